Source: an optimization exercise on an open RTL-to-GDS flow (aim: small area, a short achievable clock period and few clock cycles per item). Production flows keep margins and buffers that such runs may drop.
In this exercise RTL edits were held to simulation tests only and were not proved equivalent to the original.
The runs stand in the order in which they began. Some may have run side by side, so a run need not build on the results above it, and the first need not be the original design.
Not every run is shown, and edits may drop behaviour that the tests do not exercise.

`config.mk`:
```
export PLATFORM = sky130hd
export DESIGN_NAME = radial_alpha_falloff_unit
export DESIGN_NICKNAME = radial_alpha_falloff_unit
export VERILOG_FILES = /design/flow/design.v
export SDC_FILE = /design/flow/constraint.sdc
export NUM_CORES = 4
export LEC_CHECK = 0
export CAP_MARGIN = 20
export CORE_MARGIN = 2
export CORE_UTILIZATION = 40
export SLEW_MARGIN = 20
```
`constraint.sdc`:
```
create_clock -name core_clock -period 11.0 [get_ports {clk}]
set_input_delay 2.2000 -clock core_clock [delete_from_list [all_inputs] [get_ports {clk}]]
set_output_delay 2.2000 -clock core_clock [all_outputs]
set_load 0.01 [all_outputs]
```
`design.v`:
```
package raf_pkg;
	localparam int COORD_W      = 10;
	localparam int SIDE_REG_W   = 11;
	localparam int INV_W        = 24;
	localparam int ALPHA_W      = 8;
	localparam int FRAC_W       = 16;
	localparam int LIN_W        = FRAC_W + 1;
	localparam int SHAPE_STAGES = 5;
	localparam int MAX_SIDE_DEF = 1024;
	localparam int CFG_INDEX_W  = 1;
	localparam int CFG_DATA_W   = 24;
	localparam int IN_TDATA_W   = 24;
	localparam int OUT_TDATA_W  = 8;
	localparam logic [LIN_W-1:0] UNITY = LIN_W'(65536);
	localparam logic [SIDE_REG_W-1:0] SIDE_RESET = SIDE_REG_W'(64);
	localparam logic [INV_W-1:0]      INV_RESET  = INV_W'(185363);
	localparam logic [CFG_INDEX_W-1:0] REG_SIDE_LENGTH      = 1'b0;
	localparam logic [CFG_INDEX_W-1:0] REG_INVERSE_DIAGONAL = 1'b1;
endpackage
module raf_sqrt_cell #(
	parameter int ROOT_W = 20
) (
	input  logic                  clk,
	input  logic                  arst_n,
	input  logic                  in_valid,
	output logic                  in_ready,
	input  logic [2*ROOT_W-1:0]   in_op,
	input  logic [ROOT_W:0]       in_rem,
	input  logic [ROOT_W-1:0]     in_root,
	output logic                  out_valid,
	input  logic                  out_ready,
	output logic [2*ROOT_W-1:0]   out_op,
	output logic [ROOT_W:0]       out_rem,
	output logic [ROOT_W-1:0]     out_root
);
	logic [ROOT_W+2:0] cur;
	logic [ROOT_W+2:0] trial;
	logic              ge;
	logic [ROOT_W:0]   nrem;
	logic [ROOT_W-1:0] nroot;
	logic                valid_q;
	logic [2*ROOT_W-1:0] op_q;
	logic [ROOT_W:0]     rem_q;
	logic [ROOT_W-1:0]   root_q;
	always_comb begin
		cur   = {in_rem, in_op[2*ROOT_W-1 -: 2]};
		trial = {1'b0, in_root, 2'b01};
		ge    = (cur >= trial);
		nrem  = ge ? (ROOT_W+1)'(cur - trial) : (ROOT_W+1)'(cur);
		nroot = {in_root[ROOT_W-2:0], ge};
	end
	assign in_ready = !valid_q || out_ready;
	always_ff @(posedge clk or negedge arst_n) begin
		if (!arst_n) begin
			valid_q <= 1'b0;
		end else if (in_ready) begin
			valid_q <= in_valid;
		end
	end
	always_ff @(posedge clk) begin
		if (in_ready) begin
			op_q   <= {in_op[2*ROOT_W-3:0], 2'b00};
			rem_q  <= nrem;
			root_q <= nroot;
		end
	end
	assign out_valid = valid_q;
	assign out_op    = op_q;
	assign out_rem   = rem_q;
	assign out_root  = root_q;
endmodule
module raf_shape #(
	parameter int ROOT_W = 20
) (
	input  logic                           clk,
	input  logic                           arst_n,
	input  logic                           in_valid,
	output logic                           in_ready,
	input  logic [ROOT_W-1:0]              root,
	input  logic [raf_pkg::INV_W-1:0]      inverse_diagonal,
	output logic                           out_valid,
	input  logic                           out_ready,
	output logic [raf_pkg::ALPHA_W-1:0]    alpha
);
	localparam int NS     = raf_pkg::SHAPE_STAGES;
	localparam int PROD_W = ROOT_W + raf_pkg::INV_W;
	localparam int RAT_W  = PROD_W - raf_pkg::FRAC_W;
	localparam int LW     = raf_pkg::LIN_W;
	localparam int SQ_W   = 2 * LW;
	localparam int SC_W   = LW + 8;
	logic [NS-1:0] v_q;
	logic [NS-1:0] en;
	logic [PROD_W-1:0]              prod_s1;
	logic [LW-1:0]                  lin_s2;
	logic [LW-1:0]                  sq_s3;
	logic [LW-1:0]                  quad_s4;
	logic [raf_pkg::ALPHA_W-1:0]    alpha_s5;
	logic [RAT_W-1:0] ratio;
	logic [LW-1:0]    lin;
	logic [SQ_W-1:0]  sq_full;
	logic [SQ_W-1:0]  quad_full;
	logic [SC_W-1:0]  scaled;
	always_comb begin
		en[NS-1] = !v_q[NS-1] || out_ready;
		for (int k = NS - 2; k >= 0; k--) begin
			en[k] = !v_q[k] || en[k+1];
		end
	end
	assign in_ready = en[0];
	always_ff @(posedge clk or negedge arst_n) begin
		if (!arst_n) begin
			v_q <= '0;
		end else begin
			if (en[0]) begin
				v_q[0] <= in_valid;
			end
			for (int k = 1; k < NS; k++) begin
				if (en[k]) begin
					v_q[k] <= v_q[k-1];
				end
			end
		end
	end
	always_comb begin
		ratio     = prod_s1[PROD_W-1:raf_pkg::FRAC_W];
		lin       = (ratio >= RAT_W'(raf_pkg::UNITY)) ? '0 : LW'(RAT_W'(raf_pkg::UNITY) - ratio);
		sq_full   = SQ_W'(lin_s2) * SQ_W'(lin_s2);
		quad_full = SQ_W'(sq_s3) * SQ_W'(sq_s3);
		scaled    = (SC_W'(quad_s4) << 8) - SC_W'(quad_s4);
	end
	always_ff @(posedge clk) begin
		if (en[0]) begin
			prod_s1 <= PROD_W'(root) * PROD_W'(inverse_diagonal);
		end
		if (en[1]) begin
			lin_s2 <= lin;
		end
		if (en[2]) begin
			sq_s3 <= sq_full[raf_pkg::FRAC_W +: LW];
		end
		if (en[3]) begin
			quad_s4 <= quad_full[raf_pkg::FRAC_W +: LW];
		end
		if (en[4]) begin
			alpha_s5 <= scaled[raf_pkg::FRAC_W +: raf_pkg::ALPHA_W];
		end
	end
	assign out_valid = v_q[NS-1];
	assign alpha     = alpha_s5;
endmodule
module radial_alpha_falloff_unit #(
	parameter int MAX_SIDE = raf_pkg::MAX_SIDE_DEF
) (
	input  logic                               clk,
	input  logic                               arst_n,
	input  logic                               cfg_we,
	input  logic [raf_pkg::CFG_INDEX_W-1:0]    cfg_index,
	input  logic [raf_pkg::CFG_DATA_W-1:0]     cfg_data,
	input  logic                               s_tvalid,
	output logic                               s_tready,
	input  logic [raf_pkg::IN_TDATA_W-1:0]     s_tdata,    
	output logic                               m_tvalid,
	input  logic                               m_tready,
	output logic [raf_pkg::OUT_TDATA_W-1:0]    m_tdata     
);
	localparam int CW     = raf_pkg::COORD_W;
	localparam int SIDE_W = $clog2(MAX_SIDE + 1);
	localparam int DX_W   = (SIDE_W > CW + 1) ? SIDE_W : CW + 1;
	localparam int SUM_W  = 2 * DX_W + 1;
	localparam int ROOT_W = (SUM_W + raf_pkg::FRAC_W + 1) / 2;
	localparam int OP_W   = 2 * ROOT_W;
	localparam int DEPTH  = 1 + ROOT_W + raf_pkg::SHAPE_STAGES;
	localparam int OCC_W  = $clog2(DEPTH + 1);
	logic [raf_pkg::SIDE_REG_W-1:0] side_length_q;
	logic [raf_pkg::INV_W-1:0]      inverse_diagonal_q;
	always_ff @(posedge clk or negedge arst_n) begin
		if (!arst_n) begin
			side_length_q      <= raf_pkg::SIDE_RESET;
			inverse_diagonal_q <= raf_pkg::INV_RESET;
		end else if (cfg_we) begin
			unique case (cfg_index)
				raf_pkg::REG_SIDE_LENGTH: begin
					side_length_q <= cfg_data[raf_pkg::SIDE_REG_W-1:0];
				end
				raf_pkg::REG_INVERSE_DIAGONAL: begin
					inverse_diagonal_q <= cfg_data[raf_pkg::INV_W-1:0];
				end
			endcase
		end
	end
	logic [CW-1:0]    pixel_x;
	logic [CW-1:0]    pixel_y;
	logic [DX_W-1:0]  side_ext;
	logic [DX_W-1:0]  side_eff;
	logic [DX_W-1:0]  x2;
	logic [DX_W-1:0]  y2;
	logic [DX_W-1:0]  dx;
	logic [DX_W-1:0]  dy;
	logic [SUM_W-1:0] sum;
	always_comb begin
		pixel_x  = s_tdata[CW-1:0];
		pixel_y  = s_tdata[2*CW-1:CW];
		side_ext = DX_W'(side_length_q);
		side_eff = (side_ext > DX_W'(MAX_SIDE)) ? DX_W'(MAX_SIDE) : side_ext;
		x2       = DX_W'({pixel_x, 1'b0});
		y2       = DX_W'({pixel_y, 1'b0});
		dx       = (x2 >= side_eff) ? x2 - side_eff : side_eff - x2;
		dy       = (y2 >= side_eff) ? y2 - side_eff : side_eff - y2;
		sum      = SUM_W'(dx) * SUM_W'(dx) + SUM_W'(dy) * SUM_W'(dy);
	end
	logic             v_s1;
	logic [SUM_W-1:0] sum_s1;
	logic             front_ready;
	logic              v_c    [0:ROOT_W];
	logic              r_c    [0:ROOT_W];
	logic [OP_W-1:0]   op_c   [0:ROOT_W];
	logic [ROOT_W:0]   rem_c  [0:ROOT_W];
	logic [ROOT_W-1:0] root_c [0:ROOT_W];
	assign front_ready = !v_s1 || r_c[0];
	assign s_tready    = front_ready;
	always_ff @(posedge clk or negedge arst_n) begin
		if (!arst_n) begin
			v_s1 <= 1'b0;
		end else if (front_ready) begin
			v_s1 <= s_tvalid;
		end
	end
	always_ff @(posedge clk) begin
		if (front_ready) begin
			sum_s1 <= sum;
		end
	end
	assign v_c[0]    = v_s1;
	assign op_c[0]   = OP_W'({sum_s1, {raf_pkg::FRAC_W{1'b0}}});
	assign rem_c[0]  = '0;
	assign root_c[0] = '0;
	for (genvar i = 0; i < ROOT_W; i++) begin : g_cell
		raf_sqrt_cell #(
			.ROOT_W (ROOT_W)
		) u_cell (
			.clk       (clk),
			.arst_n    (arst_n),
			.in_valid  (v_c[i]),
			.in_ready  (r_c[i]),
			.in_op     (op_c[i]),
			.in_rem    (rem_c[i]),
			.in_root   (root_c[i]),
			.out_valid (v_c[i+1]),
			.out_ready (r_c[i+1]),
			.out_op    (op_c[i+1]),
			.out_rem   (rem_c[i+1]),
			.out_root  (root_c[i+1])
		);
	end
	logic [raf_pkg::ALPHA_W-1:0] alpha;
	raf_shape #(
		.ROOT_W (ROOT_W)
	) u_shape (
		.clk              (clk),
		.arst_n           (arst_n),
		.in_valid         (v_c[ROOT_W]),
		.in_ready         (r_c[ROOT_W]),
		.root             (root_c[ROOT_W]),
		.inverse_diagonal (inverse_diagonal_q),
		.out_valid        (m_tvalid),
		.out_ready        (m_tready),
		.alpha            (alpha)
	);
	assign m_tdata = alpha;
endmodule
```
`run.sh`:
```
#!/bin/bash
# synth_recipe.tcl (not shown) runs the flow's synth.tcl, then flattens the netlist and writes it again
# the make line also repeats each setting of config.mk as NAME=value (left out here)
make -C /OpenROAD-flow-scripts/flow DESIGN_CONFIG=/design/flow/config.mk WORK_HOME=/design/flow/orfs CLKGATE_MAP_FILE= SYNTH_SCRIPT=/design/flow/synth_recipe.tcl finish
```
==> flow_metrics.tcl, run 1 <==
set metrics [dict create \
    status "complete, no violations" \
    ys.flop_type "edfxtp_1" \
    netlist_area_um2 78500 \
    start_util_pct 40.3 \
    synth.avg_cell_area_um2 10.6 \
    vias 50300 \
    fin_crit_ps 10520 \
    avgRoutedWirePerCell_um 15.9 \
    grt_remaining_overflow 0 \
    grt_pass1_wl_um 276000 \
    drc 0 \
    cp_max_fo 6 \
    finalWeightedCongestion 0.870 \
    holdBufCountCts 0 \
    arrival_ps 10960 \
    postCtsSetupRepairBufs 0 \
    rows 162 \
    fin_util_pct 44.3 \
    die-area_um2 200000 \
    synth.most_common_cell "inv_1" \
    timing_hold_violations_final 0 \
    hpwlAfterDp_um 130000 \
    finalWirelength_um 163000 \
    worstPathRequired_ps 11450 \
    final_cell_area_um2 86300 \
    crit_top_cell "fa_1" \
    critPathLaunchType "input pin" \
    ys.warnings.count 12 \
    synth_top_cells_by_count "inv_1, fa_1, edfxtp_1" \
    via_per_inst 4.91 \
    ctsResizeCount 0 \
    setup_viol 0 \
    io_buffer_count 59 \
    grt_max_degree 46 \
    worst_slew_pin_slew_ps 1100 \
    drv_slew 0 \
    max_stage_delay_ps 560 \
    skew_ps 91.0 \
    end_kind "flop" \
    dpl_cell_area_um2 82900 \
    first_pass_iters 8 \
    pin_count 64 \
    cp-startpoint "s_tdata[10]" \
    r2r_start "side_length_q[10]" \
    grtUsageTotal_pct 17.0 \
    drv_cap 0 \
    synth.area.top_cells "edfxtp_1, fa_1, ha_1" \
    synth-async-reset-ratio_pct 7.09 \
    core_area_um2 195000 \
    layout-drive-gt1-share_pct 6.11 \
    die_width_um 447 \
    worstSetupPathType "in2reg" \
    cts_root_buf "clkbuf_16" \
    yosys.area.top_type_share_pct 30.6 \
    syn_inst 7413 \
    synth.net_count 9134 \
    finalCritPeriodShare_pct 95.6 \
    ctsHtreeMaxLevel 3 \
    hold_path.class "reg2reg" \
    grt_pass1_vias 53900 \
    tns_ps 0 \
    synth_edf_count 799 \
    ys_seq_area_share_pct 32.5 \
    worstSkewPairLatency_ps 740 \
    rsz0062_at_grt "no" \
    nets 9258 \
    fillerInstances 18400 \
    synth.distinct_cells 74 \
    yosys.area.top_type "edfxtp_1" \
    drtAntennaViolNets 0 \
    cts_buffer_depth 3 \
    cts_tree "done" \
    ys_ff_latch 860 \
    antenna_found_initial 2 \
    clkTransAtPathRegs_ps 60 \
    cts_buffers 96 \
    hp-start "g_cell[6].u_cell.op_q[37]" \
    area_growth_pct 9.92 \
    cts.sinks 860 \
    drt_iter0_markers 2319 \
    cp_slowest_cell "clkdlybuf4s50_1" \
    die_h_um 447 \
    slew_headroom_pct 27.0 \
    max_freq_ghz 0.0951 \
]
-- per-layer routing --
layer | global-route usage (%) | up-vias | part of all wire [%]
met3 | 1.84 | 305 | 3.3
li1 | - | 24200 | -
met1 | 21.9 | 25000 | 43
met4 | 5.75 | 0 | 3.4
met2 | 29.8 | 807 | 50
met5 | 0 | - | 0
-- cell families after synthesis --
kind of cell,count (synthesis),synth area share (%)
multiplexers,86,1.21
flip-flops,860,32.5
XOR/XNOR,406,4.53
AO/OA/AOI/OAI,808,6.44
other,1,0.00478
AND/OR/NAND/NOR,1935,11.8
adder cells (fa/ha/maj),1667,35.6
buffers and inverters,1650,7.89
-- cell usage in the layout (no fill, tap or decap), types with 18 or more instances in the layout --
cell type / count
xor2_1: 168
or3_1: 42
nor2b_1: 40
clkinv_2: 19
nand3_1: 73
a211oi_1: 34
nand2b_1: 81
a21o_1: 102
nor2_1: 356
o21a_1: 50
dfrtp_1: 52
nand4_1: 30
clkbuf_1: 22
o31ai_1: 22
ha_1: 720
o21bai_1: 39
o21ai_0: 177
inv_1: 1452
fa_1: 947
clkbuf_16: 98
nor3_1: 104
buf_4: 161
and3_1: 19
a31oi_1: 18
or2_2: 49
edfxtp_1: 799
xnor2_1: 238
mux2_2: 70
nor4_1: 39
clkdlybuf4s50_1: 58
nand2_1: 735
a21oi_1: 261
and2_1: 290
-- metrics by stage --
step	setup slack (ps)	instances	hold slack (ps)
after detailed placement	-116	10100	405
after floorplan	594	7413	400
after global routing	67.9	10200	344
after CTS	587	10200	335
after global placement	-51.3	10100	401
final	484	10200	341
-- flip-flops by register name, indices dropped and copies added, names as in the netlist, 20 cells and up --
| name | count |
|---|---|
| inverse_diagonal_q | 24 |
| sum_s1 | 22 |
| g_cell.u_cell.root_q | 209 |
| g_cell.u_cell.valid_q | 20 |
| g_cell.u_cell.rem_q | 360 |
| g_cell.u_cell.op_q | 121 |
| u_shape.prod_s1 | 28 |
-- layout make-up --
type / count / area (um2) / share of cell area (%)
Multi-Input combinational cell: 4903 / 46900 / 54.3
Sequential cell: 860 / 25500 / 29.6
Inverter: 1456 / 5470 / 6.33
Tap cell: 2624 / 3280 / 3.80
Clock buffer: 127 / 2630 / 3.05
Timing Repair Buffer: 220 / 1800 / 2.09
Clock inverter: 55 / 741 / 0.858
Antenna cell: 2 / 5.00 / 0.00580
-- worst paths after layout --
check | end | slack [ps] | cells after the start
max in group asynchronous | g_cell[6].u_cell.valid_q | 8560 | 2
max reg2reg | sum_s1[22] | 1580 | 31
min | g_cell[7].u_cell.op_q[39] | 340 | 0
min in group asynchronous | u_shape.v_q[3] | 1360 | 1
min reg2reg | g_cell[7].u_cell.op_q[39] | 340 | 0
max | sum_s1[22] | 480 | 30
-- worst max-delay path, delay by kind of cell --
family                   cells  cell delay (ps)
buffers and inverters        5              980
adder cells (fa/ha/maj)     10             4450
XOR/XNOR                     2              480
AO/OA/AOI/OAI               10             2450
multiplexers                 1              110
AND/OR/NAND/NOR              2              290
Testbench counts, summed over its fixed seeds: cycles 16,832, items 16,000.
Power of run 1 is not shown: default switching activity piles up to over one toggle a cycle in this logic, so the estimate is an artifact.
## Run 2: large edit since run 1, in outline
design.v: 270 -> 1588 lines; modules unchanged: 0
  radial_alpha_falloff_unit: edited, 120 -> 1585 lines, shown in part
  removed: raf_sqrt_cell, raf_shape
  code outside the modules changed too, not shown
==> module radial_alpha_falloff_unit, changes in run 2, first 44 of 1691 lines <==
@@ -1,120 +1,1585 @@
-module radial_alpha_falloff_unit #(
-	parameter int MAX_SIDE = raf_pkg::MAX_SIDE_DEF
-) (
-	input  logic                               clk,
-	input  logic                               arst_n,
-	input  logic                               cfg_we,
-	input  logic [raf_pkg::CFG_INDEX_W-1:0]    cfg_index,
-	input  logic [raf_pkg::CFG_DATA_W-1:0]     cfg_data,
-	input  logic                               s_tvalid,
-	output logic                               s_tready,
-	input  logic [raf_pkg::IN_TDATA_W-1:0]     s_tdata,    
-	output logic                               m_tvalid,
-	input  logic                               m_tready,
-	output logic [raf_pkg::OUT_TDATA_W-1:0]    m_tdata     
+module radial_alpha_falloff_unit (
+	input  logic        clk,
+	input  logic        arst_n,
+	input  logic        cfg_we,
+	input  logic [0:0]  cfg_index,
+	input  logic [23:0] cfg_data,
+	input  logic        s_tvalid,
+	output logic        s_tready,
+	input  logic [23:0] s_tdata,
+	output logic        m_tvalid,
+	input  logic        m_tready,
+	output logic [7:0]  m_tdata
 );
-	localparam int CW     = raf_pkg::COORD_W;
-	localparam int SIDE_W = $clog2(MAX_SIDE + 1);
-	localparam int DX_W   = (SIDE_W > CW + 1) ? SIDE_W : CW + 1;
-	localparam int SUM_W  = 2 * DX_W + 1;
-	localparam int ROOT_W = (SUM_W + raf_pkg::FRAC_W + 1) / 2;
-	localparam int OP_W   = 2 * ROOT_W;
-	localparam int DEPTH  = 1 + ROOT_W + raf_pkg::SHAPE_STAGES;
-	localparam int OCC_W  = $clog2(DEPTH + 1);
-	logic [raf_pkg::SIDE_REG_W-1:0] side_length_q;
-	logic [raf_pkg::INV_W-1:0]      inverse_diagonal_q;
+	localparam int L = 26;
+	localparam int K = 27;
+	logic [10:0] side_q;
+	logic [23:0] inv_q;
 	always_ff @(posedge clk or negedge arst_n) begin
 		if (!arst_n) begin
==> flow_metrics.tcl, run 2 <==
set metrics [dict create \
    largest_register_ff_count 216 \
    drv_slew 0 \
    die_width_um 401 \
    core_area_um2 156000 \
    status "complete, no violations" \
    finalCritPeriodShare_pct 42.4 \
    grt_max_degree 48 \
    ys_seq_area_share_pct 40.5 \
    seq_area_um2 25500 \
    end_kind "flop" \
    synth.net_count 6821 \
    ys.warnings.count 1 \
    fillerInstances 14600 \
    cts_root_buf "clkbuf_16" \
    reg2reg_depth 9 \
    synth.area.top_cells "dfxtp_1, edfxtp_1, fa_1" \
    netlist_area_um2 63100 \
    ys_ff_latch 1131 \
    r2r_slack_ps 6340 \
    max_freq_ghz 0.215 \
    nets 6780 \
    postCtsSetupRepairBufs 0 \
    worst_slew_pin_slew_ps 1120 \
    top_regs "fifo_q x216, mb_s20 x44, ma_s20 x43" \
    r2r_start "bsel3_s19[0]" \
    area_growth_pct 10.4 \
    ctsResizeCount 0 \
    dp_slack_ps 6310 \
    rows 145 \
    tns_ps 0 \
    mostFrequentLayoutCells "dfxtp_1, inv_1, ha_1" \
    slew_headroom_pct 25.3 \
    start_util_pct 40.3 \
    hpwlAfterDp_um 95700 \
    cp-endpoint "ma_s20[26]" \
    avgRoutedWirePerCell_um 16.1 \
    multi_input_area_um2 33800 \
    via_per_inst 5.14 \
    ctsHtreeMaxLevel 3 \
    cts_tree "done" \
    rsz0062_at_grt "no" \
    finalWirelength_um 130000 \
    drv_cap 0 \
    synth.distinct_cells 90 \
    ys.flop_type "dfxtp_1" \
    critPathLaunchType "flop" \
    cp_max_fo 16 \
    yosys.area.top_type "dfxtp_1" \
    grt_remaining_overflow 0 \
    cts.sinks 1131 \
    grt_pass1_vias 42300 \
    synth_top_cells_by_count "dfxtp_1, inv_1, ha_1" \
    drt_iter0_markers 2692 \
    worstSetupPathType "reg2reg" \
    syn_inst 5938 \
    vias 41400 \
    drtAntennaViolNets 0 \
    antenna_found_initial 5 \
    clkTransAtPathRegs_ps 60 \
    fin_crit_ps 4660 \
    skew_ps 68.2 \
    die_h_um 401 \
    drc 0 \
    grt_pass1_wl_um 216000 \
    hold_slack_ps 286 \
    top_register "fifo_q" \
    first_pass_iters 7 \
    synth-async-reset-ratio_pct 7.34 \
    arrival_ps 5240 \
    io_buffer_count 59 \
    worstSkewPairLatency_ps 740 \
    fin_util_pct 44.5 \
    die-area_um2 161000 \
    hold_path.class "reg2reg" \
    worstPathRequired_ps 11590 \
    final_common_cell "dfxtp_1" \
    cts_buffers 119 \
    setup_viol 0 \
    cp-startpoint "bsel3_s19[0]" \
    yosys.area.top_type_share_pct 25.5 \
    timing_hold_violations_final 0 \
    holdBufCountCts 0 \
    synth.avg_cell_area_um2 10.6 \
    fin_ws_ps 6340 \
    layout-drive-gt1-share_pct 7.12 \
    synth.most_common_cell "dfxtp_1" \
    finalWeightedCongestion 0.874 \
    synth_edf_count 244 \
    grtUsageTotal_pct 16.2 \
    cts_buffer_depth 3 \
    r2r-end "ma_s20[26]" \
    pin_count 64 \
]
## run 2: cell count changes after synthesis, sizes merged, moves of 253 or more
cell / delta
ha: -253
edfxtp: -555
nand2: -436
inv: -713
fa: -585
dfxtp: +804
## run 2: area by class of cell
class                           instances  share of cell area, %
Sequential cell                      1131                   36.6
Clock buffer                          176                   5.04
Clock inverter                         46                  0.769
Inverter                              743                   4.00
Timing Repair Buffer                   94                   1.24
Tap cell                             2058                   3.70
Antenna cell                            1                0.00359
Multi-Input combinational cell       3808                   48.6
## run 2: stage by stage
stage | cell area (um2) | std cells
floorplan | 63100 | 5938
global placement | 65500 | 7832
detailed placement | 65600 | 7833
CTS | 69600 | 8055
global route | 69600 | 8056
finish | 69600 | 8057
## run 2: worst min path at each step
stage               from   endpoint  slack [ps]  cells after the start
5_1_grt          v_q[22]    v_q[23]         310                      0
3_3_place_gp    n5_s5[5]   n7_s6[5]         310                      0
6_report         v_q[22]    v_q[23]         290                      0
2_1_floorplan   full_s21   full_s22         310                      0
4_1_cts          v_q[22]    v_q[23]         280                      0
3_5_place_dp   n3_s4[10]  n5_s5[10]         310                      0
## run 2: cells by family after synthesis
family | count (synthesis) | synth area share, %
compound gates | 1146 | 12.8
buf+inv | 999 | 5.95
flops | 1131 | 40.5
xor+xnor | 466 | 6.47
simple gates | 1184 | 9.38
mux | 182 | 4.18
other cells | 1 | 0.00595
fa+ha+maj | 829 | 20.8
## run 2: layer usage
layer / vias to the layer above / global-route usage [%] / share of wire [%]
li1: 20200 / - / -
met1: 20100 / 21.2 / 45
met2: 912 / 27.2 / 47
met3: 236 / 2.92 / 5.4
met4: 8 / 4.81 / 2.6
met5: - / 0 / 0.038
## run 2: worst max-delay path, cell delays in order (launching register included)
cell and delay, ps:
dfxtp_1 1010, clkinv_1 950, xnor2_1 390, fa_1 550, inv_1 50, fa_1 520
inv_1 50, fa_1 500, inv_1 60, fa_1 430
Testbench counts for the RTL of run 2, summed over its fixed seeds: cycles 16,864, items 16,000.
Power of run 2 is left out for the same reason.
--- run 3: outline of the changes from run 2 ---
design.v: 1588 -> 1594 lines; modules unchanged: 0
  radial_alpha_falloff_unit: edited, 1585 -> 1591 lines, shown in part
==> module radial_alpha_falloff_unit, changes in run 3, first 79 of 1396 lines <==
@@ -12,6 +12,6 @@
 	output logic [7:0]  m_tdata
 );
-	localparam int L = 26;
-	localparam int K = 27;
+	localparam int L = 27;
+	localparam int K = 28;
 	logic [10:0] side_q;
 	logic [23:0] inv_q;
@@ -69,66 +69,69 @@
 	logic [6:0] w_rem6;
 	logic [5:0] w_r6;
+	logic [11:0] n6_s6;
+	logic [5:0] r6_s6;
+	logic [6:0] rem6_s6;
 	logic [9:0] w_n7;
 	logic [7:0] w_rem7;
 	logic [6:0] w_r7;
-	logic [9:0] n7_s6;
-	logic [6:0] r7_s6;
-	logic [7:0] rem7_s6;
+	logic [9:0] n7_s7;
+	logic [6:0] r7_s7;
+	logic [7:0] rem7_s7;
 	logic [7:0] w_n8;
 	logic [8:0] w_rem8;
 	logic [7:0] w_r8;
-	logic [7:0] n8_s7;
-	logic [7:0] r8_s7;
-	logic [8:0] rem8_s7;
+	logic [7:0] n8_s8;
+	logic [7:0] r8_s8;
+	logic [8:0] rem8_s8;
 	logic [5:0] w_n9;
 	logic [9:0] w_rem9;
 	logic [8:0] w_r9;
-	logic [5:0] n9_s8;
-	logic [8:0] r9_s8;
-	logic [9:0] rem9_s8;
+	logic [5:0] n9_s9;
+	logic [8:0] r9_s9;
+	logic [9:0] rem9_s9;
 	logic [3:0] w_n10;
 	logic [10:0] w_rem10;
 	logic [9:0] w_r10;
-	logic [3:0] n10_s9;
-	logic [9:0] r10_s9;
-	logic [10:0] rem10_s9;
+	logic [3:0] n10_s10;
+	logic [9:0] r10_s10;
+	logic [10:0] rem10_s10;
 	logic [1:0] w_n11;
 	logic [11:0] w_rem11;
 	logic [10:0] w_r11;
-	logic [1:0] n11_s10;
-	logic [10:0] r11_s10;
-	logic [11:0] rem11_s10;
+	logic [1:0] n11_s11;
+	logic [10:0] r11_s11;
+	logic [11:0] rem11_s11;
 	logic [12:0] w_rem12;
 	logic [11:0] w_r12;
-	logic [11:0] r12_s11;
-	logic [12:0] rem12_s11;
+	logic [11:0] r12_s12;
+	logic [12:0] rem12_s12;
 	logic [13:0] w_rem13;
 	logic [12:0] w_r13;
-	logic [12:0] r13_s12;
-	logic [13:0] rem13_s12;
+	logic [12:0] r13_s13;
+	logic [13:0] rem13_s13;
 	logic [14:0] w_rem14;
 	logic [13:0] w_r14;
-	logic [13:0] r14_s13;
-	logic [14:0] rem14_s13;
+	logic [13:0] r14_s14;
+	logic [14:0] rem14_s14;
 	logic [15:0] w_rem15;
--- a/config.mk
+++ b/config.mk
@@ -6,6 +6,6 @@
 export NUM_CORES = 4
 export LEC_CHECK = 0
-export CAP_MARGIN = 20
+export CAP_MARGIN = 50
 export CORE_MARGIN = 2
 export CORE_UTILIZATION = 40
-export SLEW_MARGIN = 20
+export SLEW_MARGIN = 70
==> flow_metrics.tcl, run 3 <==
set metrics [dict create \
    top_regs "fifo_q x224, mb_s21 x44, ma_s21 x43" \
    hpwlAfterDp_um 95300 \
    use_met2_pct 27.3 \
    area_growth_pct 12.4 \
    ys_seq_area_share_pct 41.3 \
    status "complete, no violations" \
    ys.flop_type "dfxtp_1" \
    grt_pass1_wl_um 216000 \
    synth.net_count 6677 \
    n_antenna_cell 0 \
    finalNonFillerCells 7975 \
    dp.cells 7736 \
    ctsResizeCount 0 \
    die-area_um2 162000 \
    drv_cap 0 \
    avgRoutedWirePerCell_um 16.2 \
    cp_max_fo 25 \
    path_delay_family "compound AO/OA/AOI/OAI gates" \
    synth_top_cells_by_count "dfxtp_1, inv_1, ha_1" \
    antenna_found_initial 3 \
    via_per_inst 5.10 \
    tns_ps 0 \
    arrival_ps 4540 \
    start_util_pct 40.2 \
    crit_top_cell "o21ai_0" \
    synth.avg_cell_area_um2 11.0 \
    final_common_cell "dfxtp_1" \
    rsz0062_at_grt "no" \
    finalCritPeriodShare_pct 35.6 \
    crit_chain "ha_1 > inv_1 > fa_1 > nor2b_1 > o21ai_0 > a21boi_0 > o21ai_0 > a211oi_1 > o31ai_1 > a211oi_1 > o21ai_0 > a21boi_1 > o41ai_4 > xor2_1" \
    clkTransAtPathRegs_ps 60 \
    finalWeightedCongestion 0.825 \
    ys_ff_latch 1164 \
    cts.sinks 1164 \
    cts_tree "done" \
    max_stage_delay_ps 790 \
    synth.area.top_cells "dfxtp_1, edfxtp_1, fa_1" \
    synth.distinct_cells 87 \
    cp_slowest_cell "dfstp_4" \
    fin_crit_ps 3920 \
    cts_buffer_depth 3 \
    ys.warnings.count 1 \
    largest_register_ff_count 224 \
    finalWirelength_um 130000 \
    grtUsageMet3_pct 2.72 \
    grtUsageMet1_pct 21.0 \
    holdBufCountCts 0 \
    grt_remaining_overflow 0 \
    path_buf_inv 1 \
    die_h_um 403 \
    grtUsageTotal_pct 16.1 \
    first_pass_iters 6 \
    ctsHtreeMaxLevel 4 \
    die_width_um 403 \
    top_register "fifo_q" \
    synth.most_common_cell "dfxtp_1" \
    timing_hold_violations_final 0 \
    yosys.area.top_type "dfxtp_1" \
    layout-drive-gt1-share_pct 11.5 \
    drtAntennaViolNets 0 \
    skew_ps 27.8 \
    hold_path.class "reg2reg" \
    worstSkewPairLatency_ps 740 \
    fillerInstances 14400 \
    synth_edf_count 252 \
    r2r_slack_ps 7080 \
    postCtsSetupRepairBufs 0 \
    drc 0 \
    vias 40700 \
    grt_pass1_vias 42300 \
    synth-async-reset-ratio_pct 7.22 \
    worstPathRequired_ps 11620 \
    io_buffer_count 59 \
    pin_count 64 \
    drv_slew 0 \
    rows 146 \
    grt_busiest_layer "met2" \
    yosys.area.top_type_share_pct 26.1 \
    syn_inst 5795 \
    setup_viol 0 \
    drt_iter0_markers 2513 \
    core_area_um2 158000 \
    mostFrequentLayoutCells "dfxtp_1, inv_1, ha_1" \
    nets 6684 \
    critPathLaunchType "flop" \
    cts_buffers 130 \
    worstSetupPathType "reg2reg" \
    netlist_area_um2 63500 \
    end_kind "flop" \
    cts_root_buf "clkbuf_16" \
    max_freq_ghz 0.255 \
    grt_max_degree 36 \
]
[run 3: layout make-up]
cell class,count,area [um2],area share (%)
clock inverters,61,813,1.14
well taps,2072,2590,3.63
multi-input cells,3645,33900,47.5
flip-flops and latches,1164,26500,37.1
clock buffers,172,3610,5.05
inverters,740,2800,3.92
repair buffers,121,1170,1.64
[run 3: metrics by stage]
stage,util [%],setup WS [ps],hold slack [ps],cell area [um2]
finish,45.2,7080,322,71400
global route,45.2,6740,329,71400
CTS,45.1,7040,323,71200
detailed placement,42.3,6370,312,66800
global placement,41.8,6360,310,66000
floorplan,-,6980,310,63500
[run 3: worst reg2reg max path, cell delays in order, from the launching register on]
cell and delay [ps]:
dfstp_4 790, ha_1 240, inv_1 60, fa_1 400
nor2b_1 120, o21ai_0 100, a21boi_0 270, o21ai_0 200
a211oi_1 370, o31ai_1 180, a211oi_1 300, o21ai_0 170
a21boi_1 330, o41ai_4 140, xor2_1 150
[run 3: path summary, 6_finish.rpt]
path,cells past startpoint,startpoint,end
max in group asynchronous,3,arst_n,inv_q[4]
worst max-delay path,14,inv_q[1],inv3_q[23]
min in group asynchronous,1,arst_n,rp_q[0]
worst max register to register,14,inv_q[1],inv3_q[23]
worst min-delay path,0,n3_s4[13],n5_s5[13]
worst min register to register,0,n3_s4[13],n5_s5[13]
[run 3: logic make-up (layout without fill, tap and decap cells)]
| logic type | after synthesis | in the layout | share of synthesized area, % |
|---|---|---|---|
| buffers and inverters | 986 | 1094 | 5.85 |
| AND/OR/NAND/NOR | 1050 | 1050 | 8.42 |
| AO/OA/AOI/OAI | 1057 | 1057 | 12.0 |
| multiplexers | 241 | 241 | 5.37 |
| adder cells (fa/ha/maj) | 828 | 828 | 20.6 |
| flip-flops | 1164 | 1164 | 41.3 |
| other | 1 | 1 | 0.00590 |
| XOR/XNOR | 468 | 468 | 6.45 |
[run 3: metal layers]
layer,wire length (um),share of wire [%]
met2,61100,47
met4,3270,2.5
met3,6100,4.7
met1,59000,46
met5,36,0.028
Testbench counts for the RTL of run 3, summed over its fixed seeds: cycles 16,896, items 16,000.
Power of run 3 is left out for the same reason.
==> run 4: changes to the inputs <==
==> flow/run.sh (new file) <==
#!/bin/bash
# Layout: the standard flow (standard.sh, synthesis unchanged), with two changes:
# the ports are buffered with buf_4 cells instead of the delay buffers that
# buffer_ports picks by default, and timing repair works toward a 3.5 ns target
# (a setup margin of 7.5 ns against the 11 ns clock). The SDC is not changed.
# make's full output goes to standard_flow.log here; ORFS keeps each step's log
# under orfs/logs/.
set -euo pipefail
bash standard.sh SETUP_SLACK_MARGIN=7.5 "BUFFER_PORTS_ARGS=-buffer_cell sky130_fd_sc_hd__buf_4" finish > standard_flow.log 2>&1
==> standard.sh (new file) <==
#!/bin/bash
# synth_recipe.tcl (not shown) runs the flow's synth.tcl, then flattens the netlist and writes it again
# the make line also repeats each setting of config.mk as NAME=value (left out here)
make -C /OpenROAD-flow-scripts/flow DESIGN_CONFIG=/design/flow/config.mk WORK_HOME=/design/flow/orfs CLKGATE_MAP_FILE= SYNTH_SCRIPT=/design/flow/synth_recipe.tcl "${@:-finish}"
removed: run.sh
==> flow_metrics.tcl, run 4 <==
set metrics [dict create \
    die-area_um2 162000 \
    hold_path.class "reg2reg" \
    top_regs "fifo_q x224, mb_s21 x44, ma_s21 x43" \
    cts_root_buf "clkbuf_16" \
    crit_chain "buf_6" \
    critPathLaunchType "flop" \
    grtUsageTotal_pct 16.5 \
    n_antenna_cell 0 \
    tns_ps 0 \
    mostFrequentLayoutCells "dfxtp_1, inv_1, ha_1" \
    worstPathRequired_ps 8800 \
    top_register "fifo_q" \
    drtAntennaViolNets 0 \
    arrival_ps 1350 \
    max_stage_delay_ps 440 \
    drt_iter0_markers 2231 \
    die_h_um 403 \
    cts_buffers 131 \
    core_area_um2 158000 \
    area_growth_pct 15.4 \
    synth.net_count 6677 \
    synth.area.top_cells "dfxtp_1, edfxtp_1, fa_1" \
    path_buf_inv 1 \
    yosys.area.top_type_share_pct 26.1 \
    grt_pass1_wl_um 219000 \
    fillerInstances 14200 \
    cp_slowest_cell "dfrtp_1" \
    synth.most_common_cell "dfxtp_1" \
    grt_remaining_overflow 0 \
    finalCritPeriodShare_pct 32.3 \
    setup_viol 0 \
    largest_register_ff_count 224 \
    cp_max_fo 2 \
    finalWirelength_um 135000 \
    worstSetupPathType "reg2out" \
    synth.distinct_cells 87 \
    avgRoutedWirePerCell_um 16.7 \
    netlist_area_um2 63500 \
    path_delay_family "flip-flops" \
    die_width_um 403 \
    vias 41300 \
    status "complete, no violations" \
    first_pass_iters 6 \
    synth.avg_cell_area_um2 11.0 \
    ys_seq_area_share_pct 41.3 \
    skew_ps 51.1 \
    ys.warnings.count 1 \
    rsz0062_at_grt "yes" \
    end_kind "output port" \
    synth_top_cells_by_count "dfxtp_1, inv_1, ha_1" \
    timing_hold_violations_final 0 \
    hold_slack_ps 323 \
    cts_tree "done" \
    max_freq_ghz 0.282 \
    hpwlAfterDp_um 96100 \
    finalWeightedCongestion 0.831 \
    ctsHtreeMaxLevel 4 \
    layout-drive-gt1-share_pct 16.6 \
    worstSkewPairLatency_ps 770 \
    drv_cap 0 \
    fin_crit_ps 3550 \
    synth_edf_count 252 \
    syn_inst 5795 \
    final_common_cell "dfxtp_1" \
    via_per_inst 5.12 \
    yosys.area.top_type "dfxtp_1" \
    drc 0 \
    rows 146 \
    pin_count 64 \
    nets 6777 \
    io_buffer_count 59 \
    drv_slew 0 \
    grt_max_degree 51 \
    synth-async-reset-ratio_pct 7.22 \
    cts.sinks 1164 \
    cts_buffer_depth 3 \
    grt_pass1_vias 42600 \
    start_util_pct 40.2 \
    ys_ff_latch 1164 \
    clkTransAtPathRegs_ps 60 \
    antenna_found_initial 2 \
    ys.flop_type "dfxtp_1" \
]
run 4: cell counts after synthesis:
No cell type changed its count.
run 4: cells by family (layout without fill, tap and decap cells):
| group | after synthesis | in the layout | synth area share [%] |
|---|---|---|---|
| flops | 1164 | 1164 | 41.3 |
| simple gates | 1050 | 1053 | 8.42 |
| buf+inv | 986 | 1192 | 5.85 |
| other cells | 1 | 1 | 0.00590 |
| compound gates | 1057 | 1057 | 12.0 |
| mux | 241 | 241 | 5.37 |
| fa+ha+maj | 828 | 828 | 20.6 |
| xor+xnor | 468 | 468 | 6.45 |
run 4: metal layers:
metal	GRT usage, %	up-vias	wire length, um
li1	-	20000	-
met1	21.7	20100	60700
met2	27.2	981	62800
met3	3.31	255	7770
met4	4.95	4	3230
met5	0	-	29
run 4: per-stage QoR:
| stage | std cells | setup WS [ps] | util, % | instance area (um2) |
|---|---|---|---|---|
| 2_1_floorplan | 5795 | 7240 | - | 63600 |
| 3_3_place_gp | 7706 | 6370 | 41.7 | 66000 |
| 3_5_place_dp | 7732 | 7020 | 42.2 | 66700 |
| 4_1_cts | 8024 | 7390 | 45.6 | 72000 |
| 5_1_grt | 8076 | 7300 | 46.4 | 73300 |
| 6_report | 8076 | 7450 | 46.4 | 73300 |
run 4: worst paths after layout:
| kind | startpoint | to | slack, ps | cells after the start |
|---|---|---|---|---|
| setup / recovery | s_rdy_q | s_tready | 7450 | 1 |
| hold reg to reg | n6_s6[3] | n7_s7[3] | 320 | 0 |
| max in group asynchronous | arst_n | inv_q[12] | 8830 | 3 |
| min in group asynchronous | arst_n | rp_q[4] | 1360 | 1 |
| hold / removal | n6_s6[3] | n7_s7[3] | 320 | 0 |
| setup reg to reg | rem15_s15[0] | rem16_s16[10] | 7500 | 15 |
run 4: final cells by class:
class / instances / area [um2] / share of cell area [%]
flip-flops and latches: 1164 / 26500 / 36.2
well taps: 2072 / 2590 / 3.54
inverters: 740 / 2810 / 3.83
clock inverters: 70 / 1020 / 1.40
multi-input cells: 3648 / 34800 / 47.5
clock buffers: 172 / 3640 / 4.97
repair buffers: 210 / 1920 / 2.62
run 4: worst reg2reg max path: cells and delay by family (launching register included):
family                     cells  cell delay (ps)
buffers and inverters          2              350
AOI/OAI and AO/OA              8             1610
and+or+nand+nor                2              190
muxes                          1              300
DFF                            1              360
adders and majority gates      2              570
run 4: repair_timing:
item / 4_1_cts / 5_1_grt
setup buffers: 47 / 44
pin swaps: 18 / 99
hold buffers: 0 / 0
setup endpoints to repair: 111 / 284
gates resized for setup: 56 / 172
gates cloned: 3 / 2
Power of run 4 is left out for the same reason.
==> run 5: too many edits to list; what changed since run 4 <==
design.v: 1594 -> 1532 lines; modules unchanged: 0
  radial_alpha_falloff_unit: edited, 1591 -> 1529 lines, shown in part
==> module radial_alpha_falloff_unit, changes in run 5, first 79 of 1657 lines <==
@@ -12,6 +12,6 @@
 	output logic [7:0]  m_tdata
 );
-	localparam int L = 27;
-	localparam int K = 28;
+	localparam int L = 25;
+	localparam int K = 26;
 	logic [10:0] side_q;
 	logic [23:0] inv_q;
@@ -69,69 +69,63 @@
 	logic [6:0] w_rem6;
 	logic [5:0] w_r6;
-	logic [11:0] n6_s6;
-	logic [5:0] r6_s6;
-	logic [6:0] rem6_s6;
 	logic [9:0] w_n7;
 	logic [7:0] w_rem7;
 	logic [6:0] w_r7;
-	logic [9:0] n7_s7;
-	logic [6:0] r7_s7;
-	logic [7:0] rem7_s7;
+	logic [9:0] n7_s6;
+	logic [6:0] r7_s6;
+	logic [7:0] rem7_s6;
 	logic [7:0] w_n8;
 	logic [8:0] w_rem8;
 	logic [7:0] w_r8;
-	logic [7:0] n8_s8;
-	logic [7:0] r8_s8;
-	logic [8:0] rem8_s8;
 	logic [5:0] w_n9;
 	logic [9:0] w_rem9;
 	logic [8:0] w_r9;
-	logic [5:0] n9_s9;
-	logic [8:0] r9_s9;
-	logic [9:0] rem9_s9;
+	logic [5:0] n9_s7;
+	logic [8:0] r9_s7;
+	logic [9:0] rem9_s7;
 	logic [3:0] w_n10;
 	logic [10:0] w_rem10;
 	logic [9:0] w_r10;
-	logic [3:0] n10_s10;
-	logic [9:0] r10_s10;
-	logic [10:0] rem10_s10;
+	logic [3:0] n10_s8;
+	logic [9:0] r10_s8;
+	logic [10:0] rem10_s8;
 	logic [1:0] w_n11;
 	logic [11:0] w_rem11;
 	logic [10:0] w_r11;
-	logic [1:0] n11_s11;
-	logic [10:0] r11_s11;
-	logic [11:0] rem11_s11;
+	logic [1:0] n11_s9;
+	logic [10:0] r11_s9;
+	logic [11:0] rem11_s9;
 	logic [12:0] w_rem12;
 	logic [11:0] w_r12;
-	logic [11:0] r12_s12;
-	logic [12:0] rem12_s12;
+	logic [11:0] r12_s10;
+	logic [12:0] rem12_s10;
 	logic [13:0] w_rem13;
 	logic [12:0] w_r13;
-	logic [12:0] r13_s13;
-	logic [13:0] rem13_s13;
+	logic [12:0] r13_s11;
+	logic [13:0] rem13_s11;
 	logic [14:0] w_rem14;
 	logic [13:0] w_r14;
-	logic [13:0] r14_s14;
-	logic [14:0] rem14_s14;
+	logic [13:0] r14_s12;
+	logic [14:0] rem14_s12;
 	logic [15:0] w_rem15;
 	logic [14:0] w_r15;
-	logic [14:0] r15_s15;
-	logic [15:0] rem15_s15;
--- a/config.mk
+++ b/config.mk
@@ -8,4 +8,6 @@
 export CAP_MARGIN = 50
 export CORE_MARGIN = 2
-export CORE_UTILIZATION = 40
+export CORE_UTILIZATION = 55
+export CTS_CLUSTER_DIAMETER = 100
+export CTS_CLUSTER_SIZE = 24
 export SLEW_MARGIN = 70
==> flow_metrics.tcl, run 5 <==
set metrics [dict create \
    r2r_slack_ps 7240 \
    worstSetupPathType "reg2reg" \
    finalWirelength_um 135000 \
    cp-startpoint "r7_s6[0]" \
    area_growth_pct 10.3 \
    finalWeightedCongestion 0.880 \
    cp_max_fo 6 \
    vias 39700 \
    hp-start "sa_s2[0]" \
    antenna_found_initial 4 \
    cts.sinks 1046 \
    start_util_pct 55.6 \
    holdBufCountCts 0 \
    ys_seq_area_share_pct 39.8 \
    layout-drive-gt1-share_pct 14.5 \
    crit_top_cell "buf_6" \
    reg2reg_depth 18 \
    io_buffer_count 59 \
    worstPathRequired_ps 11590 \
    drt-met1-wl_um 63000 \
    top_register "fifo_q" \
    cp-endpoint "rem9_s7[4]" \
    ys.flop_type "dfxtp_1" \
    mostFrequentLayoutCells "inv_1, dfxtp_1, ha_1" \
    worstSkewPairLatency_ps 690 \
    grtUsageTotal_pct 24.0 \
    finalNonFillerCells 7084 \
    min_path_cells 0 \
    synth.net_count 6439 \
    rows 120 \
    arrival_ps 4350 \
    timing_hold_violations_final 0 \
    yosys.area.top_type_share_pct 24.5 \
    dp.cells 6872 \
    ctsHtreeMaxLevel 2 \
    fin_util_pct 61.3 \
    drt_iter0_markers 2802 \
    synth_top_cells_by_count "dfxtp_1, inv_1, ha_1" \
    synth-async-reset-ratio_pct 7.84 \
    die_h_um 333 \
    crit_chain "inv_2 > ha_4 > nor2b_4 > o31a_1 > o211a_1 > or2_4 > a21oi_4 > buf_4 > buf_6 > mux2_2 > ha_4 > o21ai_2 > a31oi_4 > nor4_4 > nor3_4 > buf_6 > buf_6 > mux2_4" \
    r2r-end "rem9_s7[4]" \
    first_pass_iters 6 \
    max_stage_delay_ps 370 \
    yosys.area.top_type "dfxtp_1" \
    setup_viol 0 \
    top_regs "fifo_q x208, mb_s19 x33, ma_s19 x32" \
    synth.avg_cell_area_um2 10.7 \
    hold_slack_ps 326 \
    hpwlAfterDp_um 94100 \
    drv_cap 0 \
    finalCritPeriodShare_pct 34.2 \
    avgRoutedWirePerCell_um 19.1 \
    drtAntennaViolNets 0 \
    cts_buffer_depth 3 \
    synth.most_common_cell "dfxtp_1" \
    via_per_inst 5.61 \
    synth.distinct_cells 85 \
    fin_crit_ps 3760 \
    cp_slowest_cell "mux2_2" \
    r2r_start "r7_s6[0]" \
    grt_pass1_wl_um 213000 \
    drv_slew 0 \
    cts_root_buf "clkbuf_16" \
    largest_register_ff_count 208 \
    slew_headroom_pct 39.8 \
    syn_inst 5580 \
    synth.area.top_cells "dfxtp_1, edfxtp_1, fa_1" \
    synth_edf_count 236 \
    core_area_um2 107000 \
    netlist_area_um2 59600 \
    cts_tree "done" \
    die-area_um2 111000 \
    final_common_cell "inv_1" \
    fillerInstances 8940 \
    grt_max_degree 41 \
    critPathLaunchType "flop" \
    ys.warnings.count 1 \
    grt_remaining_overflow 0 \
    drc 0 \
    pin_count 64 \
    tns_ps 0 \
    grt_pass1_vias 39100 \
    worst_slew_pin_slew_ps 900 \
    rsz0062_at_grt "yes" \
    clkTransAtPathRegs_ps 100 \
    skew_ps 44.9 \
    hold_path.class "reg2reg" \
    routed.top_layer "met4" \
    end_kind "flop" \
    ys_ff_latch 1046 \
    wl_met2_um 60300 \
    wl_met3_um 6930 \
    nets 6504 \
    status "complete, no violations" \
    cts_buffers 54 \
    max_freq_ghz 0.266 \
    die_width_um 333 \
]
[run 5: stage by stage]
step	setup slack, ps	instance area [um2]
final	7240	65700
after global routing	7140	65700
after CTS	7060	64500
after detailed placement	6640	62000
after global placement	6400	61400
after floorplan	7220	59800
[run 5: logic make-up after synthesis]
kind of cell / after synthesis / share of synthesized area, %
and+or+nand+nor: 1099 / 9.25
other: 1 / 0.00629
buffers and inverters: 960 / 6.12
xor gates and xnor gates: 436 / 6.41
AOI/OAI and AO/OA: 1025 / 12.1
muxes: 208 / 5.01
adders and majority gates: 805 / 21.3
DFF: 1046 / 39.8
[run 5: repair_timing]
item / CTS / global route
setup buffers: 58 / 54
setup endpoints to repair: 49 / 133
resized for setup: 92 / 140
pin swaps: 22 / 75
cloned: 1 / 5
[run 5: routing by layer]
layer	vias up	track usage (%)
met5	-	0
met4	0	7.54
met3	281	3.23
met2	1042	37.7
met1	19400	34.4
li1	19100	-
[run 5: final cells by class]
cell class	instances	area [um2]	area share, %
clock buffers	78	1490	2.27
inverters	728	2740	4.17
repair buffers	238	2130	3.23
diodes	2	5.00	0.00761
well taps	1403	1760	2.67
flip-flops and latches	1046	24000	36.5
clock inverters	12	189	0.287
multi-input cells	3577	33500	50.9
[run 5: worst min path at each step]
| stage | end | slack, ps |
|---|---|---|
| 6_report | n0_s3[1] | 330 |
| 5_1_grt | n7_s6[8] | 330 |
| 4_1_cts | n0_s3[1] | 330 |
| 3_5_place_dp | n0_s3[1] | 310 |
| 3_3_place_gp | n5_s5[2] | 310 |
| 2_1_floorplan | full_s22 | 310 |
[run 5: critical path, delay by kind of cell, from the launching register on]
family          cells  cell delay (ps)
fa+ha+maj           2              470
buf+inv             5              570
flops               1              330
simple gates        4              580
compound gates      5             1010
mux                 2              670
Testbench counts for the RTL of run 5, summed over its fixed seeds: cycles 16,832, items 16,000.
Power of run 5 is left out for the same reason.
==> run 6: too many edits to list; what changed since run 5 <==
design.v: 1532 -> 1529 lines; modules unchanged: 0
  radial_alpha_falloff_unit: edited, 1529 -> 1526 lines, shown in part
==> module radial_alpha_falloff_unit, changes in run 6, first 81 of 1708 lines <==
@@ -12,6 +12,6 @@
 	output logic [7:0]  m_tdata
 );
-	localparam int L = 25;
-	localparam int K = 26;
+	localparam int L = 24;
+	localparam int K = 25;
 	logic [10:0] side_q;
 	logic [23:0] inv_q;
@@ -34,15 +34,14 @@
 	assign acc  = s_tvalid && s_rdy_q;
 	assign take = m_tvalid && m_tready;
-	logic [9:0] px_s0, py_s0;
 	logic [11:0] w_dx;
 	logic [11:0] w_dy;
-	logic [11:0] dx_s1;
-	logic [11:0] dy_s1;
+	logic [11:0] dx_s0;
+	logic [11:0] dy_s0;
 	logic [22:0] w_sa;
 	logic [22:0] w_sb;
-	logic [22:0] sa_s2;
-	logic [22:0] sb_s2;
+	logic [22:0] sa_s1;
+	logic [22:0] sb_s1;
 	logic [23:0] w_n0;
-	logic [23:0] n0_s3;
+	logic [23:0] n0_s2;
 	logic [21:0] w_n1;
 	logic [1:0] w_rem1;
@@ -54,7 +53,7 @@
 	logic [3:0] w_rem3;
 	logic [2:0] w_r3;
-	logic [17:0] n3_s4;
-	logic [2:0] r3_s4;
-	logic [3:0] rem3_s4;
+	logic [17:0] n3_s3;
+	logic [2:0] r3_s3;
+	logic [3:0] rem3_s3;
 	logic [15:0] w_n4;
 	logic [4:0] w_rem4;
@@ -63,7 +62,7 @@
 	logic [5:0] w_rem5;
 	logic [4:0] w_r5;
-	logic [13:0] n5_s5;
-	logic [4:0] r5_s5;
-	logic [5:0] rem5_s5;
+	logic [13:0] n5_s4;
+	logic [4:0] r5_s4;
+	logic [5:0] rem5_s4;
 	logic [11:0] w_n6;
 	logic [6:0] w_rem6;
@@ -72,7 +71,7 @@
 	logic [7:0] w_rem7;
 	logic [6:0] w_r7;
-	logic [9:0] n7_s6;
-	logic [6:0] r7_s6;
-	logic [7:0] rem7_s6;
+	logic [9:0] n7_s5;
+	logic [6:0] r7_s5;
+	logic [7:0] rem7_s5;
 	logic [7:0] w_n8;
 	logic [8:0] w_rem8;
@@ -81,51 +80,51 @@
 	logic [9:0] w_rem9;
 	logic [8:0] w_r9;
-	logic [5:0] n9_s7;
-	logic [8:0] r9_s7;
-	logic [9:0] rem9_s7;
+	logic [5:0] n9_s6;
+	logic [8:0] r9_s6;
+	logic [9:0] rem9_s6;
 	logic [3:0] w_n10;
 	logic [10:0] w_rem10;
 	logic [9:0] w_r10;
-	logic [3:0] n10_s8;
-	logic [9:0] r10_s8;
-	logic [10:0] rem10_s8;
+	logic [3:0] n10_s7;
+	logic [9:0] r10_s7;
+	logic [10:0] rem10_s7;
==> flow_metrics.tcl, run 6 <==
set metrics [dict create \
    status "complete, no violations" \
    worstSetupPathType "reg2reg" \
    hold_path.class "reg2reg" \
    rows 119 \
    synth_compound_area_share_pct 11.8 \
    synth.net_count 6298 \
    hpwlAfterDp_um 93200 \
    skew_ps 41.4 \
    r2r_slack_ps 7460 \
    synth-async-reset-ratio_pct 7.96 \
    antenna_found_initial 0 \
    final_cell_area_um2 65100 \
    synth.area.top_cells "dfxtp_1, fa_1, edfxtp_1" \
    grt_max_degree 38 \
    synth_top_cells_by_count "inv_1, dfxtp_1, ha_1" \
    synth_comb_area_leader "adder cells" \
    holdBufCountCts 0 \
    first_pass_iters 6 \
    worstSkewPairLatency_ps 680 \
    yosys.area_share.simple_pct 8.83 \
    finalCritPeriodShare_pct 32.2 \
    layout-drive-gt1-share_pct 17.0 \
    min_path_cells 0 \
    drtAntennaViolNets 0 \
    yosys.area.top_type "dfxtp_1" \
    grt_pass1_wl_um 210000 \
    arrival_ps 4140 \
    max_freq_ghz 0.282 \
    finalWeightedCongestion 0.837 \
    mostFrequentLayoutCells "inv_1, dfxtp_1, ha_1" \
    synth.most_common_cell "inv_1" \
    via_per_inst 5.50 \
    cts_buffer_depth 3 \
    grt_pass1_vias 38400 \
    reg2reg_depth 10 \
    wl_met3_um 6180 \
    cts_buffers 51 \
    timing_hold_violations_final 0 \
    whs_endpoint "full_s21" \
    crit_top_cell "fa_1" \
    ys_ff_latch 1017 \
    core_area_um2 105000 \
    hp-start "full_s20" \
    area_growth_pct 11.6 \
    avgRoutedWirePerCell_um 18.8 \
    syn_inst 5439 \
    top_register "fifo_q" \
    cp_slowest_cell "fa_2" \
    r2r-end "ma_s18[16]" \
    end_kind "flop" \
    worstPathRequired_ps 11590 \
    final_common_cell "inv_1" \
    ys.flop_type "dfxtp_1" \
    cts_root_buf "clkbuf_16" \
    routed.top_layer "met4" \
    yosys.area.top_type_share_pct 24.2 \
    ys_seq_area_share_pct 39.6 \
    synth-xor-area-share_pct 6.49 \
    critPathLaunchType "flop" \
    io_buffer_count 59 \
    start_util_pct 55.4 \
    synth_edf_count 231 \
    clkTransAtPathRegs_ps 100 \
    grtUsageTotal_pct 24.3 \
    fin_util_pct 61.8 \
    cp_max_fo 7 \
    tns_ps 0 \
    largest_register_ff_count 200 \
    nets 6461 \
    cp-startpoint "inv_q[16]" \
    die_width_um 330 \
    drt-met1-wl_um 61500 \
    setup_viol 0 \
    die_h_um 330 \
    netlist_area_um2 58300 \
    synth.distinct_cells 85 \
    r2r_start "inv_q[16]" \
    cts.sinks 1017 \
    drt_iter0_markers 2676 \
    max_stage_delay_ps 570 \
    drc 0 \
    grt_remaining_overflow 0 \
    dpl_cell_area_um2 60800 \
    rsz0062_at_grt "yes" \
    wl_met2_um 61300 \
    fin_crit_ps 3540 \
    top_regs "fifo_q x200, mb_s18 x33, ma_s18 x32" \
    die-area_um2 109000 \
    vias 38700 \
    pin_count 64 \
    ctsHtreeMaxLevel 2 \
    crit_chain "buf_6 > a221oi_4 > xnor2_2 > fa_1 > inv_1 > fa_1 > inv_2 > fa_1 > inv_2 > fa_2" \
    synth.avg_cell_area_um2 10.7 \
    synth-adder-area-share_pct 21.8 \
    n_antenna_cell 0 \
    hold_slack_ps 317 \
    synthMuxAreaShare_pct 5.31 \
    drv_slew 0 \
    cts_tree "done" \
    drv_cap 0 \
    finalWirelength_um 132000 \
    ys.warnings.count 1 \
]
[run 6: cell count changes in the layout (fill, tap and decap cells not counted), sizes merged, moves of 8 or more]
cell,previous run,this run
o21ai,186,177
nor3,72,64
a21oi,201,174
a31oi,22,10
nor2,214,205
mux2,127,149
dfxtp,728,705
buf,232,328
a21o,93,70
nand3,60,40
[run 6: stage by stage]
step | worst slack (ps) | std cells
2_1_floorplan | 7120 | 5439
3_3_place_gp | 6390 | 6712
3_5_place_dp | 6680 | 6763
4_1_cts | 7430 | 6953
5_1_grt | 7390 | 7027
6_report | 7460 | 7027
[run 6: worst max-delay path by stage]
stage,endpoint,depth (start not counted),slack (ps)
2_1_floorplan,dx_s0[9],11,7120
3_3_place_gp,rem9_s6[6],17,6390
3_5_place_dp,dx_s0[11],11,6680
4_1_cts,ma_s18[16],10,7430
5_1_grt,ma_s18[16],10,7390
6_report,ma_s18[16],10,7460
[run 6: repair_timing]
item / CTS / global route
pin swaps: 61 / 127
endpoints found under the setup margin: 90 / 121
cloned: 0 / 3
gates resized for setup: 146 / 171
hold endpoints to repair: 0 / 0
setup buffers: 103 / 69
[run 6: worst max-delay path: cells and delay by family, from the launching register on]
| family | cells | cell delay [ps] |
|---|---|---|
| flops | 1 | 560 |
| buf+inv | 4 | 330 |
| xor+xnor | 1 | 110 |
| fa+ha+maj | 4 | 2170 |
| compound gates | 1 | 280 |
[run 6: logic make-up (layout without fill, tap and decap cells)]
kind of cell             count (synthesis)  after routing
buffers and inverters                  962           1157
multiplexers                           223            223
XOR/XNOR                               432            432
AND/OR/NAND/NOR                       1035           1037
adder cells (fa/ha/maj)                805            805
AO/OA/AOI/OAI                          964            964
flip-flops                            1017           1017
other                                    1              1
[run 6: routing by layer]
metal / GRT usage, % / vias up
li1: - / 18700
met1: 34.6 / 18900
met2: 39.4 / 933
met3: 2.71 / 205
met4: 6.63 / 0
met5: 0 / -
[run 6: layout make-up]
cell class,count,area (um2)
fillers,8731,40200
inverters,736,2790
clock buffers,76,1410
clock inverters,11,195
flip-flops and latches,1017,23300
multi-input cells,3462,32800
repair buffers,334,2810
well taps,1391,1740
Testbench counts for the RTL of run 6, summed over its fixed seeds: cycles 16,800, items 16,000.
Power of run 6 is left out for the same reason.
--- run 7: outline of the changes from run 6 ---
design.v: 1529 -> 3646 lines; modules unchanged: 0
  radial_alpha_falloff_unit: edited, 1526 -> 3643 lines, shown in part
==> module radial_alpha_falloff_unit, changes in run 7, first 77 of 3487 lines <==
@@ -12,6 +12,6 @@
 	output logic [7:0]  m_tdata
 );
-	localparam int L = 24;
-	localparam int K = 25;
+	localparam int L = 25;
+	localparam int K = 26;
 	logic [10:0] side_q;
 	logic [23:0] inv_q;
@@ -77,54 +77,57 @@
 	logic [8:0] w_rem8;
 	logic [7:0] w_r8;
+	logic [7:0] n8_s6;
+	logic [7:0] r8_s6;
+	logic [8:0] rem8_s6;
 	logic [5:0] w_n9;
 	logic [9:0] w_rem9;
 	logic [8:0] w_r9;
-	logic [5:0] n9_s6;
-	logic [8:0] r9_s6;
-	logic [9:0] rem9_s6;
+	logic [5:0] n9_s7;
+	logic [8:0] r9_s7;
+	logic [9:0] rem9_s7;
 	logic [3:0] w_n10;
 	logic [10:0] w_rem10;
 	logic [9:0] w_r10;
-	logic [3:0] n10_s7;
-	logic [9:0] r10_s7;
-	logic [10:0] rem10_s7;
+	logic [3:0] n10_s8;
+	logic [9:0] r10_s8;
+	logic [10:0] rem10_s8;
 	logic [1:0] w_n11;
 	logic [11:0] w_rem11;
 	logic [10:0] w_r11;
-	logic [1:0] n11_s8;
-	logic [10:0] r11_s8;
-	logic [11:0] rem11_s8;
+	logic [1:0] n11_s9;
+	logic [10:0] r11_s9;
+	logic [11:0] rem11_s9;
 	logic [12:0] w_rem12;
 	logic [11:0] w_r12;
-	logic [11:0] r12_s9;
-	logic [12:0] rem12_s9;
+	logic [11:0] r12_s10;
+	logic [12:0] rem12_s10;
 	logic [13:0] w_rem13;
 	logic [12:0] w_r13;
-	logic [12:0] r13_s10;
-	logic [13:0] rem13_s10;
+	logic [12:0] r13_s11;
+	logic [13:0] rem13_s11;
 	logic [14:0] w_rem14;
 	logic [13:0] w_r14;
-	logic [13:0] r14_s11;
-	logic [14:0] rem14_s11;
+	logic [13:0] r14_s12;
+	logic [14:0] rem14_s12;
 	logic [15:0] w_rem15;
 	logic [14:0] w_r15;
-	logic [14:0] r15_s12;
-	logic [15:0] rem15_s12;
+	logic [14:0] r15_s13;
+	logic [15:0] rem15_s13;
 	logic [16:0] w_rem16;
 	logic [15:0] w_r16;
-	logic [15:0] r16_s13;
-	logic [16:0] rem16_s13;
+	logic [15:0] r16_s14;
+	logic [16:0] rem16_s14;
 	logic [17:0] w_rem17;
 	logic [16:0] w_r17;
-	logic [16:0] r17_s14;
-	logic [17:0] rem17_s14;
+	logic [16:0] r17_s15;
==> flow_metrics.tcl, run 7 <==
set metrics [dict create \
    grt_pass1_wl_um 211000 \
    synth.area.top_cells "dfxtp_1, edfxtp_1, fa_1" \
    synth_edf_count 239 \
    ys.flop_type "dfxtp_1" \
    syn_inst 5535 \
    rsz0062_at_grt "yes" \
    worstPathRequired_ps 11550 \
    setup_viol 0 \
    layout-drive-gt1-share_pct 13.9 \
    clkTransAtPathRegs_ps 100 \
    cts_root_buf "clkbuf_16" \
    grt_remaining_overflow 0 \
    start_util_pct 55.5 \
    pin_count 64 \
    hold_path.class "reg2reg" \
    ys.warnings.count 1 \
    finalCritPeriodShare_pct 32.0 \
    worstSkewPairLatency_ps 690 \
    synth.net_count 6393 \
    cp_max_fo 5 \
    drc 0 \
    avgRoutedWirePerCell_um 18.7 \
    reg2reg_depth 11 \
    cts.sinks 1043 \
    synth.distinct_cells 99 \
    netlist_area_um2 59500 \
    synth.avg_cell_area_um2 10.8 \
    drv_cap 0 \
    fin_crit_ps 3520 \
    grt_pass1_vias 38800 \
    fin_ws_ps 7480 \
    max_freq_ghz 0.284 \
    synth_top_cells_by_count "dfxtp_1, inv_1, ha_1" \
    core_area_um2 107000 \
    yosys.area_share.simple_pct 8.97 \
    yosys.area.top_type "dfxtp_1" \
    fillerInstances 9028 \
    end_kind "flop" \
    ys_ff_latch 1043 \
    status "complete, no violations" \
    die_width_um 333 \
    finalWeightedCongestion 0.873 \
    critPathLaunchType "flop" \
    antenna_found_initial 1 \
    holdBufCountCts 0 \
    grtUsageTotal_pct 23.6 \
    worstSetupPathType "reg2reg" \
    drt_iter0_markers 2892 \
    skew_ps 28.8 \
    synth_comb_area_leader "adder cells" \
    via_per_inst 5.59 \
    multi_input_area_um2 33300 \
    synth-async-reset-ratio_pct 7.86 \
    synth-xor-area-share_pct 6.12 \
    rows 120 \
    vias 39100 \
    final_common_cell "inv_1" \
    top_regs "fifo_q x208, mb_s19 x33, ma_s19 x32" \
    die_h_um 333 \
    cts_tree "done" \
    tns_ps 0 \
    area_growth_pct 9.67 \
    arrival_ps 4070 \
    cts_buffers 53 \
    yosys.area.top_type_share_pct 24.3 \
    synthMuxAreaShare_pct 5.40 \
    seq_area_um2 23900 \
    grt_max_degree 41 \
    finalWirelength_um 131000 \
    drtAntennaViolNets 0 \
    synth-adder-area-share_pct 21.4 \
    ctsHtreeMaxLevel 2 \
    hpwlAfterDp_um 93000 \
    nets 6424 \
    top_register "fifo_q" \
    synth_compound_area_share_pct 12.3 \
    largest_register_ff_count 208 \
    first_pass_iters 6 \
    mostFrequentLayoutCells "inv_1, dfxtp_1, ha_1" \
    cts_buffer_depth 3 \
    synth.most_common_cell "dfxtp_1" \
    min_path_cells 0 \
    die-area_um2 111000 \
    dp_slack_ps 6980 \
    io_buffer_count 59 \
    drv_slew 0 \
    ys_seq_area_share_pct 39.8 \
    timing_hold_violations_final 0 \
]
-- run 7: changes by cell type after synthesis, moves of 17 or more --
cell,change
mux2i_1,+17
and2_1,-32
inv_1,-26
nand2_1,+20
nand3_1,+22
xnor2_1,-26
a21o_1,+17
dfxtp_1,+17
-- run 7: timing repair --
item | 4_1_cts | 5_1_grt
setup buffers | 50 | 25
gates cloned | 1 | 3
pin swaps | 29 | 53
resized for setup | 59 | 96
setup endpoints to repair | 50 | 54
-- run 7: cells by family (layout without fill, tap and decap cells) --
family	after synthesis	in the layout
AO/OA/AOI/OAI	1018	1018
XOR/XNOR	416	416
adder cells (fa/ha/maj)	804	804
buffers and inverters	944	1006
flip-flops	1043	1043
multiplexers	231	231
other	1	2
AND/OR/NAND/NOR	1078	1078
-- run 7: final cells by class --
class	instances	share of cell area [%]
Tap cell	1403	2.69
Antenna cell	1	0.00383
Inverter	710	4.13
Clock inverter	11	0.290
Multi-Input combinational cell	3548	51.1
Sequential cell	1043	36.7
Timing Repair Buffer	210	2.93
Clock buffer	75	2.19
-- run 7: layer usage --
| metal | global-route usage [%] | up-vias | share of wire [%] |
|---|---|---|---|
| li1 | - | 18900 | - |
| met1 | 34.3 | 19000 | 47 |
| met2 | 37.1 | 962 | 45 |
| met3 | 2.86 | 241 | 4.8 |
| met4 | 6.85 | 0 | 3.2 |
| met5 | 0 | - | 0 |
-- run 7: metrics by stage --
stage / hold WS, ps / std cells / utilization, % / cell area, um2
after global placement: 310 / 6786 / 57.0 / 61100
after global routing: 315 / 7001 / 60.9 / 65300
final: 307 / 7001 / 60.9 / 65300
after floorplan: 310 / 5535 / - / 59700
after detailed placement: 312 / 6833 / 58.0 / 62200
after CTS: 300 / 6970 / 60.1 / 64500
-- run 7: path summary, 6_finish.rpt --
| kind | from | endpoint | slack, ps |
|---|---|---|---|
| setup / recovery | inv_q[12] | ma_s19[26] | 7480 |
| hold / removal | full_s23 | full_s24 | 310 |
| setup reg to reg | inv_q[12] | ma_s19[26] | 7480 |
| hold reg to reg | full_s23 | full_s24 | 310 |
| max in group asynchronous | arst_n | inv_q[4] | 8750 |
| min in group asynchronous | arst_n | rp_q[0] | 1360 |
-- run 7: critical path, stage by stage (launching register included) --
cell,delay [ps]
dfstp_4,490
buf_12,150
a22o_1,220
a221oi_2,240
xnor2_1,130
fa_1,520
inv_1,50
fa_1,530
inv_1,50
fa_1,500
inv_1,60
fa_1,450
Testbench counts for the RTL of run 7, summed over its fixed seeds: cycles 16,832, items 16,000.
Power of run 7 is left out for the same reason.
==> run 8: too many edits to list; what changed since run 7 <==
design.v: 3646 -> 3655 lines; modules unchanged: 0
  radial_alpha_falloff_unit: edited, 3643 -> 3652 lines, shown in part
==> module radial_alpha_falloff_unit, changes in run 8, first 82 of 1882 lines <==
@@ -12,6 +12,6 @@
 	output logic [7:0]  m_tdata
 );
-	localparam int L = 25;
-	localparam int K = 26;
+	localparam int L = 27;
+	localparam int K = 28;
 	logic [10:0] side_q;
 	logic [23:0] inv_q;
@@ -34,14 +34,15 @@
 	assign acc  = s_tvalid && s_rdy_q;
 	assign take = m_tvalid && m_tready;
+	logic [9:0] px_s0, py_s0;
 	logic [11:0] w_dx;
 	logic [11:0] w_dy;
-	logic [11:0] dx_s0;
-	logic [11:0] dy_s0;
+	logic [11:0] dx_s1;
+	logic [11:0] dy_s1;
 	logic [22:0] w_sa;
 	logic [22:0] w_sb;
-	logic [22:0] sa_s1;
-	logic [22:0] sb_s1;
+	logic [22:0] sa_s2;
+	logic [22:0] sb_s2;
 	logic [23:0] w_n0;
-	logic [23:0] n0_s2;
+	logic [23:0] n0_s3;
 	logic [21:0] w_n1;
 	logic [1:0] w_rem1;
@@ -53,7 +54,7 @@
 	logic [3:0] w_rem3;
 	logic [2:0] w_r3;
-	logic [17:0] n3_s3;
-	logic [2:0] r3_s3;
-	logic [3:0] rem3_s3;
+	logic [17:0] n3_s4;
+	logic [2:0] r3_s4;
+	logic [3:0] rem3_s4;
 	logic [15:0] w_n4;
 	logic [4:0] w_rem4;
@@ -62,72 +63,75 @@
 	logic [5:0] w_rem5;
 	logic [4:0] w_r5;
-	logic [13:0] n5_s4;
-	logic [4:0] r5_s4;
-	logic [5:0] rem5_s4;
+	logic [13:0] n5_s5;
+	logic [4:0] r5_s5;
+	logic [5:0] rem5_s5;
 	logic [11:0] w_n6;
 	logic [6:0] w_rem6;
 	logic [5:0] w_r6;
+	logic [11:0] n6_s6;
+	logic [5:0] r6_s6;
+	logic [6:0] rem6_s6;
 	logic [9:0] w_n7;
 	logic [7:0] w_rem7;
 	logic [6:0] w_r7;
-	logic [9:0] n7_s5;
-	logic [6:0] r7_s5;
-	logic [7:0] rem7_s5;
+	logic [9:0] n7_s7;
+	logic [6:0] r7_s7;
+	logic [7:0] rem7_s7;
 	logic [7:0] w_n8;
 	logic [8:0] w_rem8;
 	logic [7:0] w_r8;
-	logic [7:0] n8_s6;
-	logic [7:0] r8_s6;
-	logic [8:0] rem8_s6;
+	logic [7:0] n8_s8;
+	logic [7:0] r8_s8;
+	logic [8:0] rem8_s8;
 	logic [5:0] w_n9;
 	logic [9:0] w_rem9;
 	logic [8:0] w_r9;
-	logic [5:0] n9_s7;
-	logic [8:0] r9_s7;
-	logic [9:0] rem9_s7;
+	logic [5:0] n9_s9;
+	logic [8:0] r9_s9;
removed: flow/run.sh
removed: standard.sh
==> run.sh (new file) <==
#!/bin/bash
# synth_recipe.tcl (not shown) runs the flow's synth.tcl, then flattens the netlist and writes it again
# the make line also repeats each setting of config.mk as NAME=value (left out here)
make -C /OpenROAD-flow-scripts/flow DESIGN_CONFIG=/design/flow/config.mk WORK_HOME=/design/flow/orfs CLKGATE_MAP_FILE= SYNTH_SCRIPT=/design/flow/synth_recipe.tcl finish
==> flow_metrics.tcl, run 8 <==
set metrics [dict create \
    cts_buffer_depth 3 \
    grtUsageMet3_pct 2.62 \
    timing_hold_violations_final 0 \
    worstPathRequired_ps 11590 \
    synth.net_count 6427 \
    antenna_found_initial 0 \
    vias 38500 \
    arrival_ps 4400 \
    pin_count 64 \
    crit_chain "clkdlybuf4s50_1 > nand2b_1 > o21ai_2 > ha_1 > inv_1 > fa_1 > a21o_1 > a21oi_1 > xnor2_1 > nor2_1 > xor2_1" \
    final_common_cell "inv_1" \
    grt_max_degree 36 \
    grt_remaining_overflow 0 \
    synth.area.top_cells "dfxtp_1, edfxtp_1, fa_1" \
    synth.most_common_cell "dfxtp_1" \
    fin_crit_ps 3820 \
    die_h_um 335 \
    drc 0 \
    postCtsSetupRepairBufs 0 \
    synth.distinct_cells 79 \
    finalNonFillerCells 6967 \
    yosys.area.top_type "dfxtp_1" \
    drt_iter0_markers 2605 \
    fillerInstances 9225 \
    cts_tree "done" \
    fin_util_pct 59.5 \
    ctsHtreeMaxLevel 2 \
    hold_path.class "reg2reg" \
    ys_ff_latch 1105 \
    finalWirelength_um 127000 \
    drtAntennaViolNets 0 \
    drv_slew 0 \
    top_register "fifo_q" \
    dp.cells 6876 \
    cts_buffers 54 \
    cp_max_fo 7 \
    nets 6377 \
    cp_slowest_cell "clkdlybuf4s50_1" \
    r2r_slack_ps 7230 \
    status "complete, no violations" \
    via_per_inst 5.52 \
    skew_ps 54.9 \
    worstSetupPathType "in2reg" \
    ys.flop_type "dfxtp_1" \
    setup_viol 0 \
    holdBufCountCts 0 \
    n_antenna_cell 0 \
    cts.sinks 1105 \
    synth.avg_cell_area_um2 10.8 \
    max_stage_delay_ps 420 \
    grtUsageTotal_pct 22.8 \
    avgRoutedWirePerCell_um 18.2 \
    grt_busiest_layer "met2" \
    finalCritPeriodShare_pct 34.7 \
    synth-async-reset-ratio_pct 7.60 \
    area_growth_pct 7.18 \
    mostFrequentLayoutCells "inv_1, dfxtp_1, ha_1" \
    cp-startpoint "m_tready" \
    cts_root_buf "clkbuf_16" \
    die-area_um2 112000 \
    die_width_um 335 \
    seq_area_um2 25300 \
    grt_pass1_wl_um 207000 \
    yosys.area.top_type_share_pct 25.5 \
    layout-drive-gt1-share_pct 9.65 \
    ys_seq_area_share_pct 41.5 \
    grtUsageMet1_pct 32.1 \
    io_buffer_count 59 \
    rows 121 \
    critPathLaunchType "input pin" \
    multi_input_area_um2 32100 \
    top_regs "fifo_q x224, mb_s21 x33, ma_s21 x32" \
    worstSkewPairLatency_ps 700 \
    largest_register_ff_count 224 \
    core_area_um2 109000 \
    start_util_pct 55.5 \
    hp-start "full_s23" \
    synth_edf_count 252 \
    rsz0062_at_grt "no" \
    netlist_area_um2 60400 \
    tns_ps 0 \
    drv_cap 0 \
    hpwlAfterDp_um 92300 \
    finalWeightedCongestion 0.869 \
    ys.warnings.count 1 \
    ctsResizeCount 0 \
    end_kind "flop" \
    syn_inst 5569 \
    r2r_start "rem18_s18[1]" \
    grt_pass1_vias 38700 \
    synth_top_cells_by_count "dfxtp_1, inv_1, ha_1" \
    clkTransAtPathRegs_ps 90 \
    use_met2_pct 37.1 \
    first_pass_iters 6 \
    max_freq_ghz 0.262 \
]
-- run 8: cell types whose count changed after synthesis, moves of 11 or more --
cell,before,now
dfxtp_1,722,769
and2_1,211,234
inv_1,706,720
nand2_1,310,324
o21ai_0,178,192
o31ai_1,19,5
a21o_1,87,74
edfxtp_1,239,252
nand2b_1,45,57
o21a_1,39,27
xnor2_1,312,324
a21boi_0,17,28
-- run 8: kinds of logic (layout without fill, tap and decap cells) --
family,after synthesis,count (layout),share of synthesized area [%]
buffers and inverters,956,940,5.99
multiplexers,234,234,5.24
flip-flops,1105,1105,41.5
XOR/XNOR,421,421,6.11
AND/OR/NAND/NOR,1066,1066,8.64
adder cells (fa/ha/maj),804,804,21.1
other,1,1,0.00621
AO/OA/AOI/OAI,982,982,11.4
-- run 8: layout make-up --
class,instances,area share [%]
sequential,1105,39.0
inverter,724,4.21
multi-input combinational,3508,49.6
clock inverter,8,0.191
clock buffer,82,2.35
timing repair buffer,126,1.88
tap,1414,2.73
-- run 8: worst max-delay path, delay by kind of cell --
family          cells  cell delay (ps)
xor+xnor            2              280
compound gates      3              480
fa+ha+maj           2              660
buf+inv             2              520
simple gates        2              250
-- run 8: worst paths after layout --
check,depth (start not counted),end
hold / removal,0,full_s24
setup reg to reg,13,rem19_s19[8]
max in group asynchronous,3,inv_q[17]
hold reg to reg,0,full_s24
min in group asynchronous,1,wp_q[2]
setup / recovery,11,fcnt_q[4]
-- run 8: per-layer routing --
metal  routed length, um  part of all wire, %  vias to the layer above
met5                   0                    0                        -
met4                3740                  2.9                        0
met3                5840                  4.6                      230
met2               57900                   46                      892
met1               59300                   47                    18700
li1                    -                    -                    18700
-- run 8: per-stage QoR --
| stage | setup WS (ps) | hold slack (ps) | area (um2) |
|---|---|---|---|
| floorplan | 6980 | 310 | 60400 |
| global placement | 6380 | 310 | 62200 |
| detailed placement | 6470 | 312 | 62900 |
| CTS | 7130 | 279 | 64600 |
| global route | 7040 | 285 | 64700 |
| finish | 7180 | 288 | 64700 |
Testbench counts for the RTL of run 8, summed over its fixed seeds: cycles 16,896, items 16,000.
Power of run 8 is left out for the same reason.
--- run 9: outline of the changes from run 8 ---
design.v: 3655 -> 2552 lines; modules unchanged: 0
  radial_alpha_falloff_unit: edited, 3652 -> 2549 lines, shown in part
==> module radial_alpha_falloff_unit, changes in run 9, first 81 of 4140 lines <==
@@ -12,6 +12,6 @@
 	output logic [7:0]  m_tdata
 );
-	localparam int L = 27;
-	localparam int K = 28;
+	localparam int L = 24;
+	localparam int K = 25;
 	logic [10:0] side_q;
 	logic [23:0] inv_q;
@@ -34,15 +34,14 @@
 	assign acc  = s_tvalid && s_rdy_q;
 	assign take = m_tvalid && m_tready;
-	logic [9:0] px_s0, py_s0;
 	logic [11:0] w_dx;
 	logic [11:0] w_dy;
-	logic [11:0] dx_s1;
-	logic [11:0] dy_s1;
+	logic [11:0] dx_s0;
+	logic [11:0] dy_s0;
 	logic [22:0] w_sa;
 	logic [22:0] w_sb;
-	logic [22:0] sa_s2;
-	logic [22:0] sb_s2;
+	logic [22:0] sa_s1;
+	logic [22:0] sb_s1;
 	logic [23:0] w_n0;
-	logic [23:0] n0_s3;
+	logic [23:0] n0_s2;
 	logic [21:0] w_n1;
 	logic [1:0] w_rem1;
@@ -54,7 +53,7 @@
 	logic [3:0] w_rem3;
 	logic [2:0] w_r3;
-	logic [17:0] n3_s4;
-	logic [2:0] r3_s4;
-	logic [3:0] rem3_s4;
+	logic [17:0] n3_s3;
+	logic [2:0] r3_s3;
+	logic [3:0] rem3_s3;
 	logic [15:0] w_n4;
 	logic [4:0] w_rem4;
@@ -63,75 +62,69 @@
 	logic [5:0] w_rem5;
 	logic [4:0] w_r5;
-	logic [13:0] n5_s5;
-	logic [4:0] r5_s5;
-	logic [5:0] rem5_s5;
+	logic [13:0] n5_s4;
+	logic [4:0] r5_s4;
+	logic [5:0] rem5_s4;
 	logic [11:0] w_n6;
 	logic [6:0] w_rem6;
 	logic [5:0] w_r6;
-	logic [11:0] n6_s6;
-	logic [5:0] r6_s6;
-	logic [6:0] rem6_s6;
 	logic [9:0] w_n7;
 	logic [7:0] w_rem7;
 	logic [6:0] w_r7;
-	logic [9:0] n7_s7;
-	logic [6:0] r7_s7;
-	logic [7:0] rem7_s7;
+	logic [9:0] n7_s5;
+	logic [6:0] r7_s5;
+	logic [7:0] rem7_s5;
 	logic [7:0] w_n8;
 	logic [8:0] w_rem8;
 	logic [7:0] w_r8;
-	logic [7:0] n8_s8;
-	logic [7:0] r8_s8;
-	logic [8:0] rem8_s8;
 	logic [5:0] w_n9;
 	logic [9:0] w_rem9;
 	logic [8:0] w_r9;
-	logic [5:0] n9_s9;
-	logic [8:0] r9_s9;
-	logic [9:0] rem9_s9;
+	logic [5:0] n9_s6;
+	logic [8:0] r9_s6;
+	logic [9:0] rem9_s6;
 	logic [3:0] w_n10;
removed: run.sh
==> flow/run.sh (new file) <==
#!/bin/bash
# Layout: the standard flow (standard.sh, synthesis unchanged), with two changes:
# the ports are buffered with buf_4 cells instead of the delay buffers that
# buffer_ports picks by default, and timing repair works toward a 3.5 ns target
# (a setup margin of 7.5 ns against the 11 ns clock). The SDC is not changed.
# make's full output goes to standard_flow.log here; ORFS keeps each step's log
# under orfs/logs/.
set -euo pipefail
bash standard.sh SETUP_SLACK_MARGIN=7.5 "BUFFER_PORTS_ARGS=-buffer_cell sky130_fd_sc_hd__buf_4" finish > standard_flow.log 2>&1
==> standard.sh (new file) <==
#!/bin/bash
# synth_recipe.tcl (not shown) runs the flow's synth.tcl, then flattens the netlist and writes it again
# the make line also repeats each setting of config.mk as NAME=value (left out here)
make -C /OpenROAD-flow-scripts/flow DESIGN_CONFIG=/design/flow/config.mk WORK_HOME=/design/flow/orfs CLKGATE_MAP_FILE= SYNTH_SCRIPT=/design/flow/synth_recipe.tcl "${@:-finish}"
==> flow_metrics.tcl, run 9 <==
set metrics [dict create \
    tns_ps 0 \
    crit_top_cell "nor2_4" \
    worstSkewPairLatency_ps 680 \
    synth.most_common_cell "inv_1" \
    mostFrequentLayoutCells "inv_1, dfxtp_1, ha_1" \
    clkTransAtPathRegs_ps 100 \
    grt_max_degree 47 \
    ys_seq_area_share_pct 39.8 \
    start_util_pct 55.6 \
    cts_tree "done" \
    synth.distinct_cells 75 \
    synth_edf_count 231 \
    top_regs "fifo_q x200, mb_s18 x33, ma_s18 x32" \
    top_register "fifo_q" \
    critPathLaunchType "flop" \
    io_buffer_count 59 \
    synth_compound_area_share_pct 11.4 \
    wl_met3_um 6820 \
    finalCritPeriodShare_pct 34.1 \
    grt_pass1_wl_um 202000 \
    yosys.area.top_type "dfxtp_1" \
    rsz0062_at_grt "yes" \
    synth_comb_area_leader "adder cells" \
    fin_crit_ps 3750 \
    grt_remaining_overflow 0 \
    status "complete, no violations" \
    pin_count 64 \
    drv_cap 0 \
    max_stage_delay_ps 430 \
    finalWirelength_um 129000 \
    worstPathRequired_ps 11610 \
    nets 6436 \
    syn_inst 5373 \
    cts_root_buf "clkbuf_16" \
    drtAntennaViolNets 0 \
    path_buf_inv 4 \
    cts.sinks 1010 \
    die_h_um 328 \
    ys.warnings.count 1 \
    final_common_cell "inv_1" \
    drv_slew 0 \
    grt_pass1_vias 37700 \
    yosys.area_share.simple_pct 8.71 \
    drc 0 \
    core_area_um2 104000 \
    hold_path.class "reg2reg" \
    rows 118 \
    ctsHtreeMaxLevel 2 \
    wl_met2_um 58200 \
    fin_util_pct 62.6 \
    slew_headroom_pct 66.2 \
    worst_slew_pin_slew_ps 505 \
    n_antenna_cell 0 \
    first_pass_iters 6 \
    max_freq_ghz 0.267 \
    antenna_found_initial 1 \
    synth.avg_cell_area_um2 10.7 \
    ys_ff_latch 1010 \
    cp_max_fo 7 \
    cts_buffers 52 \
    hpwlAfterDp_um 88700 \
    synth.net_count 6274 \
    setup_viol 0 \
    synth-xor-area-share_pct 5.94 \
    yosys.area.top_type_share_pct 24.2 \
    arrival_ps 4360 \
    avgRoutedWirePerCell_um 18.6 \
    cp_slowest_cell "a211o_4" \
    layout-drive-gt1-share_pct 16.8 \
    path_delay_family "compound AO/OA/AOI/OAI gates" \
    area_growth_pct 12.6 \
    crit_chain "inv_1 > ha_2 > nor2b_4 > o31a_1 > o31ai_4 > nand2_2 > a211o_4 > nor2_4 > a21oi_4 > ha_4 > inv_4 > o32ai_4 > a31oi_2 > o21ai_2 > nand2_1 > a21o_1 > buf_4 > buf_6 > nand2_8 > nor2_4 > a21oi_2" \
    finalWeightedCongestion 0.878 \
    die-area_um2 107000 \
    netlist_area_um2 57700 \
    vias 38300 \
    die_width_um 328 \
    synth.area.top_cells "dfxtp_1, fa_1, edfxtp_1" \
    drt_iter0_markers 2636 \
    synth-async-reset-ratio_pct 8.02 \
    timing_hold_violations_final 0 \
    synth-adder-area-share_pct 23.7 \
    largest_register_ff_count 200 \
    worstSetupPathType "reg2reg" \
    cts_buffer_depth 3 \
    synthMuxAreaShare_pct 3.96 \
    drt-met1-wl_um 59400 \
    synth_top_cells_by_count "inv_1, dfxtp_1, ha_1" \
    end_kind "flop" \
    grtUsageTotal_pct 23.4 \
    routed.top_layer "met4" \
    via_per_inst 5.51 \
    skew_ps 28.8 \
    ys.flop_type "dfxtp_1" \
]
==> run 9: area by class of cell <==
type / instances / area (um2)
fill: 8426 / 38800
multi-input combinational: 3367 / 32700
sequential: 1010 / 23200
timing repair buffer: 338 / 2880
inverter: 766 / 2880
tap: 1380 / 1730
clock buffer: 75 / 1410
clock inverter: 12 / 215
==> run 9: cell families after synthesis <==
| kind of cell | Yosys count |
|---|---|
| buf+inv | 1001 |
| other cells | 1 |
| xor+xnor | 391 |
| flops | 1010 |
| fa+ha+maj | 847 |
| mux | 150 |
| compound gates | 942 |
| simple gates | 1031 |
==> run 9: metrics by stage <==
step                      hold WS, ps  setup WS [ps]  cells  cell area [um2]
after global routing              336           7120   6948            65000
after detailed placement          312           6640   6641            60200
after CTS                         323           7290   6844            63100
final                             324           7250   6948            65000
after global placement            310           6580   6611            59400
after floorplan                   310           7020   5373            57900
==> run 9: repair_timing <==
item                                    4_1_cts  5_1_grt
endpoints found under the setup margin       73      125
setup buffers                               114       95
hold buffers                                  0        0
resized for setup                            95      207
pin swaps                                    37      151
cloned                                        2        6
==> run 9: metal layers <==
metal / track usage, % / vias up
met5: 0 / -
met4: 7.17 / 0
met3: 3.18 / 284
met2: 37.2 / 984
met1: 33.4 / 18700
li1: - / 18300
==> run 9: worst register-to-register path, stage by stage (launching register included) <==
cell	delay [ps]
dfxtp_4	380
inv_1	70
ha_2	220
nor2b_4	50
o31a_1	300
o31ai_4	240
nand2_2	140
a211o_4	430
nor2_4	150
a21oi_4	50
ha_4	300
inv_4	40
o32ai_4	210
a31oi_2	80
o21ai_2	190
nand2_1	110
a21o_1	220
buf_4	140
buf_6	130
nand2_8	80
nor2_4	40
a21oi_2	110
==> run 9: final timing paths <==
check,start,to,slack [ps],cells after the start
worst max-delay path,n7_s5[8],rem9_s6[3],7250,21
worst min-delay path,n0_s2[9],n3_s3[9],320,0
worst max register to register,n7_s5[8],rem9_s6[3],7250,21
worst min register to register,n0_s2[9],n3_s3[9],320,0
max in group asynchronous,arst_n,inv_q[4],8750,3
min in group asynchronous,arst_n,cred_q[2],1400,1
Testbench counts for the RTL of run 9, summed over its fixed seeds: cycles 16,800, items 16,000.
Power of run 9 is left out for the same reason.
==> run 10: too many edits to list; what changed since run 9 <==
design.v: 2552 -> 2558 lines; modules unchanged: 0
  radial_alpha_falloff_unit: edited, 2549 -> 2555 lines, shown in part
==> module radial_alpha_falloff_unit, changes in run 10, first 77 of 1386 lines <==
@@ -12,6 +12,6 @@
 	output logic [7:0]  m_tdata
 );
-	localparam int L = 24;
-	localparam int K = 25;
+	localparam int L = 25;
+	localparam int K = 26;
 	logic [10:0] side_q;
 	logic [23:0] inv_q;
@@ -77,54 +77,57 @@
 	logic [8:0] w_rem8;
 	logic [7:0] w_r8;
+	logic [7:0] n8_s6;
+	logic [7:0] r8_s6;
+	logic [8:0] rem8_s6;
 	logic [5:0] w_n9;
 	logic [9:0] w_rem9;
 	logic [8:0] w_r9;
-	logic [5:0] n9_s6;
-	logic [8:0] r9_s6;
-	logic [9:0] rem9_s6;
+	logic [5:0] n9_s7;
+	logic [8:0] r9_s7;
+	logic [9:0] rem9_s7;
 	logic [3:0] w_n10;
 	logic [10:0] w_rem10;
 	logic [9:0] w_r10;
-	logic [3:0] n10_s7;
-	logic [9:0] r10_s7;
-	logic [10:0] rem10_s7;
+	logic [3:0] n10_s8;
+	logic [9:0] r10_s8;
+	logic [10:0] rem10_s8;
 	logic [1:0] w_n11;
 	logic [11:0] w_rem11;
 	logic [10:0] w_r11;
-	logic [1:0] n11_s8;
-	logic [10:0] r11_s8;
-	logic [11:0] rem11_s8;
+	logic [1:0] n11_s9;
+	logic [10:0] r11_s9;
+	logic [11:0] rem11_s9;
 	logic [12:0] w_rem12;
 	logic [11:0] w_r12;
-	logic [11:0] r12_s9;
-	logic [12:0] rem12_s9;
+	logic [11:0] r12_s10;
+	logic [12:0] rem12_s10;
 	logic [13:0] w_rem13;
 	logic [12:0] w_r13;
-	logic [12:0] r13_s10;
-	logic [13:0] rem13_s10;
+	logic [12:0] r13_s11;
+	logic [13:0] rem13_s11;
 	logic [14:0] w_rem14;
 	logic [13:0] w_r14;
-	logic [13:0] r14_s11;
-	logic [14:0] rem14_s11;
+	logic [13:0] r14_s12;
+	logic [14:0] rem14_s12;
 	logic [15:0] w_rem15;
 	logic [14:0] w_r15;
-	logic [14:0] r15_s12;
-	logic [15:0] rem15_s12;
+	logic [14:0] r15_s13;
+	logic [15:0] rem15_s13;
 	logic [16:0] w_rem16;
 	logic [15:0] w_r16;
-	logic [15:0] r16_s13;
-	logic [16:0] rem16_s13;
+	logic [15:0] r16_s14;
+	logic [16:0] rem16_s14;
 	logic [17:0] w_rem17;
 	logic [16:0] w_r17;
-	logic [16:0] r17_s14;
-	logic [17:0] rem17_s14;
+	logic [16:0] r17_s15;
==> flow_metrics.tcl, run 10 <==
set metrics [dict create \
    synth.distinct_cells 91 \
    worstPathRequired_ps 11550 \
    grt_pass1_vias 38000 \
    vias 38000 \
    top_regs "fifo_q x208, mb_s19 x33, ma_s19 x32" \
    drt_iter0_markers 2434 \
    antenna_found_initial 1 \
    yosys.area.top_type_share_pct 24.4 \
    status "complete, no violations" \
    rows 120 \
    worstSetupPathType "reg2reg" \
    die_width_um 332 \
    skew_ps 30.5 \
    drtAntennaViolNets 0 \
    worstSkewPairLatency_ps 690 \
    fillerInstances 8946 \
    core_area_um2 107000 \
    synth-xor-area-share_pct 5.72 \
    ys_ff_latch 1043 \
    path_buf_inv 3 \
    r2r_slack_ps 7470 \
    via_per_inst 5.50 \
    yosys.area.top_type "dfxtp_1" \
    drv_slew 0 \
    ctsHtreeMaxLevel 2 \
    synth.area.top_cells "dfxtp_1, fa_1, edfxtp_1" \
    synth.avg_cell_area_um2 10.9 \
    layout-drive-gt1-share_pct 13.9 \
    crit_chain "buf_6 > and2_1 > fa_1 > inv_1 > fa_1 > fa_1 > fa_1 > inv_1 > fa_1" \
    ys_seq_area_share_pct 40.1 \
    hpwlAfterDp_um 91300 \
    ys.warnings.count 1 \
    timing_hold_violations_final 0 \
    area_growth_pct 9.96 \
    first_pass_iters 6 \
    hold_path.class "reg2reg" \
    synth_edf_count 239 \
    die_h_um 332 \
    path_delay_family "adder cells" \
    synth-adder-area-share_pct 23.1 \
    finalCritPeriodShare_pct 32.1 \
    finalWirelength_um 128000 \
    min_path_cells 0 \
    cp_slowest_cell "fa_1" \
    synth_top_cells_by_count "inv_1, dfxtp_1, ha_1" \
    netlist_area_um2 59100 \
    grt_pass1_wl_um 208000 \
    r2r-end "sa_s1[14]" \
    arrival_ps 4080 \
    cts_tree "done" \
    cts_buffers 53 \
    max_stage_delay_ps 540 \
    fin_crit_ps 3530 \
    cts_root_buf "clkbuf_16" \
    grt_max_degree 37 \
    synth_compound_area_share_pct 11.1 \
    crit_top_cell "fa_1" \
    start_util_pct 55.3 \
    tns_ps 0 \
    ys.flop_type "dfxtp_1" \
    avgRoutedWirePerCell_um 18.6 \
    syn_inst 5402 \
    n_antenna_cell 0 \
    drc 0 \
    end_kind "flop" \
    cts.sinks 1043 \
    critPathLaunchType "flop" \
    finalWeightedCongestion 0.860 \
    mostFrequentLayoutCells "inv_1, dfxtp_1, ha_1" \
    r2r_start "dx_s0[10]" \
    yosys.area_share.simple_pct 8.39 \
    top_register "fifo_q" \
    rsz0062_at_grt "yes" \
    synth-async-reset-ratio_pct 7.86 \
    largest_register_ff_count 208 \
    max_freq_ghz 0.283 \
    hp-start "n0_s2[7]" \
    holdBufCountCts 0 \
    cp_max_fo 3 \
    reg2reg_depth 9 \
    seq_area_um2 23900 \
    synth.most_common_cell "inv_1" \
    grt_remaining_overflow 0 \
    nets 6372 \
    multi_input_area_um2 32700 \
    whs_endpoint "n3_s3[7]" \
    synth_comb_area_leader "adder cells" \
    grtUsageTotal_pct 23.3 \
    synthMuxAreaShare_pct 5.29 \
    setup_viol 0 \
    clkTransAtPathRegs_ps 90 \
    drv_cap 0 \
    final_common_cell "inv_1" \
    cts_buffer_depth 3 \
    die-area_um2 110000 \
    synth.net_count 6304 \
    pin_count 64 \
    io_buffer_count 59 \
]
run 10: cell count changes after synthesis, sizes merged, moves of 10 or more:
cell,change
a211oi,+15
a21oi,-41
dfxtp,+24
inv,-12
mux2,+29
mux2i,+50
nand2,+16
nand2b,-10
nor2,-71
nor2b,+21
nor3,+16
o21bai,-13
xnor2,-12
run 10: final cells by class:
type | instances | area share [%]
clock inverter | 11 | 0.273
sequential | 1043 | 36.8
timing repair buffer | 243 | 3.43
clock buffer | 73 | 2.16
tap | 1403 | 2.70
inverter | 755 | 4.41
multi-input combinational | 3374 | 50.3
run 10: worst reg2reg max path: stages (launching register included):
cell and delay (ps):
edfxtp_1 510, buf_6 180, and2_1 160, fa_1 500, inv_1 50, fa_1 490, fa_1 440, fa_1 540
inv_1 50, fa_1 480
run 10: kinds of logic (layout without fill, tap and decap cells):
| kind of cell | count (synthesis) | in the layout |
|---|---|---|
| buffers and inverters | 985 | 1082 |
| adder cells (fa/ha/maj) | 848 | 848 |
| AO/OA/AOI/OAI | 911 | 911 |
| flip-flops | 1043 | 1043 |
| other | 1 | 1 |
| multiplexers | 229 | 229 |
| AND/OR/NAND/NOR | 999 | 999 |
| XOR/XNOR | 386 | 386 |
run 10: worst max-delay path by stage:
stage	from	depth (start not counted)	to
3_3_place_gp	bsel2_s18[0]	9	ma_s19[16]
5_1_grt	r5_s4[0]	16	rem7_s5[5]
2_1_floorplan	m_tready	10	fcnt_q[4]
3_5_place_dp	s_tdata[1]	10	dx_s0[10]
6_report	dx_s0[10]	9	sa_s1[14]
4_1_cts	dx_s0[11]	10	sa_s1[16]
run 10: metrics by stage:
step | hold WS, ps | std cells | worst slack, ps | area [um2] | util [%]
2_1_floorplan | 310 | 5402 | 7190 | 59400 | -
3_3_place_gp | 310 | 6677 | 6450 | 60900 | 57.0
3_5_place_dp | 312 | 6727 | 6930 | 61900 | 57.9
4_1_cts | 327 | 6870 | 7440 | 64200 | 60.1
5_1_grt | 330 | 6902 | 7370 | 65000 | 60.8
6_report | 324 | 6902 | 7470 | 65000 | 60.8
run 10: routing by layer:
layer	part of all wire, %	vias to the layer above	GRT usage, %
li1	-	18300	-
met1	47	18500	33.8
met2	45	878	37.0
met3	4.4	244	2.43
met4	3.3	2	7.41
met5	0.0078	-	0
run 10: repair_timing:
| action | CTS | global route |
|---|---|---|
| setup endpoints to repair | 48 | 67 |
| pin swaps | 41 | 69 |
| setup buffers | 58 | 25 |
| gates cloned | 1 | 4 |
| resized for setup | 75 | 95 |
Testbench counts for the RTL of run 10, summed over its fixed seeds: cycles 16,832, items 16,000.
Power of run 10 is left out for the same reason.
--- run 11: outline of the changes from run 10 ---
design.v: 2558 -> 2567 lines; modules unchanged: 0
  radial_alpha_falloff_unit: edited, 2555 -> 2564 lines, shown in part
==> module radial_alpha_falloff_unit, changes in run 11, first 82 of 1882 lines <==
@@ -12,6 +12,6 @@
 	output logic [7:0]  m_tdata
 );
-	localparam int L = 25;
-	localparam int K = 26;
+	localparam int L = 27;
+	localparam int K = 28;
 	logic [10:0] side_q;
 	logic [23:0] inv_q;
@@ -34,14 +34,15 @@
 	assign acc  = s_tvalid && s_rdy_q;
 	assign take = m_tvalid && m_tready;
+	logic [9:0] px_s0, py_s0;
 	logic [11:0] w_dx;
 	logic [11:0] w_dy;
-	logic [11:0] dx_s0;
-	logic [11:0] dy_s0;
+	logic [11:0] dx_s1;
+	logic [11:0] dy_s1;
 	logic [22:0] w_sa;
 	logic [22:0] w_sb;
-	logic [22:0] sa_s1;
-	logic [22:0] sb_s1;
+	logic [22:0] sa_s2;
+	logic [22:0] sb_s2;
 	logic [23:0] w_n0;
-	logic [23:0] n0_s2;
+	logic [23:0] n0_s3;
 	logic [21:0] w_n1;
 	logic [1:0] w_rem1;
@@ -53,7 +54,7 @@
 	logic [3:0] w_rem3;
 	logic [2:0] w_r3;
-	logic [17:0] n3_s3;
-	logic [2:0] r3_s3;
-	logic [3:0] rem3_s3;
+	logic [17:0] n3_s4;
+	logic [2:0] r3_s4;
+	logic [3:0] rem3_s4;
 	logic [15:0] w_n4;
 	logic [4:0] w_rem4;
@@ -62,72 +63,75 @@
 	logic [5:0] w_rem5;
 	logic [4:0] w_r5;
-	logic [13:0] n5_s4;
-	logic [4:0] r5_s4;
-	logic [5:0] rem5_s4;
+	logic [13:0] n5_s5;
+	logic [4:0] r5_s5;
+	logic [5:0] rem5_s5;
 	logic [11:0] w_n6;
 	logic [6:0] w_rem6;
 	logic [5:0] w_r6;
+	logic [11:0] n6_s6;
+	logic [5:0] r6_s6;
+	logic [6:0] rem6_s6;
 	logic [9:0] w_n7;
 	logic [7:0] w_rem7;
 	logic [6:0] w_r7;
-	logic [9:0] n7_s5;
-	logic [6:0] r7_s5;
-	logic [7:0] rem7_s5;
+	logic [9:0] n7_s7;
+	logic [6:0] r7_s7;
+	logic [7:0] rem7_s7;
 	logic [7:0] w_n8;
 	logic [8:0] w_rem8;
 	logic [7:0] w_r8;
-	logic [7:0] n8_s6;
-	logic [7:0] r8_s6;
-	logic [8:0] rem8_s6;
+	logic [7:0] n8_s8;
+	logic [7:0] r8_s8;
+	logic [8:0] rem8_s8;
 	logic [5:0] w_n9;
 	logic [9:0] w_rem9;
 	logic [8:0] w_r9;
-	logic [5:0] n9_s7;
-	logic [8:0] r9_s7;
-	logic [9:0] rem9_s7;
+	logic [5:0] n9_s9;
+	logic [8:0] r9_s9;
removed: flow/run.sh
removed: standard.sh
==> run.sh (new file) <==
#!/bin/bash
# synth_recipe.tcl (not shown) runs the flow's synth.tcl, then flattens the netlist and writes it again
# the make line also repeats each setting of config.mk as NAME=value (left out here)
make -C /OpenROAD-flow-scripts/flow DESIGN_CONFIG=/design/flow/config.mk WORK_HOME=/design/flow/orfs CLKGATE_MAP_FILE= SYNTH_SCRIPT=/design/flow/synth_recipe.tcl finish
==> flow_metrics.tcl, run 11 <==
set metrics [dict create \
    status "complete, no violations" \
    synth_comb_area_leader "adder cells" \
    cts.sinks 1105 \
    finalCritPeriodShare_pct 36.2 \
    drt_iter0_markers 2447 \
    tns_ps 0 \
    hold_path.class "reg2reg" \
    rsz0062_at_grt "no" \
    drtAntennaViolNets 0 \
    cp_max_fo 24 \
    synth.net_count 6383 \
    skew_ps 27.7 \
    die_width_um 336 \
    fin_crit_ps 3980 \
    synth-async-reset-ratio_pct 7.60 \
    synthMuxAreaShare_pct 5.05 \
    first_pass_iters 8 \
    clkTransAtPathRegs_ps 100 \
    start_util_pct 55.5 \
    final_common_cell "inv_1" \
    layout-drive-gt1-share_pct 8.91 \
    yosys.area.top_type_share_pct 25.4 \
    grt_remaining_overflow 0 \
    synth.area.top_cells "dfxtp_1, fa_1, edfxtp_1" \
    top_register "fifo_q" \
    hpwlAfterDp_um 92100 \
    drc 0 \
    ys.warnings.count 1 \
    ys_seq_area_share_pct 41.4 \
    largest_register_ff_count 224 \
    synth.most_common_cell "inv_1" \
    antenna_found_initial 3 \
    drv_slew 0 \
    nets 6312 \
    ctsResizeCount 0 \
    hp-start "n0_s3[15]" \
    cts_buffer_depth 3 \
    die-area_um2 113000 \
    worstSetupPathType "reg2reg" \
    top_regs "fifo_q x224, mb_s21 x33, ma_s21 x32" \
    worstSkewPairLatency_ps 700 \
    cts_root_buf "clkbuf_16" \
    die_h_um 336 \
    setup_viol 0 \
    ys_ff_latch 1105 \
    pin_count 64 \
    worstPathRequired_ps 11640 \
    synth_top_cells_by_count "inv_1, dfxtp_1, ha_1" \
    synth-xor-area-share_pct 5.42 \
    area_growth_pct 6.71 \
    core_area_um2 109000 \
    netlist_area_um2 60600 \
    grt_max_degree 41 \
    ctsHtreeMaxLevel 2 \
    max_freq_ghz 0.251 \
    syn_inst 5481 \
    finalWeightedCongestion 0.851 \
    grtUsageMet3_pct 3.33 \
    ys.flop_type "dfxtp_1" \
    finalWirelength_um 128000 \
    avgRoutedWirePerCell_um 18.5 \
    synth_edf_count 252 \
    grt_pass1_vias 38100 \
    synth-adder-area-share_pct 22.6 \
    critPathLaunchType "flop" \
    synth.avg_cell_area_um2 11.1 \
    holdBufCountCts 0 \
    grtUsageTotal_pct 23.0 \
    grt_pass1_wl_um 206000 \
    mostFrequentLayoutCells "inv_1, dfxtp_1, ha_1" \
    cts_tree "done" \
    cts_buffers 56 \
    arrival_ps 4620 \
    use_met2_pct 36.1 \
    via_per_inst 5.49 \
    io_buffer_count 59 \
    postCtsSetupRepairBufs 0 \
    rows 121 \
    grt_busiest_layer "met2" \
    drv_cap 0 \
    grtUsageMet1_pct 33.2 \
    synth_compound_area_share_pct 10.9 \
    yosys.area_share.simple_pct 8.37 \
    cp-startpoint "inv_q[13]" \
    timing_hold_violations_final 0 \
    r2r_start "inv_q[13]" \
    synth.distinct_cells 92 \
    yosys.area.top_type "dfxtp_1" \
    vias 38000 \
    end_kind "flop" \
]
[run 11: logic make-up after synthesis]
| group | count (synthesis) |
|---|---|
| other | 1 |
| XOR/XNOR | 375 |
| buffers and inverters | 1016 |
| AND/OR/NAND/NOR | 1005 |
| multiplexers | 214 |
| adder cells (fa/ha/maj) | 848 |
| AO/OA/AOI/OAI | 917 |
| flip-flops | 1105 |
[run 11: final timing paths]
check | end | slack, ps | cells past startpoint
min in group asynchronous | fcnt_q[4] | 1390 | 1
worst max register to register | ma_s21[15] | 7020 | 9
worst min register to register | n3_s4[15] | 310 | 0
worst max-delay path | ma_s21[15] | 7020 | 9
max in group asynchronous | inv_q[15] | 8790 | 3
worst min-delay path | n3_s4[15] | 310 | 0
[run 11: critical path, cell delays in order (launching register included)]
cell and delay (ps):
dfrtp_1 370, buf_4 220, a22o_1 260, a221oi_1 210, clkdlybuf4s50_1 570, xnor2_1 100
fa_1 610, fa_1 540, fa_1 510, fa_1 530
[run 11: area by class of cell]
type / count / area (um2)
inverters: 774 / 2910
clock inverters: 13 / 196
repair buffers: 113 / 1030
flip-flops and latches: 1105 / 25300
clock buffers: 76 / 1490
fillers: 9167 / 44500
well taps: 1476 / 1850
multi-input cells: 3360 / 32000
diodes: 1 / 2.50
[run 11: per-layer routing]
layer,vias to the layer above,wire [um]
li1,18300,-
met1,18600,59900
met2,874,57200
met3,223,6690
met4,2,4080
met5,-,13
[run 11: through the flow]
stage	hold slack, ps	worst slack [ps]	cell area (um2)	utilization [%]	std cells
2_1_floorplan	310	6980	60600	-	5481
3_3_place_gp	310	6230	62400	57.2	6813
3_5_place_dp	312	6300	62900	57.6	6825
4_1_cts	295	7040	64600	59.2	6914
5_1_grt	293	6920	64700	59.3	6917
6_report	314	7020	64700	59.3	6918
Testbench counts for the RTL of run 11, summed over its fixed seeds: cycles 16,896, items 16,000.
Power of run 11 is left out for the same reason.

==> what the ideal ports hide <==
The flow's constraints put no driver on any port. The routed layouts listed below were extracted and timed again, unchanged, in two steps.
Step 1: set_driving_cell puts a clkbuf_16 on clk and a buf_2 on each other input, an assumption about the parent block.
Step 2, shift: input delay + t, output delay - t, t = (earliest + latest rising clock arrival at the registers) / 2. This alone moves slack from input paths to output paths.
a / b / c = ideal / step 1 / step 2; a / b = the first two.
run	t, ns	setup slack, ns	worst hold slack (ns)
run 1	0.778	0.484 / 0.543 / -0.235	0.341 / 0.341 / 0.341
run 2	0.793	6.341 / 6.341 / 6.295	0.286 / 0.286 / 0.286
run 3	0.812	7.081 / 7.081 / 6.449	0.322 / 0.322 / 0.322
run 4	0.827	7.452 / 7.371 / 7.009	0.323 / 0.323 / 0.323
run 5	0.750	7.243 / 7.243 / 6.934	0.326 / 0.326 / 0.326
run 6	0.732	7.459 / 7.459 / 6.855	0.317 / 0.317 / 0.317
run 7	0.750	7.484 / 7.484 / 6.975	0.307 / 0.307 / 0.307
run 8	0.750	7.183 / 7.123 / 6.485	0.288 / 0.288 / 0.288
run 9	0.739	7.252 / 7.252 / 6.601	0.324 / 0.324 / 0.324
run 10	0.750	7.468 / 7.468 / 6.918	0.324 / 0.324 / 0.324
run 11	0.752	7.017 / 7.017 / 6.405	0.314 / 0.314 / 0.314
Met with ideal ports but missed after step 2: setup timing in run 1. For run 1, which loses most, drivers alone change the setup slack by +0.059 ns; drivers and shift together by -0.719 ns.
